Source: an optimization exercise on an open RTL-to-GDS flow (aim: small area and a short achievable clock period). Production flows keep margins and buffers that such runs may drop.
Function was checked by simulation only, so behaviour that the tests miss may differ from the original.
Runs are listed by start time; runs that overlapped did not see each other's results, and the first one shown may already differ from the original design.
Some runs may be left out. An edit can pass the tests and still lose a function that they never use.

**flow/run.sh**
```bash
#!/bin/bash
# synth_recipe.tcl (not shown) runs the flow's synth.tcl, then flattens the netlist and writes it again
# the make line also repeats each setting of config.mk as NAME=value (left out here)
make -C /OpenROAD-flow-scripts/flow DESIGN_CONFIG=/design/flow/config.mk WORK_HOME=/design/flow/orfs CLKGATE_MAP_FILE= SYNTH_SCRIPT=/design/flow/synth_recipe.tcl finish
```
**flow/constraint.sdc**
```tcl
create_clock -name core_clock -period 6.0 [get_ports {clk}]
set_input_delay 1.2000 -clock core_clock [delete_from_list [all_inputs] [get_ports {clk}]]
set_output_delay 1.2000 -clock core_clock [all_outputs]
set_load 0.01 [all_outputs]
```
**flow/config.mk**
```make
export PLATFORM = sky130hd
export DESIGN_NAME = seq_mem_top
export DESIGN_NICKNAME = seq_mem_top
export VERILOG_FILES = /design/flow/design.v
export SDC_FILE = /design/flow/constraint.sdc
export NUM_CORES = 4
export LEC_CHECK = 0
export CAP_MARGIN = 20
export CORE_MARGIN = 2
export CORE_UTILIZATION = 45
export PLACE_DENSITY = 0.6
export SLEW_MARGIN = 20
```
**flow/design.v**
```verilog
package param_seq_memory_pkg;
  typedef enum logic {
    INIT = 1'b0,
    IDLE = 1'b1
  } state_e;
  localparam int WR_RESP_NONE = 0;
  localparam int WR_RESP_OLD  = 1;
  localparam int WR_RESP_NEW  = 2;
endpackage
module param_seq_memory_array #(
  parameter int DATA_W = 8,
  parameter int ADDR_W = 8,
  parameter int DEPTH  = 256
) (
  input  logic                clk_i,
  input  logic                rst_ni,
  input  logic                wr_en_i,
  input  logic                rd_en_i,
  input  logic                rd_zero_i,
  input  logic                rd_merged_i,
  input  logic [ADDR_W-1:0]   addr_i,
  input  logic [DATA_W-1:0]   wdata_i,
  input  logic [DATA_W/8-1:0] be_i,
  output logic [DATA_W-1:0]   rdata_o
);
  logic [DATA_W-1:0] mem_q [DEPTH];
  logic [DATA_W-1:0] merged;
  logic [DATA_W-1:0] rdata_q, rdata_d;
  always_comb begin
    merged = mem_q[addr_i];
    for (int k = 0; k < DATA_W / 8; k++) begin
      if (be_i[k]) merged[8*k +: 8] = wdata_i[8*k +: 8];
    end
  end
  always_ff @(posedge clk_i) begin
    if (wr_en_i) mem_q[addr_i] <= merged;
  end
  always_comb begin
    rdata_d = rdata_q;
    if (rd_en_i) begin
      if (rd_zero_i)        rdata_d = '0;
      else if (rd_merged_i) rdata_d = merged;
      else                  rdata_d = mem_q[addr_i];
    end
  end
  always_ff @(posedge clk_i or negedge rst_ni) begin
    if (!rst_ni) rdata_q <= '0;
    else         rdata_q <= rdata_d;
  end
  assign rdata_o = rdata_q;
endmodule
module param_seq_memory #(
  parameter int DATA_W         = 8,
  parameter int ADDR_W         = 8,
  parameter int DEPTH          = 256,
  parameter int WR_RESP        = 0,
  parameter int CLEAR_ON_RESET = 1
) (
  input  logic                clk,
  input  logic                rst_n,
  input  logic                req,
  input  logic                we,
  input  logic [ADDR_W-1:0]   addr,
  input  logic [DATA_W-1:0]   wdata,
  input  logic [DATA_W/8-1:0] be,
  output logic                ready,
  output logic [DATA_W-1:0]   rdata,
  output logic                rvalid,
  output logic                err,
  output logic                busy,
  output param_seq_memory_pkg::state_e dbg_state
);
  param_seq_memory_pkg::state_e            state_q, state_d;
  logic              run_q;
  logic [ADDR_W-1:0] cnt_q, cnt_d;
  logic              rvalid_q, rvalid_d;
  logic              err_q, err_d;
  logic              accept, in_range, sweep_last;
  assign in_range   = {1'b0, addr} < (ADDR_W + 1)'(DEPTH);
  assign busy       = (state_q == param_seq_memory_pkg::INIT);
  assign ready      = run_q && (state_q == param_seq_memory_pkg::IDLE);
  assign accept     = req && ready;
  assign sweep_last = (cnt_q == ADDR_W'(DEPTH - 1));
  always_comb begin
    state_d  = state_q;
    cnt_d    = cnt_q;
    rvalid_d = accept && (!we || WR_RESP != param_seq_memory_pkg::WR_RESP_NONE);
    err_d    = accept && !in_range;
    if (!run_q) begin
      state_d = (CLEAR_ON_RESET != 0) ? param_seq_memory_pkg::INIT : param_seq_memory_pkg::IDLE;
    end else if (state_q == param_seq_memory_pkg::INIT) begin
      cnt_d = cnt_q + ADDR_W'(1);
      if (sweep_last) begin
        state_d = param_seq_memory_pkg::IDLE;
        cnt_d   = '0;
      end
    end
  end
  always_ff @(posedge clk or negedge rst_n) begin
    if (!rst_n) begin
      state_q  <= param_seq_memory_pkg::IDLE;
      run_q    <= 1'b0;
      cnt_q    <= '0;
      rvalid_q <= 1'b0;
      err_q    <= 1'b0;
    end else begin
      state_q  <= state_d;
      run_q    <= 1'b1;
      cnt_q    <= cnt_d;
      rvalid_q <= rvalid_d;
      err_q    <= err_d;
    end
  end
  param_seq_memory_array #(
    .DATA_W (DATA_W),
    .ADDR_W (ADDR_W),
    .DEPTH  (DEPTH)
  ) u_array (
    .clk_i       (clk),
    .rst_ni      (rst_n),
    .wr_en_i     (busy || (accept && we && in_range)),
    .rd_en_i     (rvalid_d),
    .rd_zero_i   (!in_range),
    .rd_merged_i (we && (WR_RESP == param_seq_memory_pkg::WR_RESP_NEW)),
    .addr_i      (busy ? cnt_q : addr),
    .wdata_i     (busy ? '0 : wdata),
    .be_i        (busy ? '1 : be),
    .rdata_o     (rdata)
  );
  assign rvalid    = rvalid_q;
  assign err       = err_q;
  assign dbg_state = state_q;
endmodule
module seq_mem_top (
  input  logic        clk,
  input  logic        rst_n,
  input  logic        req,
  input  logic        we,
  input  logic [6:0]  addr,
  input  logic [31:0] wdata,
  input  logic [3:0]  be,
  output logic        ready,
  output logic [31:0] rdata,
  output logic        rvalid,
  output logic        err,
  output logic        busy,
  output logic        dbg_state
);
  param_seq_memory_pkg::state_e state;
  param_seq_memory #(
    .DATA_W         (32),
    .ADDR_W         (7),
    .DEPTH          (100),
    .WR_RESP        (2),
    .CLEAR_ON_RESET (1)
  ) u_mem (
    .clk       (clk),
    .rst_n     (rst_n),
    .req       (req),
    .we        (we),
    .addr      (addr),
    .wdata     (wdata),
    .be        (be),
    .ready     (ready),
    .rdata     (rdata),
    .rvalid    (rvalid),
    .err       (err),
    .busy      (busy),
    .dbg_state (state)
  );
  assign dbg_state = state;
endmodule
```
==> results of run 1 <==
[cell usage after synthesis, drive strengths merged (11+ instances only)]
library cell and instances:
a222oi 15, o211ai 41, a21o 22, nor3 36
nand2 863, clkbuf 145, mux4 69, nor2 294
o22ai 564, o31ai 20, dfrtp 42, a31oi 125
buf 378, o22a 18, a221oi 11, nand3 163
a22oi 34, mux2i 87, nor4 33, a211oi 51
a22o 44, a32o 34, o32ai 15, a21oi 200
a311oi 40, o21ai 148, o221ai 288, mux2 260
and3 74, edfxtp 3200, nand2b 16, a2111oi 19
o41ai 19, inv 11
[logic make-up after synthesis]
logic type	after synthesis	synth area share
AO/OA/AOI/OAI	1787	0.100
multiplexers	416	0.0433
other	1	0.0000301
AND/OR/NAND/NOR	1535	0.0525
XOR/XNOR	1	0.0000703
flip-flops	3243	0.780
buffers and inverters	534	0.0235
adder cells (fa/ha/maj)	1	0.000100
[state kept, by name, indices dropped and copies added, names as in the netlist]
register	cells
u_mem.u_array.mem_q	3200
u_mem.u_array.rdata_q	32
u_mem.cnt_q	7
u_mem.err_q	1
u_mem.run_q	1
u_mem.rvalid_q	1
u_mem.state_q	1
[worst paths after layout]
path	slack (ns)	endpoint	start
worst max-delay path	0.18	u_mem.u_array.mem_q[94][20]$_DFFE_PP_	addr[2]
worst min-delay path	0.46	u_mem.err_q$_DFF_PN0_	rst_n
worst max register to register	0.20	u_mem.u_array.mem_q[94][20]$_DFFE_PP_	u_mem.state_q$_DFF_PN1_
worst min register to register	0.55	u_mem.u_array.rdata_q[26]$_DFFE_PN0P_	u_mem.u_array.rdata_q[26]$_DFFE_PN0P_
max in group asynchronous	4.83	u_mem.cnt_q[3]$_DFFE_PN0P_	rst_n
min in group core_clock	0.55	u_mem.u_array.rdata_q[26]$_DFFE_PN0P_	u_mem.u_array.rdata_q[26]$_DFFE_PN0P_
[metrics by stage]
step,util,hold WS [ns],cell area [sq um]
CTS,0.536,0.470,148000
global route,0.536,0.494,148000
detailed placement,0.498,0.526,137000
global placement,0.498,0.534,137000
floorplan,-,0.477,125000
finish,0.536,0.462,148000
[layout make-up]
class / count / area (sq um)
Tap cell: 3705 / 4640
Timing Repair Buffer: 816 / 9590
Sequential cell: 3243 / 97200
Antenna cell: 25 / 62.6
Multi-Input combinational cell: 3741 / 25900
Clock buffer: 413 / 8910
Fill cell: 21800 / 128000
Inverter: 11 / 41.3
Clock inverter: 179 / 1690
[worst register-to-register path: stages (launching register included)]
cell and delay (ns):
sky130_fd_sc_hd__dfstp_4 1.13, sky130_fd_sc_hd__mux2_8 0.71, sky130_fd_sc_hd__buf_12 0.28, sky130_fd_sc_hd__buf_4 0.28, sky130_fd_sc_hd__mux4_2 0.24, sky130_fd_sc_hd__nor2_1 0.04, sky130_fd_sc_hd__a311oi_1 0.34, sky130_fd_sc_hd__buf_4 0.21
sky130_fd_sc_hd__o22ai_1 0.11, sky130_fd_sc_hd__o21ai_0 0.97, sky130_fd_sc_hd__buf_4 0.25, sky130_fd_sc_hd__and4_1 0.23, sky130_fd_sc_hd__a22o_4 0.39, sky130_fd_sc_hd__buf_4 0.38
[per-layer routing]
layer | track usage | up-vias
met4 | 0.184 | 16
li1 | - | 31700
met2 | 0.484 | 6924
met3 | 0.105 | 1263
met1 | 0.451 | 41900
met5 | 0 | -
==> results.json, run 1 <==
{
  "run_status": "timing/DRC/antenna clean",
  "finalWirelength_microns": 480000,
  "synthTopCellsByArea": "sky130_fd_sc_hd__edfxtp_1, sky130_fd_sc_hd__o22ai_1, sky130_fd_sc_hd__nand2_1",
  "worst-r2r-cell-count": 13,
  "critical_path.slowest_cell": "sky130_fd_sc_hd__o21ai_0",
  "synth_area_leader_cell": "sky130_fd_sc_hd__edfxtp_1",
  "setup-tns-final_ns": 0,
  "cts_setup_buffers": 0,
  "min-delay-path-class": "primary input to async pin",
  "critPathTopFamily": "buffers and inverters",
  "chipHeight_microns": 530,
  "cp.arrival_ns": 6.48,
  "drt-wirelength-per-cell_microns": 39.6,
  "syn_inst_count": 7518,
  "clock_latency_ns": 0.92,
  "critical_path_startpoint_category": "primary input",
  "top_layer_used": "met5",
  "global_route.usage.total": 0.335,
  "initial_antenna_violation_count": 43,
  "pre_antenna_drt_iters": 8,
  "ys_seq_area_frac": 0.780,
  "timing.critical_path.to_type": "register",
  "layout.cells.most_common": "sky130_fd_sc_hd__edfxtp_1",
  "synthesis.nets": 7566,
  "timing_worst_slew_pin_value_ns": 1.31,
  "met2WireLength_microns": 206000,
  "dpl_worst_slack_ns": -0.555,
  "ys_dominant_reg_cell": "sky130_fd_sc_hd__edfxtp_1",
  "timing.critical_path.fanout_max": 30,
  "vias_per_cell": 6.74,
  "layout.cells.non_filler": 12100,
  "tritoncts": "done",
  "synthesis.area_per_instance_sq_um": 16.6,
  "std_cell_rows": 193,
  "cts_hold_buf": 0,
  "first_global_vias": 75600,
  "layout_worst_path_cycle_share": 0.969,
  "post-route-min-period_ns": 5.82,
  "synth_warnings": 2,
  "drc": 0,
  "cpPeakStageDelay_ns": 0.97,
  "cts-root-buf": "sky130_fd_sc_hd__clkbuf_16",
  "detail_route.wirelength.met1_microns": 173000,
  "async_reset_ff_frac": 0.0133,
  "cts-root-to-sink-buffers": 4,
  "timing.critical_path.depth": 14,
  "design.portCount": 84,
  "dr_wl_met3_microns": 68900,
  "synth_edf_count": 3200,
  "timing.critical_path.mode_cell": "sky130_fd_sc_hd__buf_4",
  "fin_hold_viols": 0,
  "final_cell_mix": "sky130_fd_sc_hd__edfxtp_1, sky130_fd_sc_hd__nand2_1, sky130_fd_sc_hd__o22ai_1",
  "drive_gt1_frac": 0.206,
  "number_of_register_bits_inferred_by_synthesis": 3243,
  "ctsResizeCount": 0,
  "synthDistinctLibCells": 89,
  "cp_num_buf_inv": 6,
  "fp.dieArea_sq_mm": 0.281,
  "floorplan.initialDensity": 0.451,
  "path_cells": "clkdlybuf4s50_1 -> mux2_8 -> buf_12 -> buf_4 -> mux4_2 -> nor2_1 -> a311oi_1 -> buf_4 -> o22ai_1 -> o21ai_0 -> buf_4 -> and4_1 -> a22o_4 -> buf_4",
  "critPathKind": "primary input to register",
  "rsz0062_at_grt": "no",
  "core_sq_mm": 0.276,
  "wire_length_of_the_first_global_routing_pass_microns": 645000,
  "netlist_area_sq_mm": 0.125,
  "post-synth-top-area-fraction": 0.771,
  "max_cap_viol_count": 0,
  "layout_skew_ns": 0.0819,
  "antenna_violating_nets_post_route": 0,
  "critical_path_required_ns": 6.66,
  "drt-initial-drc-count": 14500,
  "hpwlAfterDp_microns": 289000,
  "chipWidth_microns": 530,
  "grt_start_max_net_pins": 91,
  "buffer_ports.inserted": 83,
  "gp_congestion": 0.985,
  "final-setup-viol-count": 0,
  "fmax_mhz": 172,
  "final_critical_path_setup_slack_ns": 0.184,
  "clk_transition_reported_paths_ns": 0.06,
  "cts_sinks": 3243,
  "slew_viols_final": 0,
  "max-slew-margin-rel": 0.122,
  "areaGrowthSynthToFinish_pct": 18.8,
  "htree_levels": 5,
  "final_net_count": 8195,
  "dp.cells": 11500,
  "grt_remaining_overflow": 0,
  "dr_total_vias": 81800,
  "cts-buffers-inserted": 334
}
Power of run 1 is not shown: the default activity estimate is doubtful for this run.
==> run 2: changes to the inputs <==
==> flow/design.v (replaced) <==
package param_seq_memory_pkg;
  typedef enum logic {
    INIT = 1'b0,
    IDLE = 1'b1
  } state_e;
  localparam int WR_RESP_NONE = 0;
  localparam int WR_RESP_OLD  = 1;
  localparam int WR_RESP_NEW  = 2;
endpackage
module param_seq_memory_array (
  input  logic          clk_i,
  input  logic          clear_i,
  input  logic          wr_en_i,
  input  logic [99:0]   sel_i,
  input  logic [31:0]   wdata_i,
  input  logic [3:0]    be_i,
  input  logic [99:0]   rsel_i,
  input  logic          zero_i,
  output logic [31:0]   rdata_o
);
  logic [31:0] mem_q [100];
  logic [31:0] wd;
  logic [3:0]  wbe;
  assign wd  = clear_i ? '0 : wdata_i;
  assign wbe = {4{wr_en_i}} & be_i;
  for (genvar w = 0; w < 100; w++) begin : g_word
    for (genvar k = 0; k < 4; k++) begin : g_lane
      logic s;
      assign s = clear_i | (sel_i[w] & wbe[k]);
      psm_reg #(.W(8)) u_lane (
        .clk (clk_i),
        .s   (s),
        .ns  (!s),
        .d   (wd[8*k +: 8]),
        .q   (mem_q[w][8*k +: 8])
      );
    end
  end
  for (genvar b = 0; b < 32; b++) begin : g_bit
    logic [33:0] t_n;
    for (genvar g = 0; g < 33; g++) begin : g_grp
      psm_aoi222 u_aoi (
        .a0 (rsel_i[3*g]),     .b0 (mem_q[3*g][b]),
        .a1 (rsel_i[3*g + 1]), .b1 (mem_q[3*g + 1][b]),
        .a2 (rsel_i[3*g + 2]), .b2 (mem_q[3*g + 2][b]),
        .y  (t_n[g])
      );
    end
    assign t_n[33] = !(rsel_i[99] & mem_q[99][b]);
    assign rdata_o[b] = !(&t_n) & !zero_i;
  end
endmodule
module psm_reg #(
  parameter int W = 8
) (
  input  logic         clk,
  input  logic         s,
  input  logic         ns,
  input  logic [W-1:0] d,
  output logic [W-1:0] q
);
  always_ff @(posedge clk) q <= ({W{s}} & d) | ({W{ns}} & q);
endmodule
module psm_aoi222 (
  input  logic a0, b0, a1, b1, a2, b2,
  output logic y
);
  assign y = !((a0 & b0) | (a1 & b1) | (a2 & b2));
endmodule
module param_seq_memory (
  input  logic        clk,
  input  logic        rst_n,
  input  logic        req,
  input  logic        we,
  input  logic [6:0]  addr,
  input  logic [31:0] wdata,
  input  logic [3:0]  be,
  output logic        ready,
  output logic [31:0] rdata,
  output logic        rvalid,
  output logic        err,
  output logic        busy,
  output logic        dbg_state
);
  localparam int DEPTH = 100;
  logic             state_q;    
  logic             run_q;
  logic [6:0]       cnt_q;
  logic             rvalid_q, err_q;
  logic             zero_q;
  logic [DEPTH-1:0] sel_q;
  logic [DEPTH-1:0] dec;
  logic             accept, in_range, sweep_last;
  assign in_range   = addr < 7'(DEPTH);
  assign busy       = !state_q;
  assign ready      = run_q && state_q;
  assign accept     = req && ready;
  assign sweep_last = (cnt_q == 7'(DEPTH - 1));
  always_comb begin
    for (int w = 0; w < DEPTH; w++) dec[w] = (addr == 7'(w));
  end
  always_ff @(posedge clk or negedge rst_n) begin
    if (!rst_n) begin
      state_q  <= 1'b1;
      run_q    <= 1'b0;
      cnt_q    <= '0;
      rvalid_q <= 1'b0;
      err_q    <= 1'b0;
      zero_q   <= 1'b1;
    end else begin
      run_q    <= 1'b1;
      rvalid_q <= accept;
      err_q    <= accept && !in_range;
      if (accept) zero_q <= 1'b0;
      if (!run_q) begin
        state_q <= 1'b0;
      end else if (!state_q) begin
        cnt_q <= cnt_q + 7'd1;
        if (sweep_last) begin
          state_q <= 1'b1;
          cnt_q   <= '0;
        end
      end
    end
  end
  psm_reg #(.W(DEPTH)) u_sel (
    .clk (clk),
    .s   (accept),
    .ns  (!accept),
    .d   (dec),
    .q   (sel_q)
  );
  param_seq_memory_array u_array (
    .clk_i   (clk),
    .clear_i (busy),
    .wr_en_i (accept && we),
    .sel_i   (dec),
    .wdata_i (wdata),
    .be_i    (be),
    .rsel_i  (sel_q),
    .zero_i  (zero_q),
    .rdata_o (rdata)
  );
  assign rvalid    = rvalid_q;
  assign err       = err_q;
  assign dbg_state = state_q;
endmodule
module seq_mem_top (
  input  logic        clk,
  input  logic        rst_n,
  input  logic        req,
  input  logic        we,
  input  logic [6:0]  addr,
  input  logic [31:0] wdata,
  input  logic [3:0]  be,
  output logic        ready,
  output logic [31:0] rdata,
  output logic        rvalid,
  output logic        err,
  output logic        busy,
  output logic        dbg_state
);
  param_seq_memory u_mem (
    .clk       (clk),
    .rst_n     (rst_n),
    .req       (req),
    .we        (we),
    .addr      (addr),
    .wdata     (wdata),
    .be        (be),
    .ready     (ready),
    .rdata     (rdata),
    .rvalid    (rvalid),
    .err       (err),
    .busy      (busy),
    .dbg_state (dbg_state)
  );
endmodule
--- a/flow/config.mk
+++ b/flow/config.mk
@@ -10,3 +10,4 @@
 export CORE_UTILIZATION = 45
 export PLACE_DENSITY = 0.6
 export SLEW_MARGIN = 20
+export SYNTH_HIERARCHICAL = 1
==> run 2 against run 1 <==
Net effect:
- critical endpoint is now rdata[5]
- count of clock-buffer cells in the layout is 75 higher
- maximum frequency shrank 1.7%
- area after synthesis decreased by 2.7%
- final cell count up 12%
- sequential cell count rose by 69
- core utilization fell by 3.8 points
- still clean
==> results.json, run 2 <==
{
  "cts-root-buf": "sky130_fd_sc_hd__clkbuf_16",
  "clock_latency_ns": 0.99,
  "areaGrowthSynthToFinish_pct": 10.2,
  "clk_transition_reported_paths_ns": 0.06,
  "pre_antenna_drt_iters": 14,
  "initial_antenna_violation_count": 20,
  "rr_startpoint": "u_mem.state_q$_DFF_PN1_",
  "drt-wirelength-per-cell_microns": 32.0,
  "max-slew-margin-rel": 0.202,
  "synthesis.nets": 10100,
  "async_reset_ff_frac": 0.00362,
  "critical_path_startpoint_category": "register",
  "path_cells": "buf_4 -> a222oi_1 -> nand4_1 -> nor3_1 -> a31oi_1 -> clkdlybuf4s50_1",
  "r2r_end": "u_mem.u_array.g_word[65].g_lane[1].u_lane.q[2]$_DFF_P_",
  "post-synth-top-area-fraction": 0.545,
  "synth_area_leader_cell": "sky130_fd_sc_hd__dfxtp_1",
  "dr_total_vias": 96500,
  "fillers": 23100,
  "final-setup-viol-count": 0,
  "drc": 0,
  "drive_gt1_frac": 0.0959,
  "yosys-top-cells-count": "sky130_fd_sc_hd__a22o_1, sky130_fd_sc_hd__dfxtp_1, sky130_fd_sc_hd__a222oi_1",
  "core_sq_mm": 0.268,
  "grt_remaining_overflow": 0,
  "cts-buffers-inserted": 352,
  "layout.cells.most_common": "sky130_fd_sc_hd__a22o_1",
  "min-delay-path-class": "register to register",
  "regMostFlops": "u_mem.u_array.g_word.g_lane.u_lane.q",
  "global_route.usage.total": 0.302,
  "synthDistinctLibCells": 37,
  "fmax_mhz": 169,
  "layout_skew_ns": 0.0521,
  "floorplan.initialDensity": 0.452,
  "fp.dieArea_sq_mm": 0.274,
  "post-route-min-period_ns": 5.92,
  "grt_start_max_net_pins": 112,
  "wire_length_of_the_first_global_routing_pass_microns": 627000,
  "grt.met3_usage": 0.0755,
  "chipWidth_microns": 523,
  "max_cap_viol_count": 0,
  "std_cell_rows": 190,
  "fin_hold_viols": 0,
  "critPathKind": "register to primary output",
  "final_cell_mix": "sky130_fd_sc_hd__a22o_1, sky130_fd_sc_hd__dfxtp_1, sky130_fd_sc_hd__a222oi_1",
  "reg_top3": "u_mem.u_array.g_word.g_lane.u_lane.q x3200, u_mem.u_sel.q x100, u_mem.cnt_q x7",
  "gr-max-usage-layer": "met2",
  "antenna_violating_nets_post_route": 0,
  "critical_path.slowest_cell": "sky130_fd_sc_hd__nor3_1",
  "netlist_area_sq_mm": 0.121,
  "design.portCount": 84,
  "htree_levels": 5,
  "vias_per_cell": 7.09,
  "cp.arrival_ns": 4.72,
  "global_route.usage.met2": 0.440,
  "slew_viols_final": 0,
  "worst-r2r-cell-count": 7,
  "cts_hold_buf": 0,
  "layout.cells.non_filler": 13600,
  "largest_reg_flops": 3200,
  "cts_sinks": 3312,
  "first_global_vias": 91100,
  "dp.cells": 13000,
  "synthesis.area_per_instance_sq_um": 12.1,
  "finalWirelength_microns": 435000,
  "synthTopCellsByArea": "sky130_fd_sc_hd__dfxtp_1, sky130_fd_sc_hd__a22o_1, sky130_fd_sc_hd__a222oi_1",
  "synth_warnings": 11,
  "chipHeight_microns": 523,
  "cts-root-to-sink-buffers": 4,
  "gp_congestion": 0.939,
  "timing.critical_path.to_type": "primary output",
  "groute.layer.met1.usage": 0.408,
  "drt-initial-drc-count": 18000,
  "synth_edf_count": 0,
  "r2r_slack_ns": 2.67,
  "critical_path_sink": "rdata[5]",
  "setup-tns-final_ns": 0,
  "run_status": "timing/DRC/antenna clean",
  "crit_path_start": "u_mem.u_sel.q[50]$_DFF_P_",
  "buffer_ports.inserted": 83,
  "cpPeakStageDelay_ns": 0.92,
  "critical_path_required_ns": 4.80,
  "ys_seq_area_frac": 0.548,
  "hpwlAfterDp_microns": 277000,
  "rsz0062_at_grt": "no",
  "final_net_count": 9830,
  "layout_worst_path_cycle_share": 0.986,
  "number_of_register_bits_inferred_by_synthesis": 3312,
  "syn_inst_count": 10000,
  "timing.critical_path.fanout_max": 21,
  "finalCoreUtilization": 0.499,
  "ys_dominant_reg_cell": "sky130_fd_sc_hd__dfxtp_1",
  "timing_worst_slew_pin_value_ns": 1.19,
  "tritoncts": "done"
}
[run 2: cell types whose count changed after synthesis, moves of 331 or more]
cell	before	now
sky130_fd_sc_hd__a222oi_1	15	1056
sky130_fd_sc_hd__dfxtp_1	0	3300
sky130_fd_sc_hd__a22o_1	44	3300
sky130_fd_sc_hd__edfxtp_1	3200	0
sky130_fd_sc_hd__a21o_1	22	402
sky130_fd_sc_hd__inv_1	11	342
sky130_fd_sc_hd__o22ai_1	564	0
sky130_fd_sc_hd__buf_6	35	436
sky130_fd_sc_hd__nand2_1	861	50
[run 2: what timing repair did]
action	4_1_cts	5_1_grt
resized for setup	0	2
endpoints found under the setup margin	0	2
setup buffers	0	0
endpoints found under the hold margin	0	0
[run 2: routing by layer]
| layer | part of all wire | vias to the layer above |
|---|---|---|
| met2 | 0.42 | 6465 |
| met3 | 0.11 | 1050 |
| met4 | 0.059 | 8 |
| met1 | 0.41 | 48100 |
| li1 | - | 40900 |
| met5 | 0.000087 | - |
[run 2: area by class of cell]
class | count | area, sq um | area share
Sequential cell | 3312 | 66400 | 0.497
Multi-Input combinational cell | 5376 | 46400 | 0.347
Clock buffer | 488 | 10200 | 0.0762
Tap cell | 3552 | 4440 | 0.0333
Timing Repair Buffer | 338 | 3110 | 0.0233
Inverter | 402 | 1520 | 0.0114
Clock inverter | 121 | 1520 | 0.0114
Antenna cell | 11 | 27.5 | 0.000206
[run 2: worst min path at each step]
stage	end	slack, ns	cells past startpoint	startpoint
2_1_floorplan	u_mem.u_array.g_word[0].g_lane[0].u_lane.q[5]$_DFF_P_	0.44	1	u_mem.u_array.g_word[0].g_lane[0].u_lane.q[5]$_DFF_P_
3_3_place_gp	u_mem.u_array.g_word[54].g_lane[1].u_lane.q[1]$_DFF_P_	0.45	1	u_mem.u_array.g_word[54].g_lane[1].u_lane.q[1]$_DFF_P_
3_5_place_dp	u_mem.u_array.g_word[42].g_lane[3].u_lane.q[2]$_DFF_P_	0.45	1	u_mem.u_array.g_word[42].g_lane[3].u_lane.q[2]$_DFF_P_
4_1_cts	u_mem.u_array.g_word[42].g_lane[3].u_lane.q[6]$_DFF_P_	0.47	1	u_mem.u_array.g_word[42].g_lane[3].u_lane.q[6]$_DFF_P_
5_1_grt	u_mem.u_array.g_word[67].g_lane[0].u_lane.q[4]$_DFF_P_	0.48	1	u_mem.u_array.g_word[67].g_lane[0].u_lane.q[4]$_DFF_P_
6_report	u_mem.u_array.g_word[34].g_lane[2].u_lane.q[5]$_DFF_P_	0.47	1	u_mem.u_array.g_word[34].g_lane[2].u_lane.q[5]$_DFF_P_
[run 2: worst max-delay path: cells and delay by family, from the launching register on]
kind,cells,cell delay [ns]
buffers and inverters,2,0.95
AOI/OAI and AO/OA,2,0.87
DFF,1,0.65
and+or+nand+nor,2,1.27
[run 2: through the flow]
stage | area, sq um | hold slack (ns) | worst slack (ns)
2_1_floorplan | 121000 | 0.438 | 1.03
3_3_place_gp | 122000 | 0.450 | 0.935
3_5_place_dp | 122000 | 0.451 | 1.12
4_1_cts | 134000 | 0.471 | 0.0490
5_1_grt | 134000 | 0.476 | 0.0361
6_report | 134000 | 0.467 | 0.0820
[run 2: kinds of logic after synthesis]
| kind of cell | share of synthesized area |
|---|---|
| xor gates and xnor gates | 0.000145 |
| buffers and inverters | 0.0733 |
| and+or+nand+nor | 0.0244 |
| muxes | 0.0000826 |
| adders and majority gates | 0.000103 |
| DFF | 0.548 |
| other | 0.0000309 |
| AOI/OAI and AO/OA | 0.354 |
[run 2: per-module statistics from Yosys (local to each module, per instance), excerpt]
module	cells inside	flip-flops and latches	area, sq um
param_seq_memory	193	12	1160
psm_aoi222	1	0	10.0
param_seq_memory_array	1350	0	7760
Power of run 2 is not shown: the default activity estimate is doubtful for this run.
==> run 3: changes to the inputs <==
--- a/flow/design.v
+++ b/flow/design.v
@@ -14,9 +14,7 @@
   input  logic [99:0]   sel_i,
   input  logic [31:0]   wdata_i,
   input  logic [3:0]    be_i,
-  input  logic [99:0]   rsel_i,
-  input  logic          zero_i,
-  output logic [31:0]   rdata_o
+  output logic [31:0]   rd_o
 );
   logic [31:0] mem_q [100];
   logic [31:0] wd;
@@ -40,14 +38,14 @@
     logic [33:0] t_n;
     for (genvar g = 0; g < 33; g++) begin : g_grp
       psm_aoi222 u_aoi (
-        .a0 (rsel_i[3*g]),     .b0 (mem_q[3*g][b]),
-        .a1 (rsel_i[3*g + 1]), .b1 (mem_q[3*g + 1][b]),
-        .a2 (rsel_i[3*g + 2]), .b2 (mem_q[3*g + 2][b]),
+        .a0 (sel_i[3*g]),     .b0 (mem_q[3*g][b]),
+        .a1 (sel_i[3*g + 1]), .b1 (mem_q[3*g + 1][b]),
+        .a2 (sel_i[3*g + 2]), .b2 (mem_q[3*g + 2][b]),
         .y  (t_n[g])
       );
     end
-    assign t_n[33] = !(rsel_i[99] & mem_q[99][b]);
-    assign rdata_o[b] = !(&t_n) & !zero_i;
+    assign t_n[33] = !(sel_i[99] & mem_q[99][b]);
+    assign rd_o[b] = !(&t_n);
   end
 endmodule
 module psm_reg #(
@@ -87,9 +85,9 @@
   logic             run_q;
   logic [6:0]       cnt_q;
   logic             rvalid_q, err_q;
-  logic             zero_q;
-  logic [DEPTH-1:0] sel_q;
+  logic [31:0]      rdata_q;
   logic [DEPTH-1:0] dec;
+  logic [31:0]      rd, resp;
   logic             accept, in_range, sweep_last;
   assign in_range   = addr < 7'(DEPTH);
   assign busy       = !state_q;
@@ -99,6 +97,11 @@
   always_comb begin
     for (int w = 0; w < DEPTH; w++) dec[w] = (addr == 7'(w));
   end
+  always_comb begin
+    for (int k = 0; k < 4; k++) begin
+      resp[8*k +: 8] = (we && be[k] && in_range) ? wdata[8*k +: 8] : rd[8*k +: 8];
+    end
+  end
   always_ff @(posedge clk or negedge rst_n) begin
     if (!rst_n) begin
       state_q  <= 1'b1;
@@ -106,12 +109,12 @@
       cnt_q    <= '0;
       rvalid_q <= 1'b0;
       err_q    <= 1'b0;
-      zero_q   <= 1'b1;
+      rdata_q  <= '0;
     end else begin
       run_q    <= 1'b1;
       rvalid_q <= accept;
       err_q    <= accept && !in_range;
-      if (accept) zero_q <= 1'b0;
+      if (accept) rdata_q <= resp;
       if (!run_q) begin
         state_q <= 1'b0;
       end else if (!state_q) begin
@@ -123,13 +126,6 @@
       end
     end
   end
-  psm_reg #(.W(DEPTH)) u_sel (
-    .clk (clk),
-    .s   (accept),
-    .ns  (!accept),
-    .d   (dec),
-    .q   (sel_q)
-  );
   param_seq_memory_array u_array (
     .clk_i   (clk),
     .clear_i (busy),
@@ -137,10 +133,9 @@
     .sel_i   (dec),
     .wdata_i (wdata),
     .be_i    (be),
-    .rsel_i  (sel_q),
-    .zero_i  (zero_q),
-    .rdata_o (rdata)
+    .rd_o    (rd)
   );
+  assign rdata     = rdata_q;
   assign rvalid    = rvalid_q;
   assign err       = err_q;
   assign dbg_state = state_q;
==> run 3 against run 2 <==
Net effect:
- still clean
- via count shrank 0.76%
- non-clock buffer count grew 10
- clock skew shrank 0.00052 ns
- global-route usage shrank 0.66 points
- highest routed layer unchanged
==> results.json, run 3 <==
{
  "grt_remaining_overflow": 0,
  "setup-tns-final_ns": 0,
  "regMostFlops": "u_mem.u_array.g_word.g_lane.u_lane.q",
  "buffer_ports.inserted": 83,
  "grt_start_max_net_pins": 130,
  "tritoncts": "done",
  "timing.critical_path.fanout_max": 35,
  "ctsResizeCount": 0,
  "synthTopCellsByArea": "sky130_fd_sc_hd__dfxtp_1, sky130_fd_sc_hd__a22o_1, sky130_fd_sc_hd__a222oi_1",
  "run_status": "timing/DRC/antenna clean",
  "cts_sinks": 3243,
  "ys_dominant_reg_cell": "sky130_fd_sc_hd__dfxtp_1",
  "final-setup-viol-count": 0,
  "max-slew-margin-rel": 0.190,
  "drive_gt1_frac": 0.103,
  "fin_hold_viols": 0,
  "final_net_count": 9791,
  "drc": 0,
  "largest_reg_flops": 3200,
  "drt-wirelength-per-cell_microns": 31.2,
  "clk_transition_reported_paths_ns": 0.06,
  "gp_congestion": 0.975,
  "floorplan.initialDensity": 0.452,
  "antenna_violating_nets_post_route": 0,
  "syn_inst_count": 9981,
  "layout_skew_ns": 0.0516,
  "yosys-top-cells-count": "sky130_fd_sc_hd__a22o_1, sky130_fd_sc_hd__dfxtp_1, sky130_fd_sc_hd__a222oi_1",
  "min-delay-path-class": "primary input to async pin",
  "finalWirelength_microns": 423000,
  "pre_antenna_drt_iters": 10,
  "hpwlAfterDp_microns": 274000,
  "design.portCount": 84,
  "synthesis.nets": 10000,
  "wire_length_of_the_first_global_routing_pass_microns": 618000,
  "critical_path_required_ns": 6.74,
  "cpPeakStageDelay_ns": 1.01,
  "layout_worst_path_cycle_share": 0.867,
  "initial_antenna_violation_count": 23,
  "synth_edf_count": 0,
  "max_cap_viol_count": 0,
  "reg_top3": "u_mem.u_array.g_word.g_lane.u_lane.q x3200, u_mem.rdata_q x32, u_mem.cnt_q x7",
  "final_cell_mix": "sky130_fd_sc_hd__a22o_1, sky130_fd_sc_hd__dfxtp_1, sky130_fd_sc_hd__a222oi_1",
  "cp.arrival_ns": 5.94,
  "global_route.usage.total": 0.296,
  "cts-root-buf": "sky130_fd_sc_hd__clkbuf_16",
  "chipWidth_microns": 520,
  "critPathKind": "primary input to register",
  "fillers": 23000,
  "drt-initial-drc-count": 17100,
  "async_reset_ff_frac": 0.0133,
  "synthDistinctLibCells": 45,
  "chipHeight_microns": 520,
  "first_global_vias": 90400,
  "critPathTopFamily": "simple AND/OR/NAND/NOR gates",
  "post-route-min-period_ns": 5.20,
  "cts_setup_buffers": 0,
  "fp.dieArea_sq_mm": 0.270,
  "netlist_area_sq_mm": 0.120,
  "synth_warnings": 10,
  "clock_latency_ns": 0.92,
  "path_cells": "clkdlybuf4s50_1 -> and2b_1 -> nand2_1 -> nor2_2 -> buf_4 -> a222oi_1 -> nand4_1 -> nor3_1 -> nand3_1 -> o21ai_0 -> a31oi_1",
  "post-synth-top-area-fraction": 0.535,
  "htree_levels": 5,
  "dr_total_vias": 95700,
  "synthesis.area_per_instance_sq_um": 12.0,
  "ys_seq_area_frac": 0.544,
  "cts-buffers-inserted": 344,
  "timing_worst_slew_pin_value_ns": 1.21,
  "vias_per_cell": 7.06,
  "fmax_mhz": 192,
  "cts-root-to-sink-buffers": 4,
  "timing.critical_path.to_type": "register",
  "critical_path_startpoint_category": "primary input",
  "cts_hold_buf": 0,
  "critical_path.slowest_cell": "sky130_fd_sc_hd__nor3_1",
  "rsz0062_at_grt": "no",
  "cp_num_buf_inv": 2,
  "slew_viols_final": 0,
  "areaGrowthSynthToFinish_pct": 11.0,
  "std_cell_rows": 189,
  "core_sq_mm": 0.265,
  "number_of_register_bits_inferred_by_synthesis": 3243,
  "synth_area_leader_cell": "sky130_fd_sc_hd__dfxtp_1"
}
run 3: changes by cell type after synthesis, sizes merged, moves of 3 or more:
cell    before   now
nand3       40    72
o21ai        0    35
dfxtp     3300  3200
dfrtp       10    42
clkbuf      12    20
nand4      227   258
nand4b       0     3
buf        919   912
nor2       108   136
a22o      3300  3200
run 3: worst paths after layout:
check,startpoint,end,slack [ns],cells past startpoint
setup / recovery,addr[3],u_mem.rdata_q[26]$_DFFE_PN0P_,0.80,11
min in group core_clock,u_mem.u_array.g_word[88].g_lane[3].u_lane.q[4]$_DFF_P_,u_mem.u_array.g_word[88].g_lane[3].u_lane.q[4]$_DFF_P_,0.47,1
hold reg to reg,u_mem.u_array.g_word[88].g_lane[3].u_lane.q[4]$_DFF_P_,u_mem.u_array.g_word[88].g_lane[3].u_lane.q[4]$_DFF_P_,0.47,1
setup reg to reg,u_mem.state_q$_DFF_PN1_,u_mem.u_array.g_word[33].g_lane[3].u_lane.q[4]$_DFF_P_,2.57,7
max in group asynchronous,rst_n,u_mem.rdata_q[19]$_DFFE_PN0P_,5.05,2
hold / removal,rst_n,u_mem.cnt_q[2]$_DFFE_PN0P_,0.42,2
run 3: Yosys stat by module, one instance, submodules excluded, a selection:
| module | cells | flops+latches |
|---|---|---|
| psm_aoi222 | 1 | 0 |
| param_seq_memory_array | 1348 | 0 |
| param_seq_memory | 377 | 43 |
run 3: logic make-up after synthesis:
kind of cell | share of synthesized area
fa+ha+maj | 0.000104
other cells | 0.0000313
xor+xnor | 0.000146
mux | 0.000261
flops | 0.544
compound gates | 0.353
simple gates | 0.0285
buf+inv | 0.0736
run 3: metal layers:
metal | part of all wire | GRT usage | vias up
met3 | 0.11 | 0.0647 | 888
met2 | 0.43 | 0.432 | 6003
li1 | - | - | 40700
met4 | 0.047 | 0.132 | 12
met1 | 0.42 | 0.416 | 48100
met5 | 0.00018 | 0 | -
run 3: per-stage QoR:
step	setup WS (ns)	hold slack (ns)	std cells	area, sq um	utilization
floorplan	1.03	0.438	9981	120000	-
global placement	0.0718	0.451	12900	121000	0.458
detailed placement	0.0328	0.452	12900	121000	0.458
CTS	0.951	0.407	13500	133000	0.502
global route	0.917	0.449	13500	133000	0.502
finish	0.800	0.420	13600	133000	0.502
run 3: final cells by class:
type                       count  area (sq um)  area share
inverter                     401          1510      0.0114
clock buffer                 489         10000      0.0755
tap                         3533          4420      0.0333
clock inverter               122          1630      0.0122
timing repair buffer         348          3500      0.0263
antenna                       10          25.0    0.000188
multi-input combinational   5405         46600       0.351
sequential                  3243         65100       0.490
run 3: worst reg2reg max path: cells and delay by family (launching register included):
kind	cells	cell delay, ns
AND/OR/NAND/NOR	3	1.35
buffers and inverters	2	0.71
flip-flops	1	0.64
AO/OA/AOI/OAI	2	0.62
Power of run 3 is not shown: the default activity estimate is doubtful for this run.
==> run 4: changes to the inputs <==
--- a/flow/config.mk
+++ b/flow/config.mk
@@ -7,7 +7,10 @@
 export LEC_CHECK = 0
 export CAP_MARGIN = 20
 export CORE_MARGIN = 2
-export CORE_UTILIZATION = 45
-export PLACE_DENSITY = 0.6
+export CORE_UTILIZATION = 60
+export CTS_CLUSTER_DIAMETER = 60
+export CTS_CLUSTER_SIZE = 30
+export PLACE_DENSITY = 0.7
+export SETUP_SLACK_MARGIN = 3.2
 export SLEW_MARGIN = 20
 export SYNTH_HIERARCHICAL = 1
==> run 4 against run 3 <==
Net effect:
- die area is 25% lower
- worst setup slack improved by 1.7 ns
- global-route usage grew 11 points
- maximum frequency increased by 48%
- design area grew 1.6%
- critical path depth is 4 higher
- clock skew shrank 0.013 ns
- non-clock buffer count grew 417
- still clean on timing, DRC and antenna
- highest routed layer unchanged
- wire length increased by 5.9%
- sequential share of layout area decreased by 0.77 points
- synthesized cell count did not move
- core utilization increased by 18 points
- critical endpoint is now u_mem.rdata_q[20]$_DFFE_PN0P_
==> results.json, run 4 <==
{
  "timing.critical_path.to_type": "register",
  "std_cell_rows": 163,
  "slew_viols_final": 0,
  "pre_antenna_drt_iters": 14,
  "fmax_mhz": 284,
  "run_status": "timing/DRC/antenna clean",
  "fin_hold_viols": 0,
  "worst-r2r-cell-count": 7,
  "clk_transition_reported_paths_ns": 0.10,
  "hpwlAfterDp_microns": 251000,
  "drt-initial-drc-count": 22300,
  "buffer_ports.inserted": 83,
  "critical_path_required_ns": 6.72,
  "layout_skew_ns": 0.0388,
  "drc": 0,
  "top_layer_used": "met5",
  "setup-tns-final_ns": 0,
  "final_net_count": 10200,
  "design.portCount": 84,
  "cts-root-to-sink-buffers": 3,
  "netlist_area_sq_mm": 0.120,
  "min-delay-path-class": "primary input to async pin",
  "met2WireLength_microns": 191000,
  "ys_seq_area_frac": 0.544,
  "drt-wirelength-per-cell_microns": 34.7,
  "fp.dieArea_sq_mm": 0.203,
  "vias_per_cell": 7.78,
  "final_cell_mix": "sky130_fd_sc_hd__a22o_1, sky130_fd_sc_hd__dfxtp_1, sky130_fd_sc_hd__a222oi_1",
  "yosys-top-cells-count": "sky130_fd_sc_hd__a22o_1, sky130_fd_sc_hd__dfxtp_1, sky130_fd_sc_hd__a222oi_1",
  "grt_start_max_net_pins": 141,
  "timing.critical_path.depth": 15,
  "max-slew-margin-rel": 0.197,
  "areaGrowthSynthToFinish_pct": 12.8,
  "cts-root-buf": "sky130_fd_sc_hd__clkbuf_16",
  "ys_dominant_reg_cell": "sky130_fd_sc_hd__dfxtp_1",
  "layout_worst_path_cycle_share": 0.586,
  "timing.critical_path.fanout_max": 17,
  "number_of_register_bits_inferred_by_synthesis": 3243,
  "syn_inst_count": 9981,
  "dr_wl_met3_microns": 57200,
  "fillers": 14200,
  "critical_path.slowest_cell": "sky130_fd_sc_hd__a222oi_1",
  "async_reset_ff_frac": 0.0133,
  "max_cap_viol_count": 0,
  "chipWidth_microns": 451,
  "reg_top3": "u_mem.u_array.g_word.g_lane.u_lane.q x3200, u_mem.rdata_q x32, u_mem.cnt_q x7",
  "core_sq_mm": 0.198,
  "critPathKind": "primary input to register",
  "rr_startpoint": "u_mem.state_q$_DFF_PN1_",
  "first_global_vias": 92300,
  "synth_area_leader_cell": "sky130_fd_sc_hd__dfxtp_1",
  "post-synth-top-area-fraction": 0.535,
  "holdWs_ns": 0.437,
  "finalWirelength_microns": 447000,
  "synthTopCellsByArea": "sky130_fd_sc_hd__dfxtp_1, sky130_fd_sc_hd__a22o_1, sky130_fd_sc_hd__a222oi_1",
  "cts-buffers-inserted": 176,
  "dr_total_vias": 100000,
  "rsz0062_at_grt": "yes",
  "timing.critical_path.mode_cell": "sky130_fd_sc_hd__buf_12",
  "largest_reg_flops": 3200,
  "r2r_slack_ns": 3.16,
  "r2r_end": "u_mem.u_array.g_word[70].g_lane[1].u_lane.q[3]$_DFF_P_",
  "gp_congestion": 0.940,
  "grt_remaining_overflow": 0,
  "wire_length_of_the_first_global_routing_pass_microns": 634000,
  "cts_sinks": 3243,
  "cp.arrival_ns": 4.23,
  "cpPeakStageDelay_ns": 0.59,
  "tritoncts": "done",
  "global_route.usage.total": 0.409,
  "regMostFlops": "u_mem.u_array.g_word.g_lane.u_lane.q",
  "critical_path_startpoint_category": "primary input",
  "cp_num_buf_inv": 6,
  "synthesis.area_per_instance_sq_um": 12.0,
  "drive_gt1_frac": 0.170,
  "initial_antenna_violation_count": 13,
  "synth_edf_count": 0,
  "synthDistinctLibCells": 45,
  "synth_warnings": 10,
  "final-setup-viol-count": 0,
  "antenna_violating_nets_post_route": 0,
  "clock_latency_ns": 0.87,
  "chipHeight_microns": 451,
  "path_cells": "buf_6 -> buf_6 -> nor2b_4 -> buf_12 -> nand2_8 -> buf_12 -> nor2_4 -> buf_12 -> a222oi_1 -> nand4_1 -> nor4_2 -> buf_4 -> nand3_2 -> o21ai_2 -> a31oi_1",
  "floorplan.initialDensity": 0.605,
  "htree_levels": 4,
  "critPathTopFamily": "simple AND/OR/NAND/NOR gates",
  "timing_worst_slew_pin_value_ns": 1.21,
  "synthesis.nets": 10000,
  "detail_route.wirelength.met1_microns": 165000,
  "post-route-min-period_ns": 3.52
}
run 4: cell type report:
class / count / area, sq um / share of cell area
flip-flops and latches: 3243 / 65200 / 0.482
multi-input cells: 5515 / 49800 / 0.369
repair buffers: 765 / 8800 / 0.0652
clock buffers: 196 / 4620 / 0.0342
well taps: 2640 / 3300 / 0.0245
clock inverters: 136 / 1810 / 0.0134
inverters: 401 / 1550 / 0.0115
repair inverters: 2 / 17.5 / 0.000130
diodes: 5 / 12.5 / 0.0000926
run 4: repair_timing:
action	CTS	global route
setup buffers	304	162
endpoints found under the setup margin	3269	2751
pin swaps	407	220
resized for setup	662	261
hold buffers	0	0
cloned	113	21
run 4: how the worst max path moves through the flow:
stage / start / slack (ns) / end
4_1_cts: addr[3] / 2.82 / u_mem.rdata_q[20]$_DFFE_PN0P_
3_3_place_gp: addr[6] / 0.36 / u_mem.rdata_q[15]$_DFFE_PN0P_
5_1_grt: addr[2] / 2.58 / u_mem.rdata_q[19]$_DFFE_PN0P_
3_5_place_dp: addr[5] / 0.36 / u_mem.rdata_q[20]$_DFFE_PN0P_
6_report: addr[3] / 2.48 / u_mem.rdata_q[20]$_DFFE_PN0P_
2_1_floorplan: addr[5] / 2.68 / u_mem.rdata_q[1]$_DFFE_PN0P_
run 4: per-module statistics from Yosys (local to each module, per instance), excerpt:
module | times used | flip-flops and latches | area, sq um | cells
param_seq_memory | 1 | 43 | 2840 | 377
param_seq_memory_array | 1 | 0 | 7710 | 1348
psm_aoi222 | 1056 | 0 | 10.0 | 1
run 4: layer usage:
metal,global-route usage,vias to the layer above
met4,0.267,14
met2,0.600,8121
li1,-,41500
met3,0.0978,1536
met1,0.538,49200
met5,0,-
run 4: metrics by stage:
step	setup WS, ns	area, sq um	cells	utilization
global placement	0.361	120000	12000	0.605
CTS	2.82	132000	12700	0.669
global route	2.58	135000	12900	0.683
finish	2.48	135000	12900	0.683
floorplan	2.68	122000	9981	-
detailed placement	0.362	120000	12000	0.605
run 4: kinds of logic (layout without fill, tap and decap cells):
group,Yosys count,after routing,synth area share
AO/OA/AOI/OAI,4762,4762,0.353
flip-flops,3243,3243,0.544
buffers and inverters,1333,1500,0.0736
AND/OR/NAND/NOR,636,746,0.0285
multiplexers,3,3,0.000261
XOR/XNOR,2,2,0.000146
adder cells (fa/ha/maj),1,1,0.000104
other,1,6,0.0000313
Power of run 4 is not shown: the default activity estimate is doubtful for this run.
==> run 5: changes to the inputs <==
--- a/flow/design.v
+++ b/flow/design.v
@@ -7,24 +7,27 @@
   localparam int WR_RESP_OLD  = 1;
   localparam int WR_RESP_NEW  = 2;
 endpackage
-module param_seq_memory_array (
+module param_seq_memory_array #(
+  parameter int NP = 4
+) (
   input  logic          clk_i,
   input  logic          clear_i,
   input  logic          wr_en_i,
   input  logic [99:0]   sel_i,
+  input  logic [99:0]   rsel_i,
   input  logic [31:0]   wdata_i,
   input  logic [3:0]    be_i,
-  output logic [31:0]   rd_o
+  output logic [32*NP-1:0] rd_o
 );
   logic [31:0] mem_q [100];
   logic [31:0] wd;
   logic [3:0]  wbe;
   assign wd  = clear_i ? '0 : wdata_i;
-  assign wbe = {4{wr_en_i}} & be_i;
+  assign wbe = ({4{wr_en_i}} & be_i) | {4{clear_i}};
   for (genvar w = 0; w < 100; w++) begin : g_word
     for (genvar k = 0; k < 4; k++) begin : g_lane
       logic s;
-      assign s = clear_i | (sel_i[w] & wbe[k]);
+      assign s = sel_i[w] & wbe[k];
       psm_reg #(.W(8)) u_lane (
         .clk (clk_i),
         .s   (s),
@@ -38,14 +41,16 @@
     logic [33:0] t_n;
     for (genvar g = 0; g < 33; g++) begin : g_grp
       psm_aoi222 u_aoi (
-        .a0 (sel_i[3*g]),     .b0 (mem_q[3*g][b]),
-        .a1 (sel_i[3*g + 1]), .b1 (mem_q[3*g + 1][b]),
-        .a2 (sel_i[3*g + 2]), .b2 (mem_q[3*g + 2][b]),
+        .a0 (rsel_i[3*g]),     .b0 (mem_q[3*g][b]),
+        .a1 (rsel_i[3*g + 1]), .b1 (mem_q[3*g + 1][b]),
+        .a2 (rsel_i[3*g + 2]), .b2 (mem_q[3*g + 2][b]),
         .y  (t_n[g])
       );
     end
-    assign t_n[33] = !(sel_i[99] & mem_q[99][b]);
-    assign rd_o[b] = !(&t_n);
+    assign t_n[33] = !(rsel_i[99] & mem_q[99][b]);
+    for (genvar j = 0; j < NP; j++) begin : g_part
+      assign rd_o[NP*b + j] = !(&t_n[(j+1)*34/NP-1 : j*34/NP]);
+    end
   end
 endmodule
 module psm_reg #(
@@ -81,13 +86,14 @@
   output logic        dbg_state
 );
   localparam int DEPTH = 100;
+  localparam int NP    = 4;
   logic             state_q;    
   logic             run_q;
   logic [6:0]       cnt_q;
   logic             rvalid_q, err_q;
-  logic [31:0]      rdata_q;
-  logic [DEPTH-1:0] dec;
-  logic [31:0]      rd, resp;
+  logic [32*NP-1:0] resp_q;
+  logic [DEPTH-1:0] dec, dec_w;
+  logic [32*NP-1:0] rd, resp;
   logic             accept, in_range, sweep_last;
   assign in_range   = addr < 7'(DEPTH);
   assign busy       = !state_q;
@@ -95,11 +101,18 @@
   assign accept     = req && ready;
   assign sweep_last = (cnt_q == 7'(DEPTH - 1));
   always_comb begin
-    for (int w = 0; w < DEPTH; w++) dec[w] = (addr == 7'(w));
+    for (int w = 0; w < DEPTH; w++) begin
+      dec[w]   = (addr == 7'(w));
+      dec_w[w] = dec[w] || busy;
+    end
   end
   always_comb begin
-    for (int k = 0; k < 4; k++) begin
-      resp[8*k +: 8] = (we && be[k] && in_range) ? wdata[8*k +: 8] : rd[8*k +: 8];
+    for (int b = 0; b < 32; b++) begin
+      if (we && be[b/8] && in_range) begin
+        resp[NP*b +: NP] = NP'(wdata[b]);
+      end else begin
+        resp[NP*b +: NP] = rd[NP*b +: NP];
+      end
     end
   end
   always_ff @(posedge clk or negedge rst_n) begin
@@ -109,12 +122,12 @@
       cnt_q    <= '0;
       rvalid_q <= 1'b0;
       err_q    <= 1'b0;
-      rdata_q  <= '0;
+      resp_q   <= '0;
     end else begin
       run_q    <= 1'b1;
       rvalid_q <= accept;
       err_q    <= accept && !in_range;
-      if (accept) rdata_q <= resp;
+      if (accept) resp_q <= resp;
       if (!run_q) begin
         state_q <= 1'b0;
       end else if (!state_q) begin
@@ -126,16 +139,19 @@
       end
     end
   end
-  param_seq_memory_array u_array (
+  param_seq_memory_array #(.NP(NP)) u_array (
     .clk_i   (clk),
     .clear_i (busy),
     .wr_en_i (accept && we),
-    .sel_i   (dec),
+    .sel_i   (dec_w),
+    .rsel_i  (dec),
     .wdata_i (wdata),
     .be_i    (be),
     .rd_o    (rd)
   );
-  assign rdata     = rdata_q;
+  always_comb begin
+    for (int b = 0; b < 32; b++) rdata[b] = |resp_q[NP*b +: NP];
+  end
   assign rvalid    = rvalid_q;
   assign err       = err_q;
   assign dbg_state = state_q;
==> run 5 against run 4 <==
Net effect:
- count of clock-buffer cells in the layout rose by 15
- critical endpoint is now rdata[1]
- highest routed layer unchanged
- clock skew rose by 0.0096 ns
- maximum frequency rose by 1.6%
- final cell count rose by 5.3%
- core utilization rose by 0.32 points
- synthesized cell count rose by 6.0%
- critical path depth fell by 13
- register-to-register slack got worse by 0.27 ns
- sequential share of layout area fell by 0.53 points
- die area rose by 3.9%
- global-route usage rose by 3.1 points
- worst setup slack improved by 0.056 ns
==> results.json, run 5 <==
{
  "dr_total_vias": 109000,
  "critPathKind": "register to primary output",
  "max-slew-margin-rel": 0.120,
  "timing.critical_path.to_type": "primary output",
  "drt-initial-drc-count": 25200,
  "multiInputGateArea_sq_mm": 0.0537,
  "ys_dominant_reg_cell": "sky130_fd_sc_hd__dfxtp_1",
  "synth_edf_count": 0,
  "max_cap_viol_count": 0,
  "areaGrowthSynthToFinish_pct": 13.9,
  "cts_sinks": 3339,
  "slew_viols_final": 0,
  "std_cell_rows": 167,
  "run_status": "timing/DRC/antenna clean",
  "pre_antenna_drt_iters": 19,
  "timing.critical_path.fanout_max": 2,
  "clk_transition_reported_paths_ns": 0.10,
  "floorplan.initialDensity": 0.602,
  "layout_skew_ns": 0.0484,
  "synth_xor_xnor_area_share": 0.000141,
  "largest_family_of_logic_cells_by_synthesized_area": "compound AO/OA/AOI/OAI gates",
  "cts-root-to-sink-buffers": 3,
  "fp.dieArea_sq_mm": 0.211,
  "tritoncts": "done",
  "dp.cells": 12500,
  "ys_seq_area_frac": 0.543,
  "gp_congestion": 0.957,
  "clock_latency_ns": 0.90,
  "layout.cells.non_filler": 13600,
  "cts-root-buf": "sky130_fd_sc_hd__clkbuf_16",
  "global_route.usage.total": 0.440,
  "post-synth-top-area-fraction": 0.515,
  "fin_hold_viols": 0,
  "antenna_violating_nets_post_route": 0,
  "share_of_the_synthesized_area_in_compound_gates_ao_oa_aoi_oai": 0.327,
  "vias_per_cell": 8.01,
  "regArea_sq_mm": 0.0676,
  "synthTopCellsByArea": "sky130_fd_sc_hd__dfxtp_1, sky130_fd_sc_hd__a22o_1, sky130_fd_sc_hd__a222oi_1",
  "buffer_ports.inserted": 83,
  "regMostFlops": "u_mem.u_array.g_word.g_lane.u_lane.q",
  "drc": 0,
  "synthesis.nets": 10600,
  "fraction_of_the_mapped_netlist_area_in_adder_cells": 0.000101,
  "netlist_area_sq_mm": 0.124,
  "timing_worst_slew_pin_value_ns": 1.32,
  "finalWirelength_microns": 509000,
  "layout_worst_path_cycle_share": 0.577,
  "design.portCount": 84,
  "async_reset_ff_frac": 0.0416,
  "critical_path_startpoint_category": "register",
  "reg_top3": "u_mem.u_array.g_word.g_lane.u_lane.q x3200, u_mem.resp_q x128, u_mem.cnt_q x7",
  "rsz0062_at_grt": "yes",
  "synthesis.area_per_instance_sq_um": 11.8,
  "post-route-min-period_ns": 3.46,
  "min-delay-path-class": "primary input to async pin",
  "syn_inst_count": 10600,
  "chipWidth_microns": 459,
  "core_sq_mm": 0.207,
  "synthSimpleGateAreaFrac": 0.0666,
  "critical_path_required_ns": 4.80,
  "htree_levels": 4,
  "largest_reg_flops": 3200,
  "fillers": 14900,
  "synthDistinctLibCells": 45,
  "drt-wirelength-per-cell_microns": 37.4,
  "cts-buffers-inserted": 184,
  "initial_antenna_violation_count": 48,
  "number_of_register_bits_inferred_by_synthesis": 3339,
  "synth.area.mux_share": 0,
  "cp.arrival_ns": 2.26,
  "grt_remaining_overflow": 0,
  "final-setup-viol-count": 0,
  "drive_gt1_frac": 0.199,
  "hpwlAfterDp_microns": 284000,
  "holdWs_ns": 0.298,
  "setup-tns-final_ns": 0,
  "wire_length_of_the_first_global_routing_pass_microns": 695000,
  "first_global_vias": 96900,
  "grt_start_max_net_pins": 130,
  "yosys-top-cells-count": "sky130_fd_sc_hd__a22o_1, sky130_fd_sc_hd__dfxtp_1, sky130_fd_sc_hd__a222oi_1",
  "final_cell_mix": "sky130_fd_sc_hd__a22o_1, sky130_fd_sc_hd__dfxtp_1, sky130_fd_sc_hd__a222oi_1",
  "synth_warnings": 10,
  "synth_area_leader_cell": "sky130_fd_sc_hd__dfxtp_1",
  "chipHeight_microns": 459,
  "final_net_count": 10700,
  "fmax_mhz": 289
}
-- run 5: cell count changes in the layout (fill, tap and decap cells not counted), moves of 52 or more --
cell and delta:
sky130_fd_sc_hd__nand2_1 +359, sky130_fd_sc_hd__inv_1 -330, sky130_fd_sc_hd__nand2_2 +203, sky130_fd_sc_hd__and2_2 +189, sky130_fd_sc_hd__a21o_1 -172, sky130_fd_sc_hd__a21o_2 -160
sky130_fd_sc_hd__and2_1 +148, sky130_fd_sc_hd__o21ai_0 +90, sky130_fd_sc_hd__dfrtp_2 +61, sky130_fd_sc_hd__inv_2 -60, sky130_fd_sc_hd__o21ai_2 +58, sky130_fd_sc_hd__a21o_4 -52
-- run 5: worst max-delay path: stages (launching register included) --
cell and delay (ns):
sky130_fd_sc_hd__dfrtp_2 0.51, sky130_fd_sc_hd__or4_4 0.69, sky130_fd_sc_hd__buf_6 0.18
-- run 5: cell families (layout without fill, tap and decap cells) --
kind of cell | after synthesis | after routing
buffers and inverters | 1003 | 1138
adder cells (fa/ha/maj) | 1 | 1
AND/OR/NAND/NOR | 1635 | 1767
XOR/XNOR | 2 | 2
flip-flops | 3339 | 3339
other | 1 | 29
AO/OA/AOI/OAI | 4595 | 4607
-- run 5: layer usage --
| metal | vias up | GRT usage | wire [microns] | part of all wire |
|---|---|---|---|---|
| met5 | - | 0.00207 | 141 | 0.00028 |
| met4 | 22 | 0.280 | 41000 | 0.081 |
| met3 | 1963 | 0.139 | 77700 | 0.15 |
| met2 | 10100 | 0.626 | 206000 | 0.41 |
| met1 | 53100 | 0.577 | 183000 | 0.36 |
| li1 | 43600 | - | - | - |
-- run 5: modules after synthesis, one instance, submodules excluded, a selection --
module,copies in the design,flops+latches
param_seq_memory,1,139
psm_aoi222,1056,0
-- run 5: path summary, 6_finish.rpt --
| path | startpoint | end | slack, ns | depth (start not counted) |
|---|---|---|---|---|
| setup / recovery | u_mem.resp_q[7]$_DFFE_PN0P_ | rdata[1] | 2.54 | 2 |
| hold / removal | rst_n | u_mem.resp_q[109]$_DFFE_PN0P_ | 0.30 | 1 |
| setup reg to reg | u_mem.state_q$_DFF_PN1_ | u_mem.resp_q[40]$_DFFE_PN0P_ | 2.89 | 9 |
| hold reg to reg | u_mem.u_array.g_word[30].g_lane[1].u_lane.q[7]$_DFF_P_ | u_mem.u_array.g_word[30].g_lane[1].u_lane.q[7]$_DFF_P_ | 0.48 | 1 |
| max in group asynchronous | rst_n | u_mem.resp_q[86]$_DFFE_PN0P_ | 4.39 | 2 |
| min in group core_clock | u_mem.u_array.g_word[30].g_lane[1].u_lane.q[7]$_DFF_P_ | u_mem.u_array.g_word[30].g_lane[1].u_lane.q[7]$_DFF_P_ | 0.48 | 1 |
-- run 5: area by class of cell --
| cell class | instances | share of cell area |
|---|---|---|
| flip-flops and latches | 3339 | 0.477 |
| multi-input cells | 6378 | 0.379 |
| repair buffers | 792 | 0.0717 |
| clock buffers | 211 | 0.0353 |
| well taps | 2704 | 0.0239 |
| clock inverters | 130 | 0.0124 |
| diodes | 28 | 0.000494 |
| inverters | 4 | 0.000327 |
| repair inverters | 1 | 0.000115 |
-- run 5: per-stage QoR --
step | setup slack, ns | util | area (sq um)
CTS | 2.57 | 0.660 | 136000
detailed placement | 0.899 | 0.599 | 124000
floorplan | 2.97 | - | 126000
global route | 2.55 | 0.686 | 142000
finish | 2.54 | 0.686 | 142000
global placement | 0.874 | 0.598 | 124000
-- run 5: repair_timing --
action	4_1_cts	5_1_grt
endpoints found under the setup margin	3366	2387
pin swaps	223	376
resized for setup	784	683
endpoints found under the hold margin	0	0
cloned	143	44
hold buffers	0	0
setup buffers	247	253
Power of run 5 is not shown: the default activity estimate is doubtful for this run.
==> run 6: changes to the inputs <==
--- a/flow/design.v
+++ b/flow/design.v
@@ -8,7 +8,7 @@
   localparam int WR_RESP_NEW  = 2;
 endpackage
 module param_seq_memory_array #(
-  parameter int NP = 4
+  parameter int NP = 2
 ) (
   input  logic          clk_i,
   input  logic          clear_i,
@@ -86,7 +86,7 @@
   output logic        dbg_state
 );
   localparam int DEPTH = 100;
-  localparam int NP    = 4;
+  localparam int NP    = 2;
   logic             state_q;    
   logic             run_q;
   logic [6:0]       cnt_q;
==> run 6 against run 5 <==
Net effect:
- critical endpoint is now u_mem.resp_q[33]$_DFFE_PN0P_
- count of clock-buffer cells in the layout fell by 11
- worst hold slack improved by 0.033 ns
- register-to-register slack got worse by 0.15 ns
- maximum frequency fell by 22%
- non-clock buffer count rose by 38
- worst setup slack got worse by 0.97 ns
- design area fell by 3.1%
- the layout now fails its checks (slew limit)
- via count fell by 2.5%
- core utilization rose by 0.21 points
- global-route usage rose by 2.2 points
==> results.json, run 6 <==
{
  "path_cells": "buf_12 -> buf_4 -> buf_6 -> nand3b_1 -> buf_6 -> buf_12 -> buf_8 -> buf_6 -> nor2_4 -> buf_12 -> a222oi_1 -> nand4_1 -> a2111oi_4 -> nand2_1 -> nand2_1 -> o21ai_1",
  "core_sq_mm": 0.200,
  "post-route-min-period_ns": 4.44,
  "final_cell_mix": "sky130_fd_sc_hd__a22o_1, sky130_fd_sc_hd__dfxtp_1, sky130_fd_sc_hd__a222oi_1",
  "dp.cells": 12300,
  "timing.critical_path.fanout_max": 8,
  "critPathKind": "primary input to register",
  "global_route.usage.met2": 0.648,
  "grt.met3_usage": 0.156,
  "buffer_ports.inserted": 83,
  "drt-initial-drc-count": 25100,
  "grt_remaining_overflow": 0,
  "fin_hold_viols": 0,
  "fmax_mhz": 225,
  "groute.layer.met1.usage": 0.575,
  "grt_start_max_net_pins": 101,
  "critical_path.slowest_cell": "sky130_fd_sc_hd__a222oi_1",
  "netlist_area_sq_mm": 0.121,
  "layout_skew_ns": 0.0669,
  "rsz0062_at_grt": "yes",
  "cts_hold_buf": 0,
  "global_route.usage.total": 0.462,
  "final_net_count": 10500,
  "synthesis.nets": 10300,
  "cts-root-to-sink-buffers": 3,
  "cts_sinks": 3275,
  "max_cap_viol_count": 0,
  "slew_viols_final": 1,
  "std_cell_rows": 164,
  "critical_path_required_ns": 6.78,
  "drt-wirelength-per-cell_microns": 38.4,
  "violatedChecks": "slew limit",
  "ys_dominant_reg_cell": "sky130_fd_sc_hd__dfxtp_1",
  "reg_top3": "u_mem.u_array.g_word.g_lane.u_lane.q x3200, u_mem.resp_q x64, u_mem.cnt_q x7",
  "synth_edf_count": 0,
  "dr_total_vias": 106000,
  "yosys-top-cells-count": "sky130_fd_sc_hd__a22o_1, sky130_fd_sc_hd__dfxtp_1, sky130_fd_sc_hd__a222oi_1",
  "finalWirelength_microns": 509000,
  "synthTopCellsByArea": "sky130_fd_sc_hd__dfxtp_1, sky130_fd_sc_hd__a22o_1, sky130_fd_sc_hd__a222oi_1",
  "min-delay-path-class": "primary input to async pin",
  "vias_per_cell": 8.01,
  "clk_transition_reported_paths_ns": 0.11,
  "antenna_violating_nets_post_route": 0,
  "floorplan.initialDensity": 0.604,
  "gp_congestion": 0.972,
  "critical_path_startpoint_category": "primary input",
  "hpwlAfterDp_microns": 282000,
  "htree_levels": 4,
  "run_status": "complete, but fails checks",
  "setup-tns-final_ns": 0,
  "clock_latency_ns": 0.92,
  "timing.critical_path.to_type": "register",
  "cpPeakStageDelay_ns": 1.39,
  "syn_inst_count": 10200,
  "drive_gt1_frac": 0.206,
  "cts-root-buf": "sky130_fd_sc_hd__clkbuf_16",
  "synthesis.area_per_instance_sq_um": 11.8,
  "tritoncts": "done",
  "synth_warnings": 10,
  "layout.cells.non_filler": 13300,
  "chipWidth_microns": 452,
  "worst-r2r-cell-count": 6,
  "first_global_vias": 95800,
  "critPathTopFamily": "compound AO/OA/AOI/OAI gates",
  "ys_seq_area_frac": 0.547,
  "gr-max-usage-layer": "met2",
  "areaGrowthSynthToFinish_pct": 14.0,
  "final-setup-viol-count": 0,
  "rr_startpoint": "u_mem.u_array.g_word[57].g_lane[2].u_lane.q[0]$_DFF_P_",
  "cp_num_buf_inv": 8,
  "layout_worst_path_cycle_share": 0.740,
  "timing_worst_slew_pin_value_ns": 1.80,
  "synth_area_leader_cell": "sky130_fd_sc_hd__dfxtp_1",
  "max-slew-margin-rel": -0.198,
  "number_of_register_bits_inferred_by_synthesis": 3275,
  "largest_reg_flops": 3200,
  "fp.dieArea_sq_mm": 0.204,
  "initial_antenna_violation_count": 20,
  "post-synth-top-area-fraction": 0.532,
  "design.portCount": 84,
  "wire_length_of_the_first_global_routing_pass_microns": 699000,
  "r2r_slack_ns": 2.74,
  "synthDistinctLibCells": 46,
  "pre_antenna_drt_iters": 22,
  "regMostFlops": "u_mem.u_array.g_word.g_lane.u_lane.q",
  "cp.arrival_ns": 5.22,
  "async_reset_ff_frac": 0.0229,
  "cts-buffers-inserted": 179,
  "drc": 0,
  "chipHeight_microns": 452,
  "r2r_end": "u_mem.resp_q[33]$_DFFE_PN0P_"
}
==> run 6: cell type report <==
class / instances / area [sq um]
clock inverters: 134 / 1850
repair buffers: 830 / 9490
repair inverters: 1 / 16.3
inverters: 402 / 1700
well taps: 2656 / 3320
clock buffers: 200 / 4770
multi-input cells: 5743 / 50200
diodes: 10 / 25.0
flip-flops and latches: 3275 / 66000
fillers: 14100 / 62300
==> run 6: kinds of logic after synthesis <==
group | share of synthesized area
xor+xnor | 0.000145
buf+inv | 0.0759
other cells | 0.0000311
mux | 0.000260
simple gates | 0.0421
flops | 0.547
compound gates | 0.334
fa+ha+maj | 0.000104
==> run 6: per-layer routing <==
metal | wire, microns | up-vias
met4 | 52200 | 28
met3 | 77500 | 2381
li1 | - | 42200
met1 | 174000 | 51500
met2 | 204000 | 9968
met5 | 410 | -
==> run 6: worst reg2reg max path: stages, from the launching register on <==
cell                        delay [ns]
sky130_fd_sc_hd__dfxtp_1          0.34
sky130_fd_sc_hd__a222oi_1         1.46
sky130_fd_sc_hd__nand4_1          0.57
sky130_fd_sc_hd__a2111oi_4        0.49
sky130_fd_sc_hd__nand2_1          0.12
sky130_fd_sc_hd__nand2_1          0.09
sky130_fd_sc_hd__o21ai_1          0.07
==> run 6: worst max path at each step <==
stage | from | cells past startpoint | end
2_1_floorplan | addr[4] | 11 | u_mem.resp_q[56]$_DFFE_PN0P_
3_3_place_gp | addr[3] | 11 | u_mem.resp_q[46]$_DFFE_PN0P_
3_5_place_dp | addr[3] | 11 | u_mem.resp_q[46]$_DFFE_PN0P_
4_1_cts | u_mem.state_q$_DFF_PN1_ | 4 | busy
5_1_grt | addr[4] | 16 | u_mem.resp_q[33]$_DFFE_PN0P_
6_report | addr[4] | 16 | u_mem.resp_q[33]$_DFFE_PN0P_
==> run 6: modules after synthesis (local to each module, per instance), excerpt <==
module            area, sq um  flip-flops and latches  cells inside
psm_aoi222               10.0                       0             1
param_seq_memory         4970                      75           687
==> run 6: metrics by stage <==
stage | area, sq um | hold slack [ns] | util | setup slack [ns]
4_1_cts | 134000 | 0.353 | 0.670 | 2.74
6_report | 137000 | 0.331 | 0.688 | 1.56
2_1_floorplan | 122000 | 0.435 | - | 2.96
5_1_grt | 137000 | 0.358 | 0.688 | 1.70
3_5_place_dp | 120000 | 0.452 | 0.603 | 0.137
3_3_place_gp | 120000 | 0.450 | 0.602 | 0.0651
==> run 6: timing repair <==
action / in CTS / in global routing
gates cloned: 140 / 13
endpoints found under the setup margin: 3301 / 2820
pin swaps: 465 / 268
setup buffers: 307 / 185
resized for setup: 882 / 693
Power of run 6 is not shown: the default activity estimate is doubtful for this run.
==> run 7: changes to the inputs <==
--- a/flow/design.v
+++ b/flow/design.v
@@ -88,7 +88,9 @@
   localparam int DEPTH = 100;
   localparam int NP    = 2;
   logic             state_q;    
+  logic             state_d;
   logic             run_q;
+  logic             ready_q, busy_q;    
   logic [6:0]       cnt_q;
   logic             rvalid_q, err_q;
   logic [32*NP-1:0] resp_q;
@@ -96,14 +98,12 @@
   logic [32*NP-1:0] rd, resp;
   logic             accept, in_range, sweep_last;
   assign in_range   = addr < 7'(DEPTH);
-  assign busy       = !state_q;
-  assign ready      = run_q && state_q;
-  assign accept     = req && ready;
+  assign accept     = req && run_q && state_q;
   assign sweep_last = (cnt_q == 7'(DEPTH - 1));
   always_comb begin
     for (int w = 0; w < DEPTH; w++) begin
       dec[w]   = (addr == 7'(w));
-      dec_w[w] = dec[w] || busy;
+      dec_w[w] = dec[w] || !state_q;
     end
   end
   always_comb begin
@@ -115,33 +115,35 @@
       end
     end
   end
+  always_comb begin
+    state_d = state_q;
+    if (!run_q)                      state_d = 1'b0;
+    else if (!state_q && sweep_last) state_d = 1'b1;
+  end
   always_ff @(posedge clk or negedge rst_n) begin
     if (!rst_n) begin
       state_q  <= 1'b1;
       run_q    <= 1'b0;
+      ready_q  <= 1'b0;
+      busy_q   <= 1'b0;
       cnt_q    <= '0;
       rvalid_q <= 1'b0;
       err_q    <= 1'b0;
       resp_q   <= '0;
     end else begin
       run_q    <= 1'b1;
+      state_q  <= state_d;
+      ready_q  <= state_d;
+      busy_q   <= !state_d;
       rvalid_q <= accept;
       err_q    <= accept && !in_range;
       if (accept) resp_q <= resp;
-      if (!run_q) begin
-        state_q <= 1'b0;
-      end else if (!state_q) begin
-        cnt_q <= cnt_q + 7'd1;
-        if (sweep_last) begin
-          state_q <= 1'b1;
-          cnt_q   <= '0;
-        end
-      end
+      if (run_q && !state_q) cnt_q <= sweep_last ? '0 : cnt_q + 7'd1;
     end
   end
   param_seq_memory_array #(.NP(NP)) u_array (
     .clk_i   (clk),
-    .clear_i (busy),
+    .clear_i (!state_q),
     .wr_en_i (accept && we),
     .sel_i   (dec_w),
     .rsel_i  (dec),
@@ -154,7 +156,9 @@
   end
   assign rvalid    = rvalid_q;
   assign err       = err_q;
-  assign dbg_state = state_q;
+  assign ready     = ready_q;
+  assign busy      = busy_q;
+  assign dbg_state = !busy_q;
 endmodule
 module seq_mem_top (
   input  logic        clk,
--- a/flow/config.mk
+++ b/flow/config.mk
@@ -7,10 +7,10 @@
 export LEC_CHECK = 0
 export CAP_MARGIN = 20
 export CORE_MARGIN = 2
-export CORE_UTILIZATION = 60
+export CORE_UTILIZATION = 65
 export CTS_CLUSTER_DIAMETER = 60
 export CTS_CLUSTER_SIZE = 30
-export PLACE_DENSITY = 0.7
+export PLACE_DENSITY = 0.72
 export SETUP_SLACK_MARGIN = 3.2
 export SLEW_MARGIN = 20
 export SYNTH_HIERARCHICAL = 1
==> run 7 against run 6 <==
Net effect:
- now clean on timing, DRC and antenna
- maximum frequency grew 31%
- wire length decreased by 6.4%
- design area fell by 2.7%
- highest routed layer unchanged
==> results.json, run 7 <==
{
  "fp.dieArea_sq_mm": 0.189,
  "final_net_count": 10200,
  "dr_total_vias": 103000,
  "cpPeakStageDelay_ns": 0.64,
  "ys_seq_area_frac": 0.548,
  "tritoncts": "done",
  "cp_num_buf_inv": 3,
  "gp_congestion": 1.04,
  "drt-initial-drc-count": 24000,
  "fin_hold_viols": 0,
  "areaGrowthSynthToFinish_pct": 11.1,
  "layout_skew_ns": 0.0548,
  "setup-tns-final_ns": 0,
  "core_sq_mm": 0.183,
  "critPathKind": "primary input to register",
  "vias_per_cell": 8.06,
  "max-slew-margin-rel": 0.103,
  "timing.critical_path.to_type": "register",
  "run_status": "timing/DRC/antenna clean",
  "synthDistinctLibCells": 43,
  "regMostFlops": "u_mem.u_array.g_word.g_lane.u_lane.q",
  "drc": 0,
  "finalWirelength_microns": 476000,
  "syn_inst_count": 10200,
  "synth_warnings": 10,
  "timing.critical_path.fanout_max": 8,
  "worst-r2r-cell-count": 8,
  "cts_sinks": 3277,
  "ys_dominant_reg_cell": "sky130_fd_sc_hd__dfxtp_1",
  "critical_path.slowest_cell": "sky130_fd_sc_hd__nand4_1",
  "floorplan.initialDensity": 0.656,
  "pre_antenna_drt_iters": 15,
  "crit_path_start": "addr[0]",
  "htree_levels": 4,
  "netlist_area_sq_mm": 0.120,
  "global_route.usage.total": 0.470,
  "design.portCount": 84,
  "cts-root-buf": "sky130_fd_sc_hd__clkbuf_16",
  "hpwlAfterDp_microns": 278000,
  "buffer_ports.inserted": 83,
  "final-setup-viol-count": 0,
  "drive_gt1_frac": 0.174,
  "critPathTopFamily": "simple AND/OR/NAND/NOR gates",
  "fillers": 12700,
  "synth_area_leader_cell": "sky130_fd_sc_hd__dfxtp_1",
  "synth_edf_count": 0,
  "post-route-min-period_ns": 3.40,
  "layout_worst_path_cycle_share": 0.566,
  "chipHeight_microns": 434,
  "reg_top3": "u_mem.u_array.g_word.g_lane.u_lane.q x3200, u_mem.resp_q x64, u_mem.cnt_q x7",
  "post-synth-top-area-fraction": 0.532,
  "wire_length_of_the_first_global_routing_pass_microns": 659000,
  "clock_latency_ns": 0.94,
  "number_of_register_bits_inferred_by_synthesis": 3277,
  "largest_reg_flops": 3200,
  "critical_path_startpoint_category": "primary input",
  "timing_worst_slew_pin_value_ns": 1.34,
  "critical_path_sink": "u_mem.resp_q[33]$_DFFE_PN0P_",
  "min-delay-path-class": "primary input to async pin",
  "first_global_vias": 93300,
  "path_cells": "buf_12 -> nor2b_4 -> buf_4 -> nand3_4 -> buf_8 -> nor2_4 -> a222oi_1 -> nand4_1 -> a2111oi_4 -> nand2_1 -> nand2_1 -> o21ai_1",
  "cts-buffers-inserted": 176,
  "r2r_slack_ns": 3.03,
  "std_cell_rows": 157,
  "fmax_mhz": 294,
  "slew_viols_final": 0,
  "r2r_end": "u_mem.u_array.g_word[79].g_lane[2].u_lane.q[2]$_DFF_P_",
  "timing.critical_path.mode_cell": "sky130_fd_sc_hd__nand2_1",
  "antenna_violating_nets_post_route": 0,
  "final_cell_mix": "sky130_fd_sc_hd__a22o_1, sky130_fd_sc_hd__dfxtp_1, sky130_fd_sc_hd__a222oi_1",
  "clk_transition_reported_paths_ns": 0.11,
  "chipWidth_microns": 434,
  "initial_antenna_violation_count": 20,
  "cts-root-to-sink-buffers": 3,
  "synthesis.area_per_instance_sq_um": 11.8,
  "max_cap_viol_count": 0,
  "rsz0062_at_grt": "yes",
  "timing.critical_path.depth": 12,
  "drt-wirelength-per-cell_microns": 37.1,
  "async_reset_ff_frac": 0.0235,
  "rr_startpoint": "u_mem.state_q$_DFF_PN1_",
  "yosys-top-cells-count": "sky130_fd_sc_hd__a22o_1, sky130_fd_sc_hd__dfxtp_1, sky130_fd_sc_hd__a222oi_1",
  "critical_path_required_ns": 6.81,
  "cp.arrival_ns": 4.20,
  "grt_start_max_net_pins": 101,
  "synthesis.nets": 10300,
  "synthTopCellsByArea": "sky130_fd_sc_hd__dfxtp_1, sky130_fd_sc_hd__a22o_1, sky130_fd_sc_hd__a222oi_1",
  "grt_remaining_overflow": 0
}
[run 7: changes by cell type after synthesis, sizes merged, moves of 3 or more]
cell / previous run / this run
a21oi: 32 / 66
clkbuf: 49 / 61
nand4b: 3 / 0
buf: 883 / 861
nand2: 545 / 577
and3: 0 / 4
o21ai: 167 / 133
nand3: 9 / 13
a41oi: 32 / 0
[run 7: final cells by class]
cell class / count / area, sq um / area share
clock buffers: 192 / 4590 / 0.0343
well taps: 2464 / 3080 / 0.0231
diodes: 14 / 35.0 / 0.000262
repair buffers: 624 / 7090 / 0.0530
clock inverters: 142 / 1870 / 0.0140
flip-flops and latches: 3277 / 66000 / 0.494
inverters: 404 / 1590 / 0.0119
multi-input cells: 5718 / 49400 / 0.370
[run 7: worst min path at each step]
stage                     depth (start not counted)  slack [ns]                                              startpoint                                                endpoint
final                                             1        0.38                                                   rst_n                            u_mem.resp_q[23]$_DFFE_PN0P_
after global routing                              1        0.39                                                   rst_n                            u_mem.resp_q[23]$_DFFE_PN0P_
after CTS                                         1        0.39                                                   rst_n                            u_mem.resp_q[23]$_DFFE_PN0P_
after detailed placement                          1        0.45  u_mem.u_array.g_word[93].g_lane[2].u_lane.q[5]$_DFF_P_  u_mem.u_array.g_word[93].g_lane[2].u_lane.q[5]$_DFF_P_
after global placement                            1        0.45  u_mem.u_array.g_word[99].g_lane[3].u_lane.q[7]$_DFF_P_  u_mem.u_array.g_word[99].g_lane[3].u_lane.q[7]$_DFF_P_
after floorplan                                   1        0.43  u_mem.u_array.g_word[99].g_lane[0].u_lane.q[5]$_DFF_P_  u_mem.u_array.g_word[99].g_lane[0].u_lane.q[5]$_DFF_P_
[run 7: routing by layer]
layer / GRT usage / part of all wire / wire, microns
met5: 0.0146 / 0.0015 / 691
met3: 0.209 / 0.17 / 79500
met1: 0.605 / 0.36 / 170000
met4: 0.294 / 0.078 / 37100
met2: 0.637 / 0.40 / 189000
[run 7: per-stage QoR]
step | instance area [sq um] | util | hold WS [ns] | worst slack [ns] | std cells
finish | 134000 | 0.729 | 0.381 | 2.60 | 12800
global route | 134000 | 0.729 | 0.393 | 2.73 | 12800
CTS | 130000 | 0.709 | 0.392 | 2.89 | 12600
detailed placement | 120000 | 0.652 | 0.451 | 0.332 | 12000
global placement | 120000 | 0.652 | 0.449 | 0.352 | 12000
floorplan | 122000 | - | 0.435 | 3.03 | 10200
[run 7: cells by family after synthesis]
family	Yosys count	synth area share
AOI/OAI and AO/OA	4495	0.333
xor gates and xnor gates	2	0.000146
adders and majority gates	1	0.000104
buffers and inverters	1326	0.0757
DFF	3277	0.548
muxes	1	0.0000831
other	1	0.0000311
and+or+nand+nor	1106	0.0432
[run 7: Yosys stat by module, one instance, submodules excluded, a selection]
module	area, sq um	copies in the design	cells inside
psm_aoi222	10.0	1056	1
param_seq_memory	4840	1	682
[run 7: timing repair]
action | 4_1_cts | 5_1_grt
hold buffers | 0 | 0
pin swaps | 232 | 279
resized for setup | 670 | 570
setup buffers | 142 | 186
gates cloned | 90 | 34
setup endpoints to repair | 3301 | 2732
Power of run 7 is not shown: the default activity estimate is doubtful for this run.
==> run 8: changes to the inputs <==
--- a/flow/config.mk
+++ b/flow/config.mk
@@ -7,10 +7,10 @@
 export LEC_CHECK = 0
 export CAP_MARGIN = 20
 export CORE_MARGIN = 2
-export CORE_UTILIZATION = 65
+export CORE_UTILIZATION = 60
 export CTS_CLUSTER_DIAMETER = 60
 export CTS_CLUSTER_SIZE = 30
-export PLACE_DENSITY = 0.72
+export PLACE_DENSITY = 0.7
 export SETUP_SLACK_MARGIN = 3.2
 export SLEW_MARGIN = 20
 export SYNTH_HIERARCHICAL = 1
==> run 8 against run 7 <==
Net effect:
- non-clock buffer count is 203 higher
- area after synthesis stayed put
- register-to-register slack gained 0.09 ns
- wire length up 7.7%
- critical path type unchanged
- worst setup slack lost 0.20 ns
- core utilization fell by 4.1 points
- maximum frequency shrank 5.7%
- highest routed layer unchanged
- sequential share of layout area is 1.3 points lower
- design area is 2.7% higher
- die area rose by 8.3%
==> results.json, run 8 <==
{
  "synthSimpleGateAreaFrac": 0.0432,
  "finalWirelength_microns": 513000,
  "min-delay-path-class": "primary input to async pin",
  "global_route.usage.total": 0.473,
  "drc": 0,
  "pre_antenna_drt_iters": 17,
  "final_net_count": 10500,
  "timing.critical_path.mode_cell": "sky130_fd_sc_hd__buf_12",
  "synthTopCellsByArea": "sky130_fd_sc_hd__dfxtp_1, sky130_fd_sc_hd__a22o_1, sky130_fd_sc_hd__a222oi_1",
  "share_of_the_synthesized_area_in_compound_gates_ao_oa_aoi_oai": 0.333,
  "wire_length_of_the_first_global_routing_pass_microns": 711000,
  "synth_edf_count": 0,
  "vias_per_cell": 8.01,
  "timing.critical_path.to_type": "register",
  "syn_inst_count": 10200,
  "fraction_of_the_mapped_netlist_area_in_adder_cells": 0.000104,
  "first_global_vias": 95300,
  "buffer_ports.inserted": 83,
  "clk_transition_reported_paths_ns": 0.10,
  "synthesis.nets": 10300,
  "ys_seq_area_frac": 0.548,
  "fin_hold_viols": 0,
  "dr_total_vias": 106000,
  "cts_sinks": 3277,
  "drt-initial-drc-count": 26700,
  "max-slew-margin-rel": 0.105,
  "cts-root-to-sink-buffers": 3,
  "ys_dominant_reg_cell": "sky130_fd_sc_hd__dfxtp_1",
  "holdWs_ns": 0.220,
  "regArea_sq_mm": 0.0660,
  "run_status": "timing/DRC/antenna clean",
  "layout_worst_path_cycle_share": 0.600,
  "dpl_worst_slack_ns": 0.480,
  "critPathKind": "primary input to register",
  "timing.critical_path.fanout_max": 11,
  "number_of_register_bits_inferred_by_synthesis": 3277,
  "netlist_area_sq_mm": 0.120,
  "cts-root-buf": "sky130_fd_sc_hd__clkbuf_16",
  "critical_path_required_ns": 6.78,
  "synth_warnings": 10,
  "fp.dieArea_sq_mm": 0.204,
  "critical_path.slowest_cell": "sky130_fd_sc_hd__a222oi_1",
  "tritoncts": "done",
  "clock_latency_ns": 0.91,
  "largest_family_of_logic_cells_by_synthesized_area": "compound AO/OA/AOI/OAI gates",
  "post-route-min-period_ns": 3.60,
  "areaGrowthSynthToFinish_pct": 14.1,
  "path_cells": "buf_12 -> or3_4 -> buf_12 -> buf_12 -> buf_16 -> buf_4 -> nor2_4 -> a222oi_1 -> nand4_1 -> nor4_4 -> nand4_1 -> nand2_1 -> a21oi_1",
  "synthDistinctLibCells": 43,
  "post-synth-top-area-fraction": 0.532,
  "synth.area.mux_share": 0.0000831,
  "async_reset_ff_frac": 0.0235,
  "rsz0062_at_grt": "yes",
  "chipHeight_microns": 452,
  "multiInputGateArea_sq_mm": 0.0500,
  "regMostFlops": "u_mem.u_array.g_word.g_lane.u_lane.q",
  "max_cap_viol_count": 0,
  "drt-wirelength-per-cell_microns": 38.6,
  "synthesis.area_per_instance_sq_um": 11.8,
  "synth_area_leader_cell": "sky130_fd_sc_hd__dfxtp_1",
  "final_critical_path_setup_slack_ns": 2.40,
  "finalCoreUtilization": 0.688,
  "fmax_mhz": 278,
  "fillers": 14300,
  "drive_gt1_frac": 0.202,
  "std_cell_rows": 164,
  "chipWidth_microns": 452,
  "cts-buffers-inserted": 179,
  "setup-tns-final_ns": 0,
  "reg_top3": "u_mem.u_array.g_word.g_lane.u_lane.q x3200, u_mem.resp_q x64, u_mem.cnt_q x7",
  "antenna_violating_nets_post_route": 0,
  "floorplan.initialDensity": 0.603,
  "hpwlAfterDp_microns": 287000,
  "cts_hold_buf": 0,
  "core_sq_mm": 0.200,
  "grt_start_max_net_pins": 101,
  "critical_path_startpoint_category": "primary input",
  "grt_remaining_overflow": 0,
  "synth_xor_xnor_area_share": 0.000145,
  "final-setup-viol-count": 0,
  "largest_reg_flops": 3200,
  "layout_skew_ns": 0.0374,
  "timing_worst_slew_pin_value_ns": 1.34,
  "cpPeakStageDelay_ns": 0.62,
  "slew_viols_final": 0,
  "design.portCount": 84,
  "final_cell_mix": "sky130_fd_sc_hd__a22o_1, sky130_fd_sc_hd__dfxtp_1, sky130_fd_sc_hd__a222oi_1",
  "htree_levels": 4,
  "initial_antenna_violation_count": 31,
  "yosys-top-cells-count": "sky130_fd_sc_hd__a22o_1, sky130_fd_sc_hd__dfxtp_1, sky130_fd_sc_hd__a222oi_1",
  "cp.arrival_ns": 4.39,
  "gp_congestion": 1.03
}
==> run 8: cell counts after synthesis <==
No cell type changed its count.
==> run 8: layer usage <==
layer,GRT usage,routed length [microns],vias up
met3,0.200,86900,2170
li1,-,-,42200
met5,0.00163,356,-
met2,0.641,202000,10100
met1,0.613,182000,52000
met4,0.308,41300,28
==> run 8: critical path, delay by kind of cell <==
kind            cells  cell delay [ns]
simple gates        6             1.78
buf+inv             5             0.66
compound gates      2             0.70
==> run 8: repair_timing <==
action	4_1_cts	5_1_grt
hold endpoints to repair	0	0
endpoints found under the setup margin	3303	2931
pin swaps	467	258
cloned	163	12
setup buffers	347	156
resized for setup	956	511
==> run 8: stage by stage <==
stage | cell area, sq um | std cells
floorplan | 122000 | 10200
global placement | 120000 | 12200
detailed placement | 120000 | 12200
CTS | 134000 | 13100
global route | 137000 | 13300
finish | 137000 | 13300
==> run 8: final cells by class <==
class	instances	share of cell area
flip-flops and latches	3277	0.481
repair buffers	827	0.0697
clock inverters	131	0.0136
multi-input cells	5758	0.364
diodes	26	0.000474
well taps	2656	0.0242
inverters	404	0.0121
clock buffers	201	0.0351
==> run 8: cells by family (layout without fill, tap and decap cells) <==
logic type,after synthesis,count (layout)
multiplexers,1,1
buffers and inverters,1326,1563
XOR/XNOR,2,2
AND/OR/NAND/NOR,1106,1248
flip-flops,3277,3277
adder cells (fa/ha/maj),1,1
AO/OA/AOI/OAI,4495,4505
other,1,27
==> run 8: path summary, 6_finish.rpt <==
path | slack, ns | depth (start not counted) | endpoint | from
setup / recovery | 2.40 | 13 | u_mem.resp_q[54]$_DFFE_PN0P_ | addr[6]
setup reg to reg | 3.12 | 5 | u_mem.u_array.g_word[93].g_lane[2].u_lane.q[5]$_DFF_P_ | u_mem.state_q$_DFF_PN1_
min in group core_clock | 0.48 | 1 | u_mem.u_array.g_word[94].g_lane[2].u_lane.q[0]$_DFF_P_ | u_mem.u_array.g_word[94].g_lane[2].u_lane.q[0]$_DFF_P_
hold reg to reg | 0.48 | 1 | u_mem.u_array.g_word[94].g_lane[2].u_lane.q[0]$_DFF_P_ | u_mem.u_array.g_word[94].g_lane[2].u_lane.q[0]$_DFF_P_
max in group asynchronous | 4.36 | 2 | u_mem.resp_q[32]$_DFFE_PN0P_ | rst_n
hold / removal | 0.22 | 1 | u_mem.err_q$_DFF_PN0_ | rst_n
==> run 8: modules after synthesis, one instance, submodules excluded, excerpt <==
module | flip-flops and latches | cells | cell area (sq um) | copies in the design
psm_aoi222 | 0 | 1 | 10.0 | 1056
param_seq_memory | 77 | 682 | 4840 | 1
Power of run 8 is not shown: the default activity estimate is doubtful for this run.

==> afterwards: timing with drivers on the ports <==
No port has a modelled driver above. Below, the same layouts with a new extraction and two added sets of constraints.
Step 1: set_driving_cell puts a clkbuf_16 on clk and a buf_2 on each other input, an assumption about the parent block.
Step 2 times the ports against the registers' clock, not the clock port: input delays grow and output delays shrink by t, the midpoint of the rising clock arrivals with the driver on.
Three values: ideal, step 1, step 2; two values: the first two.
| run | t (ns) | setup slack, ns | worst setup path after step 2 | cell pins on the clock port's net |
|---|---|---|---|---|
| run 1 | 0.978 | 0.184 / 0.124 / -0.854 | input to register | 1 |
| run 2 | 1.046 | 0.082 / -0.005 / 0.819 | input to register | 1 |
| run 3 | 0.974 | 0.800 / 0.867 / -0.106 | input to register | 1 |
| run 4 | 0.967 | 2.482 / 2.422 / 1.456 | input to register | 1 |
| run 5 | 0.980 | 2.537 / 2.433 / 1.789 | input to register | 1 |
| run 6 | 0.986 | 1.563 / 1.550 / 0.564 | input to register | 1 |
| run 7 | 0.997 | 2.603 / 2.459 / 1.462 | input to register | 1 |
| run 8 | 0.984 | 2.399 / 2.231 / 1.247 | input to register | 1 |
Met with ideal ports but missed after step 2: setup timing in run 1 and run 3. The setup slack of run 8, which loses most, moves by -0.168 ns with the drivers and by -1.152 ns with both steps.
